What follows belongs to an exercise in optimizing a design on an open flow for small area and a short achievable clock period; a production flow would make more cautious choices. In this exercise RTL edits were held to simulation tests only and were not proved equivalent to the original. The runs stand in the order in which they began. Some may have run side by side, so a run need not build on the results above it, and the first need not be the original design. Not every run is shown, and edits may drop behaviour that the tests do not exercise. No activity file was given, so power comes from the tool's default toggle rates.

===== design/flow/run.sh =====
#!/bin/bash
# synth_recipe.tcl (not shown) runs the flow's synth.tcl, then flattens the netlist and writes it again
# the make line also repeats each setting of config.mk as NAME=value (left out here)
make -C /OpenROAD-flow-scripts/flow DESIGN_CONFIG=/design/flow/config.mk WORK_HOME=/design/flow/orfs CLKGATE_MAP_FILE= SYNTH_SCRIPT=/design/flow/synth_recipe.tcl finish

===== design/flow/config.mk =====
export PLATFORM = sky130hd
export DESIGN_NAME = sp_ram_be
export DESIGN_NICKNAME = sp_ram_be
export VERILOG_FILES = /design/flow/design.v
export SDC_FILE = /design/flow/constraint.sdc
export NUM_CORES = 4
export LEC_CHECK = 0
export CAP_MARGIN = 20
export CORE_MARGIN = 2
export CORE_UTILIZATION = 40
export SLEW_MARGIN = 20

===== design/flow/constraint.sdc =====
create_clock -name core_clock -period 4.0 [get_ports {clk}]
set_input_delay 0.8000 -clock core_clock [delete_from_list [all_inputs] [get_ports {clk}]]
set_output_delay 0.8000 -clock core_clock [all_outputs]
set_load 0.01 [all_outputs]

===== design/flow/design.v =====
package ram_pkg;
    localparam WM_WRITE_FIRST = "write_first";
    localparam WM_READ_FIRST  = "read_first";
    localparam WM_NO_CHANGE   = "no_change";
    localparam int unsigned LATENCY_MIN = 1;
    localparam int unsigned LATENCY_MAX = 3;
    function automatic integer num_lanes(input integer dw, input integer bw);
        num_lanes = dw / bw;
    endfunction
endpackage
module ram_rd_pipe #(
    parameter int unsigned WIDTH  = 32,
    parameter int unsigned STAGES = 1
) (
    input  logic             clk,
    input  logic             rst,
    input  logic             in_valid,
    input  logic [WIDTH-1:0] in_data,
    output logic             out_valid,
    output logic [WIDTH-1:0] out_data
);
    logic [STAGES-1:0] v;
    logic [WIDTH-1:0]  d [STAGES];
    always_ff @(posedge clk) begin
        if (rst) begin
            v <= '0;
            for (int unsigned i = 0; i < STAGES; i++) d[i] <= '0;
        end else begin
            v[0] <= in_valid;
            if (in_valid) d[0] <= in_data;
            for (int unsigned i = 1; i < STAGES; i++) begin
                v[i] <= v[i-1];
                if (v[i-1]) d[i] <= d[i-1];
            end
        end
    end
    assign out_valid = v[STAGES-1];
    assign out_data  = d[STAGES-1];
endmodule
module sp_ram_be #(
    parameter int unsigned DATA_WIDTH = 32,
    parameter int unsigned BYTE_WIDTH = 8,
    parameter int unsigned DEPTH      = 128,
    parameter int unsigned LATENCY    = 2,
    parameter              WRITE_MODE = "write_first",
    localparam int unsigned LANES     = ram_pkg::num_lanes(DATA_WIDTH, BYTE_WIDTH),
    localparam int unsigned AW        = $clog2(DEPTH)
) (
    input  logic                  clk,
    input  logic                  rst,
    input  logic                  en,
    input  logic [LANES-1:0]      we,
    input  logic [AW-1:0]         addr,
    input  logic [DATA_WIDTH-1:0] din,
    output logic [DATA_WIDTH-1:0] dout,
    output logic                  rvalid
);
    localparam bit IS_READ_FIRST = (WRITE_MODE == ram_pkg::WM_READ_FIRST);
    localparam bit IS_NO_CHANGE  = (WRITE_MODE == ram_pkg::WM_NO_CHANGE);
    if (LATENCY < ram_pkg::LATENCY_MIN || LATENCY > ram_pkg::LATENCY_MAX) begin : g_bad_latency
        $error("sp_ram_be: LATENCY %0d outside legal range", LATENCY);
    end
    if (DATA_WIDTH % BYTE_WIDTH != 0) begin : g_bad_lanes
        $error("sp_ram_be: DATA_WIDTH not a multiple of BYTE_WIDTH");
    end
    if (WRITE_MODE != ram_pkg::WM_WRITE_FIRST && !IS_READ_FIRST && !IS_NO_CHANGE) begin : g_bad_mode
        $error("sp_ram_be: unknown WRITE_MODE");
    end
    logic [DATA_WIDTH-1:0] mem [DEPTH];
    logic                  in_range;
    logic [DATA_WIDTH-1:0] old_word;
    logic [DATA_WIDTH-1:0] merged;
    logic [DATA_WIDTH-1:0] capture;
    logic                  is_read;
    logic                  s1_v;
    logic [DATA_WIDTH-1:0] s1_d;
    if (DEPTH == (2 ** AW)) begin : g_pow2
        assign in_range = 1'b1;
    end else begin : g_npow2
        assign in_range = (addr < AW'(DEPTH));
    end
    always_comb begin
        old_word = in_range ? mem[addr] : '0;
        merged   = old_word;
        for (int unsigned i = 0; i < LANES; i++) begin
            if (we[i]) merged[i*BYTE_WIDTH +: BYTE_WIDTH] = din[i*BYTE_WIDTH +: BYTE_WIDTH];
        end
        if (!in_range)          capture = '0;
        else if (IS_READ_FIRST) capture = old_word;
        else                    capture = merged;
        is_read = en && (!(|we) || !IS_NO_CHANGE);
    end
    always_ff @(posedge clk) begin
        if (!rst && en && in_range) begin
            for (int unsigned i = 0; i < LANES; i++) begin
                if (we[i]) mem[addr][i*BYTE_WIDTH +: BYTE_WIDTH] <= din[i*BYTE_WIDTH +: BYTE_WIDTH];
            end
        end
    end
    always_ff @(posedge clk) begin
        if (rst) begin
            s1_v <= 1'b0;
            s1_d <= '0;
        end else begin
            s1_v <= is_read;
            if (is_read) s1_d <= capture;
        end
    end
    if (LATENCY == 1) begin : g_lat1
        assign dout   = s1_d;
        assign rvalid = s1_v;
    end else begin : g_latn
        ram_rd_pipe #(
            .WIDTH  (DATA_WIDTH),
            .STAGES (LATENCY - 1)
        ) u_pipe (
            .clk       (clk),
            .rst       (rst),
            .in_valid  (s1_v),
            .in_data   (s1_d),
            .out_valid (rvalid),
            .out_data  (dout)
        );
    end
endmodule

==> flow_summary.ini, run 1 <==
[sta]
min_period_ns = 3.280
setup_viol = 0
max_slew.worst_pin.slew_ns = 1.174
max_freq_mhz = 304.9
timing.final.crit_share = 0.8200
hold_viol_final = 0
rsz0062_at_grt = no
setup_slack_ns = 0.7200
finClkSkew_ns = 0.05383
relSlewSlack = 0.2145
slew_violations = 0

[synth]
yosysSeqAreaShare = 0.7640
synth_area_per_cell_um2 = 17.59
syn_inst = 9252
synth-edff-count = 4096
yosys_warnings = 3
synth.cell_area_um2 = 162700
postSynth.asyncResetShare = 0
synth_flop_cell = edfxtp_1
yosysUniqueCellTypes = 83
synth_seq_cells = 4162
syn_nets = 9298

[power_and_ir_drop]
p_per_area_nw_per_um2 = 485.7
power.leakage_nw = 62.88
vdd_drop_max_v = 0.0003856
p_total_mw = 93.51

[cts]
h-tree-depth = 5
ctsHoldBuffers = 0
cts_buffers = 417
clock_path_buffers = 4
ctsResizeCount = 0
cts_tree = built
cts.clk_slew.worst_paths_ns = 0.06
root_buffer = clkbuf_16
postCtsSetupBuffers = 0
cts_sinks = 4162
insertion_delay_ns = 1.01

[floorplan]
fp-row-count = 234
die_y_um = 641.8
core_um2 = 405500
boundaryPins = 79
die_x_um = 641.8
start_util = 0.4013
die_area_um2 = 411900

[drt]
drc_errors = 0
vias = 100100
wl_mm = 568.7
drtPass1Iterations = 6
wl_per_cell_um = 35.16
postRouteAntennaNets = 0
drtIter0Drc = 15770
via_per_inst = 6.190

[global_routing]
grt_max_degree = 100
grtUsageTotal = 0.2677
grt_pass1_wl_mm = 782.3
antenna_found_initial = 40
overflow = 0
grt_pass1_vias = 96580

[hold_path]
hold_class = in2reg

[worst_setup_path]
end_kind = flip-flop
start_kind = primary input
worstPathRequired_ns = 4.89
worstSetupPathType = in2reg
cp.arrival_ns = 4.17
worstPathMaxFanout = 41

[outcome]
run_status = no timing/DRC/antenna violations

[job]
cap_violations = 0

[layout]
final_nets = 10430
fill_cells = 33770
multi_input_area_um2 = 35070
final_common_cell = edfxtp_1
seqCellArea_um2 = 124300
final_util = 0.4748
drive_gt1_frac = 0.2522
area_delta_synth_final_pct = 18.32
final_cell_mix = 4096 x edfxtp_1, 1202 x buf_4, 726 x nor2_1, 478 x mux2i_1, 451 x mux2_2

[placed_design]
pre_cts_slack_ns = -0.3724
place_congestion = 0.9398
io_buffers = 78
hpwl_mm = 365.9
path summary, 6_finish.rpt:
| check | endpoint | slack, ns | from | cells after the start |
|---|---|---|---|---|
| max | s1_d[30]$_SDFFE_PP0P_ | 0.72 | addr[2] | 11 |
| min reg2reg | g_latn.u_pipe.d[0][24]$_SDFFE_PP0P_ | 0.49 | g_latn.u_pipe.d[0][24]$_SDFFE_PP0P_ | 2 |
| max reg2reg | s1_d[3]$_SDFFE_PP0P_ | 1.24 | mem[127][3]$_DFFE_PP_ | 7 |
| min | mem[4][31]$_DFFE_PP_ | 0.30 | din[31] | 1 |
registers in the layout (all words and copies together) (netlist names):
| signal | cells |
|---|---|
| g_latn.u_pipe.d | 32 |
| g_latn.u_pipe.v | 1 |
| mem | 4096 |
| s1_d | 32 |
| s1_v | 1 |
cell usage after synthesis (all sizes together), types with 47 or more instances:
| cell type | number | share of area |
|---|---|---|
| nand2 | 329 | 0.0076 |
| o211ai | 47 | 0.0022 |
| a21oi | 245 | 0.0075 |
| a221oi | 400 | 0.022 |
| mux4 | 215 | 0.030 |
| a22oi | 267 | 0.012 |
| o21ai | 244 | 0.0075 |
| mux2i | 478 | 0.029 |
| edfxtp | 4096 | 0.76 |
| o22ai | 99 | 0.0038 |
| a221o | 163 | 0.010 |
| o2bb2ai | 106 | 0.0057 |
| o221ai | 54 | 0.0029 |
| mux2 | 453 | 0.031 |
| clkbuf | 268 | 0.0062 |
| buf | 424 | 0.015 |
| a22o | 48 | 0.0026 |
| dfxtp | 66 | 0.0081 |
| nor2 | 744 | 0.017 |
power breakdown:
| part | total, mW | internal, mW | switching [mW] |
|---|---|---|---|
| Combinational | 5.98 | 1.84 | 4.14 |
| Sequential | 48.1 | 48.0 | 0.102 |
| Clock | 39.5 | 22.6 | 16.9 |
| Total | 93.5 | 72.4 | 21.1 |
stage by stage:
step | hold slack [ns] | setup TNS, ns | instance area (um^2) | cells
6_report | 0.2969 | 0 | 192500 | 16180
5_1_grt | 0.2754 | 0 | 192500 | 16160
4_1_cts | 0.2434 | 0 | 192500 | 16150
3_5_place_dp | 0.4821 | -1.017 | 178800 | 15390
3_3_place_gp | 0.4800 | -1.257 | 178800 | 15390
2_1_floorplan | 0.4248 | 0 | 162700 | 9252
worst max-delay path: stages:
cell       delay [ns]
buf_8            0.17
buf_12           0.24
nor2b_4          0.49
buf_12           0.41
a22oi_1          0.16
a31o_2           0.25
a2111oi_0        0.89
a211oi_1         0.11
buf_4            0.19
and3_1           0.18
o21ai_0          0.12
area by class of cell:
type                    instances  share of cell area
diodes                         23           0.0002989
clock buffers                 523             0.05756
clock inverters               241             0.01335
inverters                      11           0.0003639
multi-input cells            4387              0.1821
flip-flops and latches       4162              0.6457
well taps                    5428             0.03527
repair buffers               1401             0.06530
per-layer routing:
layer | vias to the layer above | wire [um] | GRT usage
met1 | 51990 | 215100 | 0.3609
met5 | - | 161 | 0
met3 | 1266 | 65850 | 0.06188
li1 | 40070 | - | -
met2 | 6790 | 255500 | 0.4101
met4 | 24 | 32070 | 0.1296
cells by family (layout without fill, tap and decap cells):
kind of cell,after synthesis,in the layout,synth area share
AND/OR/NAND/NOR,1275,1275,0.03249
multiplexers,1146,1146,0.09053
other,0,23,0
AO/OA/AOI/OAI,1966,1966,0.09123
buffers and inverters,703,2176,0.02178
flip-flops,4162,4162,0.7640
==> run 2, diff against run 1 <==
==> design/flow/design.v (replaced) <==
package ram_pkg;
    localparam WM_WRITE_FIRST = "write_first";
    localparam WM_READ_FIRST  = "read_first";
    localparam WM_NO_CHANGE   = "no_change";
    localparam int unsigned LATENCY_MIN = 1;
    localparam int unsigned LATENCY_MAX = 3;
    function automatic integer num_lanes(input integer dw, input integer bw);
        num_lanes = dw / bw;
    endfunction
endpackage
module ram_rd_pipe #(
    parameter int unsigned WIDTH  = 32,
    parameter int unsigned STAGES = 1
) (
    input  logic             clk,
    input  logic             rst,
    input  logic             in_valid,
    input  logic [WIDTH-1:0] in_data,
    output logic             out_valid,
    output logic [WIDTH-1:0] out_data
);
    logic [STAGES-1:0] v;
    logic [WIDTH-1:0]  d [STAGES];
    always_ff @(posedge clk) begin
        if (rst) begin
            v <= '0;
            for (int unsigned i = 0; i < STAGES; i++) d[i] <= '0;
        end else begin
            v[0] <= in_valid;
            if (in_valid) d[0] <= in_data;
            for (int unsigned i = 1; i < STAGES; i++) begin
                v[i] <= v[i-1];
                if (v[i-1]) d[i] <= d[i-1];
            end
        end
    end
    assign out_valid = v[STAGES-1];
    assign out_data  = d[STAGES-1];
endmodule
module sp_ram_be #(
    parameter int unsigned DATA_WIDTH = 32,
    parameter int unsigned BYTE_WIDTH = 8,
    parameter int unsigned DEPTH      = 128,
    parameter int unsigned LATENCY    = 2,
    parameter              WRITE_MODE = "write_first",
    localparam int unsigned LANES     = ram_pkg::num_lanes(DATA_WIDTH, BYTE_WIDTH),
    localparam int unsigned AW        = $clog2(DEPTH)
) (
    input  logic                  clk,
    input  logic                  rst,
    input  logic                  en,
    input  logic [LANES-1:0]      we,
    input  logic [AW-1:0]         addr,
    input  logic [DATA_WIDTH-1:0] din,
    output logic [DATA_WIDTH-1:0] dout,
    output logic                  rvalid
);
    logic [DATA_WIDTH-1:0] mem [DEPTH];
    always_ff @(posedge clk) begin
        if (!rst && en) begin
            for (int unsigned i = 0; i < LANES; i++) begin
                if (we[i]) mem[addr][i*BYTE_WIDTH +: BYTE_WIDTH] <= din[i*BYTE_WIDTH +: BYTE_WIDTH];
            end
        end
    end
    logic             a_v;
    logic [DEPTH-1:0] a_sel;
    always_ff @(posedge clk) begin
        a_v <= en && !rst;
        for (int unsigned w = 0; w < DEPTH; w++) a_sel[w] <= (addr == AW'(w));
    end
    logic [DATA_WIDTH-1:0] rd;
    always_comb begin
        rd = '0;
        for (int unsigned w = 0; w < DEPTH; w++) rd = rd | ({DATA_WIDTH{a_sel[w]}} & mem[w]);
    end
    always_ff @(posedge clk) begin
        if (rst) begin
            rvalid <= 1'b0;
            dout   <= '0;
        end else begin
            rvalid <= a_v;
            if (a_v) dout <= rd;
        end
    end
endmodule
==> run 2 against run 1 <==
Sequential cell count rose by 96. Highest routed layer unchanged. Still clean on timing, DRC and antenna. Hold slack better by 0.0025 ns. Die area decreased by 6.9%. Sequential power up 2%. Via count grew 9.3%. Maximum frequency is 12% lower. Sequential share of layout area is 5.9 points higher. Setup slack got worse by 0.43 ns. Final area decreased by 6.7%. Register-to-register slack worse by 0.90 ns. Count of clock-buffer cells in the layout up 14.
==> flow_summary.ini, run 2 <==
[drt]
postRouteAntennaNets = 0
drtIter0Drc = 27030
drtPass1Iterations = 7
drc_errors = 0
wl_per_cell_um = 55.44
wl_mm = 811.1
via_per_inst = 7.482
vias = 109500

[worst_setup_path]
cp.arrival_ns = 4.43
worstPathRequired_ns = 4.72
end_kind = flip-flop
rr_worst_depth = 6
worstPathMaxFanout = 8
worstSetupPathType = in2reg
worstReg2RegStart = a_sel[61]$_DFF_P_
r2r_setup_slack_ns = 0.34
r2r-end = dout[21]$_SDFFE_PP0P_
start_kind = primary input

[placed_design]
io_buffers = 78
dp.cells = 13710
pre_cts_slack_ns = -0.2034
hpwl_mm = 520.3
place_congestion = 1.063
dpl_cell_area_um2 = 165400

[sta]
max_slew.worst_pin.slew_ns = 1.399
setup_viol = 0
hold_viol_final = 0
min_period_ns = 3.713
setup_slack_ns = 0.2875
relSlewSlack = 0.06522
finClkSkew_ns = 0.06973
rsz0062_at_grt = no
timing.final.crit_share = 0.9281
holdWs_ns = 0.2995
max_freq_mhz = 269.4
slew_violations = 0
final.setup.tns_ns = 0

[layout]
area_delta_synth_final_pct = 18.66
final_util = 0.4777
multi_input_area_um2 = 22950
drive_gt1_frac = 0.1920
final_cell_mix = 4096 x edfxtp_1, 972 x buf_4, 746 x a22o_1, 746 x a221oi_1, 554 x nor2_1
reg.largest.list = mem (4096), a_sel (128), dout (32)
largest-register = mem
seqCellArea_um2 = 126500
fill_cells = 31340
fin_area_um2 = 179700
largest_reg_flops = 4096
fin_cells = 14630
final_nets = 9185
final_common_cell = edfxtp_1

[synth]
synth_top_area_cell = edfxtp_1
syn_nets = 8131
yosysUniqueCellTypes = 24
yosys_warnings = 1
yosys.cell_count.top_type = edfxtp_1
synthTopCellsByArea = edfxtp_1 81%, a221oi_1 4.3%, a22o_1 4.3%
syn_inst = 8085
postSynth.asyncResetShare = 0
synth_flop_cell = edfxtp_1
yosysSeqAreaShare = 0.8338
yosys-top-cells-count = 4096 x edfxtp_1, 746 x a221oi_1, 746 x a22o_1, 555 x nor2_1, 492 x a22oi_1
synth_area_per_cell_um2 = 18.73
yosys.area.top_type_share = 0.8124
synth-edff-count = 4096
synth_seq_cells = 4258
synth.cell_area_um2 = 151400

[hold_path]
hold_class = in2reg
min_from = din[28]
holdPathStages = 1
worstHoldEndpoint = mem[100][28]$_DFFE_PP_

[cts]
insertion_delay_ns = 1.06
cts.clk_slew.worst_paths_ns = 0.06
cts_buffers = 421
ctsResizeCount = 0
clock_path_buffers = 4
ctsHoldBuffers = 0
cts_sinks = 4258
cts_tree = built
postCtsSetupBuffers = 0
h-tree-depth = 5
root_buffer = clkbuf_16

[power_and_ir_drop]
power_frac_seq = 0.533
netSwitchingFraction = 0.2157
pwr-share-comb = 0.024
p_total_mw = 92.06
p_clk_frac = 0.443
power.leakage_nw = 58.28
vdd_drop_max_v = 0.0003508
p_per_area_nw_per_um2 = 512.4
p_int_mw = 72.21
switchingPower_mw = 19.86

[outcome]
run_status = no timing/DRC/antenna violations

[global_routing]
grt_max_degree = 129
grt_pass1_wl_mm = 1013
overflow = 0
antenna_found_initial = 109
grtUsageTotal = 0.4137
grt_pass1_vias = 95380

[floorplan]
boundaryPins = 79
start_util = 0.4026
die_x_um = 619.2
fp-row-count = 225
core_um2 = 376100
die_area_um2 = 383500
die_y_um = 619.2

[job]
cap_violations = 0
[run 2: changes by cell type after synthesis, sizes merged, moves of 118 or more]
cell,change
a22o,+698
mux2,-453
nor2,-189
a22oi,+225
mux2i,-478
buf,-323
a221oi,+346
a21oi,-245
nand2,-162
o21ai,-244
a221o,-163
nand4,+273
mux4,-215
inv,+118
[run 2: final cells by class]
class                   count  share of cell area
repair buffers           1095             0.05130
well taps                4994             0.03478
inverters                 128            0.002674
diodes                    139            0.001936
multi-input cells        3235              0.1277
clock inverters           245             0.01404
clock buffers             537             0.06330
flip-flops and latches   4258              0.7043
[run 2: cell families (layout without fill, tap and decap cells)]
group | after synthesis | after routing | share of synthesized area
other | 0 | 139 | 0
AOI/OAI and AO/OA | 2048 | 2048 | 0.1147
and+or+nand+nor | 1187 | 1187 | 0.03640
DFF | 4258 | 4258 | 0.8338
buffers and inverters | 592 | 2005 | 0.01514
[run 2: critical path: stages]
cell             delay [ns]
clkdlybuf4s50_1        0.80
nand2_1                0.20
nor2_1                 0.63
nand2_1                1.07
nor2_1                 0.60
buf_4                  0.30
[run 2: layer usage]
layer,up-vias,part of all wire,global-route usage
met1,54940,0.32,0.4920
met5,-,0.00079,0.005934
met3,3572,0.19,0.2177
met4,63,0.10,0.3351
li1,36430,-,-
met2,14470,0.40,0.5523
[run 2: how the worst max path moves through the flow]
stage                      startpoint                endpoint  slack, ns  depth (start not counted)
floorplan                     addr[4]    mem[38][0]$_DFFE_PP_       1.39                          5
finish                        addr[3]  mem[111][29]$_DFFE_PP_       0.29                          6
CTS                 a_sel[22]$_DFF_P_   dout[21]$_SDFFE_PP0P_       0.65                          7
global placement              addr[0]   mem[47][24]$_DFFE_PP_      -0.35                          6
global route                  addr[3]   mem[111][5]$_DFFE_PP_       0.48                          6
detailed placement            addr[0]   mem[111][3]$_DFFE_PP_      -0.20                          6
[run 2: power by group through the flow]
stage               registers [mW]  clock network (mW)  logic (mW)
detailed placement            50.0                   0        2.03
CTS                           49.1                40.4        2.03
global route                  49.0                42.0        2.13
global placement              50.0                   0        2.00
finish                        49.1                40.8        2.19
floorplan                     49.9                   0       0.416
==> run 3, diff against run 2 <==
==> design/flow/design.v (replaced) <==
package ram_pkg;
    localparam WM_WRITE_FIRST = "write_first";
    localparam WM_READ_FIRST  = "read_first";
    localparam WM_NO_CHANGE   = "no_change";
    localparam int unsigned LATENCY_MIN = 1;
    localparam int unsigned LATENCY_MAX = 3;
    function automatic integer num_lanes(input integer dw, input integer bw);
        num_lanes = dw / bw;
    endfunction
endpackage
module ram_bit_next (
    input  logic q,
    input  logic d,
    input  logic wr,
    input  logic wr_n,
    output logic nq
);
    assign nq = (q | wr) & (d | wr_n);
endmodule
module ram_rd_pair (
    input  logic s0_n,
    input  logic q0,
    input  logic s1_n,
    input  logic q1,
    output logic z
);
    assign z = !((s0_n | q0) & (s1_n | q1));
endmodule
module ram_nor2 (
    input  logic a,
    input  logic b,
    output logic y
);
    assign y = !(a | b);
endmodule
module ram_nand4 (
    input  logic a,
    input  logic b,
    input  logic c,
    input  logic d,
    output logic y
);
    assign y = !(a & b & c & d);
endmodule
module sp_ram_be #(
    parameter int unsigned DATA_WIDTH = 32,
    parameter int unsigned BYTE_WIDTH = 8,
    parameter int unsigned DEPTH      = 128,
    parameter int unsigned LATENCY    = 2,
    parameter              WRITE_MODE = "write_first",
    localparam int unsigned LANES     = ram_pkg::num_lanes(DATA_WIDTH, BYTE_WIDTH),
    localparam int unsigned AW        = $clog2(DEPTH)
) (
    input  logic                  clk,
    input  logic                  rst,
    input  logic                  en,
    input  logic [LANES-1:0]      we,
    input  logic [AW-1:0]         addr,
    input  logic [DATA_WIDTH-1:0] din,
    output logic [DATA_WIDTH-1:0] dout,
    output logic                  rvalid
);
    logic [DATA_WIDTH-1:0] mem [DEPTH];
    logic [LANES-1:0] lane_en;
    logic [LANES-1:0] wr   [DEPTH];
    logic [LANES-1:0] wr_n [DEPTH];
    always_comb begin
        for (int unsigned i = 0; i < LANES; i++) lane_en[i] = !rst && en && we[i];
        for (int unsigned w = 0; w < DEPTH; w++) begin
            for (int unsigned i = 0; i < LANES; i++) begin
                wr[w][i]   = (addr == AW'(w)) && lane_en[i];
                wr_n[w][i] = !wr[w][i];
            end
        end
    end
    for (genvar w = 0; w < DEPTH; w++) begin : g_word
        logic [DATA_WIDTH-1:0] nxt;
        for (genvar b = 0; b < DATA_WIDTH; b++) begin : g_bit
            ram_bit_next u_next (
                .q    (mem[w][b]),
                .d    (din[b]),
                .wr   (wr[w][b / BYTE_WIDTH]),
                .wr_n (wr_n[w][b / BYTE_WIDTH]),
                .nq   (nxt[b])
            );
        end
        always_ff @(posedge clk) mem[w] <= nxt;
    end
    logic             a_v;
    logic [DEPTH-1:0] sel_n;
    logic             sel_zn;
    always_ff @(posedge clk) begin
        a_v <= en && !rst;
        if (rst) begin
            sel_n  <= '1;
            sel_zn <= 1'b0;
        end else if (en) begin
            for (int unsigned w = 0; w < DEPTH; w++) sel_n[w] <= (addr != AW'(w));
            sel_zn <= 1'b1;
        end
    end
    logic [DATA_WIDTH-1:0] rd_n;
    for (genvar b = 0; b < DATA_WIDTH; b++) begin : g_rd
        logic [DEPTH/2-1:0]  z1;    
        logic [DEPTH/4-1:0]  c2;    
        logic [DEPTH/16-1:0] z3;    
        logic [DEPTH/32-1:0] c4;    
        for (genvar p = 0; p < DEPTH/2; p++) begin : g_l1
            ram_rd_pair u (.s0_n(sel_n[2*p]), .q0(mem[2*p][b]),
                           .s1_n(sel_n[2*p+1]), .q1(mem[2*p+1][b]), .z(z1[p]));
        end
        for (genvar p = 0; p < DEPTH/4; p++) begin : g_l2
            ram_nor2 u (.a(z1[2*p]), .b(z1[2*p+1]), .y(c2[p]));
        end
        for (genvar p = 0; p < DEPTH/16; p++) begin : g_l3
            ram_nand4 u (.a(c2[4*p]), .b(c2[4*p+1]), .c(c2[4*p+2]), .d(c2[4*p+3]), .y(z3[p]));
        end
        for (genvar p = 0; p < DEPTH/32; p++) begin : g_l4
            ram_nor2 u (.a(z3[2*p]), .b(z3[2*p+1]), .y(c4[p]));
        end
        ram_nand4 u_l5 (.a(c4[0]), .b(c4[1]), .c(c4[2]), .d(c4[3]), .y(rd_n[b]));
    end
    logic out_off;
    assign out_off = rst || !sel_zn;
    always_ff @(posedge clk) begin
        rvalid <= a_v && !rst;
        for (int unsigned b = 0; b < DATA_WIDTH; b++) dout[b] <= !(rd_n[b] || out_off);
    end
endmodule
--- a/design/flow/config.mk
+++ b/design/flow/config.mk
@@ -7,5 +7,10 @@
 export LEC_CHECK = 0
 export CAP_MARGIN = 20
 export CORE_MARGIN = 2
-export CORE_UTILIZATION = 40
+export CORE_UTILIZATION = 60
+export CTS_CLUSTER_DIAMETER = 60
+export CTS_CLUSTER_SIZE = 20
+export SETUP_SLACK_MARGIN = 1.7
 export SLEW_MARGIN = 20
+export SYNTH_HIERARCHICAL = 1
+export SYNTH_MINIMUM_KEEP_SIZE = 0
==> run 3 against run 2 <==
Die area fell by 35%. Sequential power fell by 7.1%. Critical path depth rose by 2. Sequential share of layout area fell by 20 points. Count of clock-buffer cells in the layout fell by 227. Area after synthesis fell by 2.5%. Routed wire length fell by 24%. Critical path type is now reg2reg.
==> flow_summary.ini, run 3 <==
[sta]
hold_viol_final = 0
max_slew.worst_pin.slew_ns = 1.149
finClkSkew_ns = 0.04190
relSlewSlack = 0.2342
setup_viol = 0
slew_violations = 0
timing.final.crit_share = 0.6217
rsz0062_at_grt = yes
max_freq_mhz = 402.1
min_period_ns = 2.487
final.setup.tns_ns = 0

[synth]
syn_nets = 13650
yosys.area.top_type_share = 0.5776
yosys.cell_count.top_type = dfxtp_1
synthTopCellsByArea = dfxtp_1 58%, o22a_1 24%, o22ai_1 9.2%
synth_seq_cells = 4259
postSynth.asyncResetShare = 0
yosysUniqueCellTypes = 39
synth.cell_area_um2 = 147600
synth-edff-count = 0
synth_top_area_cell = dfxtp_1
yosysSeqAreaShare = 0.5776
synth_flop_cell = dfxtp_1
yosys_warnings = 13
yosys-top-cells-count = 4259 x dfxtp_1, 4096 x o22a_1, 2176 x o22ai_1, 1739 x nor2_1, 710 x nand2_1
synth_area_per_cell_um2 = 10.85
syn_inst = 13600

[placed_design]
place_congestion = 1.002
io_buffers = 78
hpwl_mm = 419.0
dpl_cell_area_um2 = 157600

[drt]
via_per_inst = 7.561
drtPass1Iterations = 8
wl_per_cell_um = 34.85
drc_errors = 0
drtIter0Drc = 19170
postRouteAntennaNets = 0
vias = 134500
wl_mm = 620.2

[layout]
reg.largest.list = mem (4096), sel_n (128), dout (32)
final_nets = 14490
largest-register = mem
drive_gt1_frac = 0.1247
multi_input_area_um2 = 63280
fin_area_um2 = 168500
final_cell_mix = 4166 x dfxtp_1, 4096 x o22a_1, 2176 x o22ai_1, 1294 x nor2_1, 636 x nand2_1
final_util = 0.6871
largest_reg_flops = 4096
fill_cells = 18600
area_delta_synth_final_pct = 14.16
seqCellArea_um2 = 85550
final_common_cell = dfxtp_1

[power_and_ir_drop]
netSwitchingFraction = 0.2366
vdd_drop_max_v = 0.0004875
pwr-share-comb = 0.066
switchingPower_mw = 18.75
p_total_mw = 79.23
p_int_mw = 60.49
p_per_area_nw_per_um2 = 470.2
power.leakage_nw = 61.23
power_frac_seq = 0.576
p_clk_frac = 0.358

[worst_setup_path]
crit_buf_inv = 2
crit_top_cell = nor2_1
worstPathRequired_ns = 4.89
max_stage_delay_ns = 0.39
critPathTopFamily = simple AND/OR/NAND/NOR gates
cp.arrival_ns = 3.37
worstPathMaxFanout = 9
crit_slowest_cell = nand4_1
path_cells = buf_4, buf_4, o22ai_1, nor2_1, nand4_1, nor2_1, nand4_1, nor2_1
end_kind = flip-flop
start_kind = flip-flop
worstSetupPathType = reg2reg

[cts]
insertion_delay_ns = 0.98
root_buffer = clkbuf_16
cts_buffers = 276
cts_sinks = 4259
cts.clk_slew.worst_paths_ns = 0.08
h-tree-depth = 5
clock_path_buffers = 4
ctsHoldBuffers = 0
cts_tree = built

[global_routing]
grt_pass1_wl_mm = 865.2
overflow = 0
antenna_found_initial = 46
grt_pass1_vias = 125600
grt_max_degree = 80
grtUsageTotal = 0.4702

[job]
cap_violations = 0

[floorplan]
die_area_um2 = 250000
start_util = 0.6019
fp-row-count = 182
die_y_um = 500.0
core_um2 = 245300
boundaryPins = 79
die_x_um = 500.0

[hold_path]
hold_class = in2reg

[outcome]
run_status = no timing/DRC/antenna violations
[run 3: path summary, 6_finish.rpt]
| path | from | to | slack (ns) | cells after the start |
|---|---|---|---|---|
| setup reg to reg | sel_n[12]$_SDFFE_PP1P_ | dout[11]$_DFF_P_ | 1.51 | 8 |
| setup / recovery | sel_n[12]$_SDFFE_PP1P_ | dout[11]$_DFF_P_ | 1.51 | 8 |
| hold / removal | din[2] | mem[15][2]$_DFF_P_ | 0.27 | 2 |
| hold reg to reg | mem[105][25]$_DFF_P_ | mem[105][25]$_DFF_P_ | 0.47 | 1 |
[run 3: area by class of cell]
| cell class | instances | share of cell area |
|---|---|---|
| multi-input cells | 9117 | 0.3755 |
| diodes | 44 | 0.0006534 |
| well taps | 3220 | 0.02391 |
| inverters | 1 | 0.00003712 |
| clock inverters | 52 | 0.004106 |
| clock buffers | 310 | 0.04321 |
| flip-flops and latches | 4259 | 0.5076 |
| repair buffers | 791 | 0.04495 |
[run 3: metrics by stage]
| stage | worst slack [ns] | hold slack, ns | std cells |
|---|---|---|---|
| 2_1_floorplan | 1.641 | 0.4138 | 13600 |
| 3_3_place_gp | -0.02221 | 0.4531 | 17310 |
| 3_5_place_dp | 0.1367 | 0.4612 | 17310 |
| 4_1_cts | 1.642 | 0.2719 | 17700 |
| 5_1_grt | 1.566 | 0.2750 | 17760 |
| 6_report | 1.513 | 0.2713 | 17790 |
[run 3: timing repair]
action,CTS,global route
setup endpoints to repair,4022,2393
resized for setup,509,330
pin swaps,16,28
gates cloned,0,4
setup buffers,35,42
[run 3: Yosys stat by module (local to each module, per instance)]
module / flops+latches / cells inside / area [um^2] / times used
ram_nor2: 0 / 1 / 3.754 / 1152
ram_bit_next: 0 / 1 / 8.758 / 4096
sp_ram_be: 4259 / 6016 / 92810 / 1
ram_nand4: 0 / 1 / 6.256 / 288
ram_rd_pair: 0 / 1 / 6.256 / 2048
[run 3: power by group through the flow]
stage / clock network (mW) / logic, mW / registers, mW
6_report: 28.4 / 5.21 / 45.6
4_1_cts: 28.3 / 4.90 / 45.6
5_1_grt: 29.9 / 5.26 / 45.8
2_1_floorplan: 0 / 2.46 / 46.3
3_3_place_gp: 0 / 4.70 / 46.5
3_5_place_dp: 0 / 4.86 / 46.6
[run 3: cell families (layout without fill, tap and decap cells)]
family / Yosys count / count (layout) / synth area share
AND/OR/NAND/NOR: 2844 / 2845 / 0.08062
AO/OA/AOI/OAI: 6272 / 6272 / 0.3352
flip-flops: 4259 / 4259 / 0.5776
other: 0 / 44 / 0
buffers and inverters: 225 / 1154 / 0.006585
[run 3: layer usage]
metal / part of all wire / GRT usage / vias to the layer above
met1: 0.36 / 0.5845 / 65880
met4: 0.097 / 0.3846 / 20
met5: 0.00043 / 0.003859 / -
met3: 0.14 / 0.1512 / 2401
li1: - / - / 56350
met2: 0.41 / 0.6657 / 9881
==> run 4, diff against run 3 <==
--- a/design/flow/config.mk
+++ b/design/flow/config.mk
@@ -7,9 +7,7 @@
 export LEC_CHECK = 0
 export CAP_MARGIN = 20
 export CORE_MARGIN = 2
-export CORE_UTILIZATION = 60
-export CTS_CLUSTER_DIAMETER = 60
-export CTS_CLUSTER_SIZE = 20
+export CORE_UTILIZATION = 55
 export SETUP_SLACK_MARGIN = 1.7
 export SLEW_MARGIN = 20
 export SYNTH_HIERARCHICAL = 1
==> run 4 against run 3 <==
Still clean. Hold slack lost 0.068 ns. Core utilization decreased by 3.0 points. Clock skew down 0.0060 ns. Die area is 9.0% higher. Critical path depth unchanged. Combinational power about the same. Critical path type is now in2reg. Largest power group unchanged.
==> flow_summary.ini, run 4 <==
[power_and_ir_drop]
p_total_mw = 91.84
p_per_area_nw_per_um2 = 522.5
vdd_drop_max_v = 0.0005148
power.leakage_nw = 64.99

[synth]
synth_seq_cells = 4259
synthTopCellsByArea = dfxtp_1 58%, o22a_1 24%, o22ai_1 9.2%
synth_area_per_cell_um2 = 10.85
yosys_warnings = 13
syn_nets = 13650
synth.cell_area_um2 = 147600
yosys.cell_count.top_type = dfxtp_1
synth_top_area_cell = dfxtp_1
yosys.area.top_type_share = 0.5776
yosysSeqAreaShare = 0.5776
synth_flop_cell = dfxtp_1
yosysUniqueCellTypes = 39
postSynth.asyncResetShare = 0
syn_inst = 13600
yosys-top-cells-count = 4259 x dfxtp_1, 4096 x o22a_1, 2176 x o22ai_1, 1739 x nor2_1, 710 x nand2_1
synth-edff-count = 0

[cts]
clock_path_buffers = 4
cts_buffers = 425
cts.clk_slew.worst_paths_ns = 0.06
cts_tree = built
cts_sinks = 4259
h-tree-depth = 5
insertion_delay_ns = 0.98
ctsHoldBuffers = 0
root_buffer = clkbuf_16

[drt]
postRouteAntennaNets = 0
dr.max_layer_used = met5
vias = 134600
drtIter0Drc = 17950
met3_length_mm = 82.80
drtPass1Iterations = 7
drc_errors = 0
dr_wl_met2_mm = 262.6
wl_met1_mm = 236.5
wl_mm = 636.6
via_per_inst = 7.239
wl_per_cell_um = 34.24

[worst_setup_path]
crit_slowest_cell = nor2_1
r2r-end = dout[26]$_DFF_P_
crit_buf_inv = 4
worstReg2RegStart = sel_n[7]$_SDFFE_PP1P_
worstSetupPathType = in2reg
end_kind = flip-flop
worstPathRequired_ns = 4.92
start_kind = primary input
max_stage_delay_ns = 0.63
r2r_setup_slack_ns = 1.61
crit_top_cell = buf_12
rr_worst_depth = 8
worstPathMaxFanout = 64
startpoint = addr[5]
path_cells = clkdlybuf4s50_1, buf_12, nor2b_1, buf_4, nand2_4, buf_12, nor2_1, o22a_1
critPathTopFamily = buffers and inverters
cp.arrival_ns = 3.40

[layout]
final_cell_mix = 4176 x dfxtp_1, 4096 x o22a_1, 2176 x o22ai_1, 1354 x nor2_1, 635 x buf_4
final_common_cell = dfxtp_1
drive_gt1_frac = 0.1456
reg.largest.list = mem (4096), sel_n (128), dout (32)
area_delta_synth_final_pct = 19.06
final_nets = 14720
largest-register = mem
fill_cells = 20940
largest_reg_flops = 4096

[hold_path]
holdPathStages = 2
worstHoldEndpoint = mem[48][30]$_DFF_P_
hold_class = in2reg
min_from = din[30]

[floorplan]
die_x_um = 522.1
core_um2 = 267400
start_util = 0.5520
die_area_um2 = 272600
boundaryPins = 79
die_y_um = 522.1
fp-row-count = 190

[sta]
rsz0062_at_grt = yes
finClkSkew_ns = 0.03592
min_period_ns = 2.478
max_slew.worst_pin.slew_ns = 1.164
relSlewSlack = 0.2240
hold_viol_final = 0
max_freq_mhz = 403.5
final.setup.tns_ns = 0
setup_viol = 0
timing.final.crit_share = 0.6196
slew_violations = 0

[placed_design]
place_congestion = 1.005
hpwl_mm = 435.5
io_buffers = 78

[global_routing]
grt_pass1_wl_mm = 891.1
grtUsageTotal = 0.4467
grt_pass1_vias = 127800
antenna_found_initial = 44
grt_max_degree = 80
overflow = 0

[outcome]
run_status = no timing/DRC/antenna violations

[job]
cap_violations = 0
==> run 4: cell counts after synthesis <==
No cell type changed its count.
==> run 4: area by class of cell <==
cell class | instances | area (um^2) | share of cell area
Sequential cell | 4259 | 85500 | 0.4865
Tap cell | 3552 | 4444 | 0.02529
Timing Repair Buffer | 871 | 8259 | 0.04699
Clock buffer | 626 | 12750 | 0.07254
Multi-Input combinational cell | 9116 | 63140 | 0.3592
Clock inverter | 148 | 1610 | 0.009162
Inverter | 1 | 6.256 | 0.00003560
Antenna cell | 20 | 50.05 | 0.0002848
==> run 4: worst max path at each step <==
| stage | cells after the start | slack [ns] | end |
|---|---|---|---|
| after detailed placement | 8 | 0.26 | mem[71][8]$_DFF_P_ |
| final | 8 | 1.52 | mem[110][31]$_DFF_P_ |
| after global routing | 7 | 1.59 | dout[11]$_DFF_P_ |
| after global placement | 7 | 0.29 | mem[0][11]$_DFF_P_ |
| after CTS | 7 | 1.52 | dout[11]$_DFF_P_ |
| after floorplan | 6 | 1.64 | mem[48][0]$_DFF_P_ |
==> run 4: report_power, final <==
group / total [mW] / leakage, nW / switching (mW) / internal, mW
Sequential: 45.7 / 34.6 / 1.17 / 44.5
Combinational: 5.22 / 23.3 / 2.97 / 2.25
Clock: 40.9 / 7.09 / 17.0 / 23.9
Total: 91.8 / 65.0 / 21.2 / 70.7
==> run 4: logic make-up after synthesis <==
family,synth area share
buffers and inverters,0.006585
DFF,0.5776
AOI/OAI and AO/OA,0.3352
and+or+nand+nor,0.08062
==> run 4: timing repair <==
action / 4_1_cts / 5_1_grt
gates resized for setup: 557 / 239
endpoints found under the setup margin: 3222 / 2287
pin swaps: 15 / 17
cloned: 4 / 0
setup buffers: 20 / 25
==> run 4: layer usage <==
layer / GRT usage / vias up
li1: - / 57050
met1: 0.5592 / 66610
met2: 0.6397 / 8912
met3: 0.1416 / 1991
met4: 0.3411 / 18
met5: 0 / -
==> run 4: stage by stage <==
step	cells	hold slack (ns)	utilization	setup slack [ns]	instance area (um^2)
CTS	18550	0.1648	0.6532	1.519	174700
global placement	17750	0.4531	0.5948	0.2895	159100
finish	18590	0.2036	0.6572	1.522	175800
detailed placement	17750	0.4612	0.5948	0.2600	159100
global route	18580	0.1978	0.6570	1.592	175700
floorplan	13600	0.4138	-	1.641	147900
==> run 4: worst register-to-register path, cell delays in order, from the launching register on <==
cell and delay (ns):
dfxtp_2 0.46, buf_6 0.30, o22ai_1 0.17, nor2_1 0.21
nand4_1 0.25, nor2_2 0.29, buf_4 0.25, nand4_1 0.23
nor2_1 0.19
==> run 4: per-module statistics from Yosys, one instance, submodules excluded <==
module	area, um^2	times used	flip-flops and latches
ram_nor2	3.754	1152	0
ram_nand4	6.256	288	0
sp_ram_be	92810	1	4259
ram_bit_next	8.758	4096	0
ram_rd_pair	6.256	2048	0
==> run 5, diff against run 4 <==
--- a/design/flow/design.v
+++ b/design/flow/design.v
@@ -42,6 +42,19 @@
 );
     assign y = !(a & b & c & d);
 endmodule
+module ram_nand2 (
+    input  logic a,
+    input  logic b,
+    output logic y
+);
+    assign y = !(a & b);
+endmodule
+module ram_inv (
+    input  logic a,
+    output logic y
+);
+    assign y = !a;
+endmodule
 module sp_ram_be #(
     parameter int unsigned DATA_WIDTH = 32,
     parameter int unsigned BYTE_WIDTH = 8,
@@ -61,16 +74,32 @@
     output logic                  rvalid
 );
     logic [DATA_WIDTH-1:0] mem [DEPTH];
-    logic [LANES-1:0] lane_en;
-    logic [LANES-1:0] wr   [DEPTH];
-    logic [LANES-1:0] wr_n [DEPTH];
+    localparam int unsigned AL = AW / 2;             
+    localparam int unsigned AH = AW - AL;            
+    logic [(1 << AH)-1:0] pre_h;
+    logic [(1 << AH)-1:0] pre_h_n;
+    logic [(1 << AL)-1:0] pre_l;
+    logic [LANES-1:0]     lane_en;
+    logic [LANES-1:0]     pre_lw_n [1 << AL];
+    logic [DEPTH-1:0]     wl_n;
+    logic [LANES-1:0]     wr   [DEPTH];
+    logic [LANES-1:0]     wr_n [DEPTH];
     always_comb begin
+        for (int unsigned j = 0; j < (1 << AH); j++) begin
+            pre_h[j]   = (addr[AW-1:AL] == AH'(j));
+            pre_h_n[j] = !pre_h[j];
+        end
+        for (int unsigned j = 0; j < (1 << AL); j++) pre_l[j] = !rst && (addr[AL-1:0] == AL'(j));
         for (int unsigned i = 0; i < LANES; i++) lane_en[i] = !rst && en && we[i];
-        for (int unsigned w = 0; w < DEPTH; w++) begin
-            for (int unsigned i = 0; i < LANES; i++) begin
-                wr[w][i]   = (addr == AW'(w)) && lane_en[i];
-                wr_n[w][i] = !wr[w][i];
-            end
+        for (int unsigned j = 0; j < (1 << AL); j++) begin
+            for (int unsigned i = 0; i < LANES; i++) pre_lw_n[j][i] = !(pre_l[j] && lane_en[i]);
+        end
+    end
+    for (genvar w = 0; w < DEPTH; w++) begin : g_dec
+        ram_nand2 u_wl (.a(pre_h[w >> AL]), .b(pre_l[w % (1 << AL)]), .y(wl_n[w]));
+        for (genvar i = 0; i < LANES; i++) begin : g_lane
+            ram_nor2 u_wr  (.a(pre_h_n[w >> AL]), .b(pre_lw_n[w % (1 << AL)][i]), .y(wr[w][i]));
+            ram_inv  u_wrn (.a(wr[w][i]), .y(wr_n[w][i]));
         end
     end
     for (genvar w = 0; w < DEPTH; w++) begin : g_word
@@ -89,15 +118,20 @@
     logic             a_v;
     logic [DEPTH-1:0] sel_n;
     logic             sel_zn;
+    logic             sel_ld;
+    logic             sel_ld_n;
+    logic [DEPTH-1:0] sel_nxt;
+    logic             sel_zn_nxt;
+    assign sel_ld   = en || rst;
+    assign sel_ld_n = !sel_ld;
+    for (genvar w = 0; w < DEPTH; w++) begin : g_sel
+        ram_bit_next u_sel (.q(sel_n[w]), .d(wl_n[w]), .wr(sel_ld), .wr_n(sel_ld_n), .nq(sel_nxt[w]));
+    end
+    ram_bit_next u_selz (.q(sel_zn), .d(!rst), .wr(sel_ld), .wr_n(sel_ld_n), .nq(sel_zn_nxt));
     always_ff @(posedge clk) begin
-        a_v <= en && !rst;
-        if (rst) begin
-            sel_n  <= '1;
-            sel_zn <= 1'b0;
-        end else if (en) begin
-            for (int unsigned w = 0; w < DEPTH; w++) sel_n[w] <= (addr != AW'(w));
-            sel_zn <= 1'b1;
-        end
+        a_v    <= en && !rst;
+        sel_n  <= sel_nxt;
+        sel_zn <= sel_zn_nxt;
     end
     logic [DATA_WIDTH-1:0] rd_n;
     for (genvar b = 0; b < DATA_WIDTH; b++) begin : g_rd
--- a/design/flow/config.mk
+++ b/design/flow/config.mk
@@ -7,7 +7,9 @@
 export LEC_CHECK = 0
 export CAP_MARGIN = 20
 export CORE_MARGIN = 2
-export CORE_UTILIZATION = 55
+export CORE_UTILIZATION = 60
+export CTS_CLUSTER_DIAMETER = 60
+export CTS_CLUSTER_SIZE = 20
 export SETUP_SLACK_MARGIN = 1.7
 export SLEW_MARGIN = 20
 export SYNTH_HIERARCHICAL = 1
==> run 5 against run 4 <==
Final area shrank 4.4%. Setup slack improved by 0.061 ns. Non-clock buffer count is 37 lower. Still clean. Sequential share of layout area grew 2.3 points. Via count shrank 5.9%. Sequential cell count stayed put. Maximum frequency grew 2.5%. Synthesized cell count is 2.4% lower. Hold slack worse by 0.095 ns.
==> flow_summary.ini, run 5 <==
[worst_setup_path]
crit_buf_inv = 2
r2r_setup_slack_ns = 1.58
worstPathRequired_ns = 4.86
max_stage_delay_ns = 0.42
worstSetupPathType = reg2reg
crit_slowest_cell = nand4_1
end_kind = flip-flop
path_cells = clkbuf_8, o22ai_1, nor2_1, nand4_1, nor2_2, buf_4, nand4_1, nor2_1
r2r-end = dout[25]$_DFF_P_
critPathTopFamily = simple AND/OR/NAND/NOR gates
worstReg2RegStart = sel_n[106]$_DFF_P_
worstPathMaxFanout = 33
cp.arrival_ns = 3.28
start_kind = flip-flop
rr_worst_depth = 8

[floorplan]
core_um2 = 242800
die_y_um = 497.7
die_x_um = 497.7
boundaryPins = 79
fp-row-count = 181
start_util = 0.6024
die_area_um2 = 247700

[layout]
final_util = 0.6920
reg.largest.list = mem (4096), sel_n (128), dout (32)
final_cell_mix = 4225 x o22a_1, 4147 x dfxtp_1, 2048 x o22ai_1, 1359 x nor2_1, 631 x buf_4
largest-register = mem
area_delta_synth_final_pct = 14.87
fin_area_um2 = 168000
drive_gt1_frac = 0.1198
largest_reg_flops = 4096
final_common_cell = o22a_1
final_nets = 14420

[hold_path]
min_from = din[29]
holdPathStages = 2
hold_class = in2reg
worstHoldEndpoint = mem[96][29]$_DFF_P_

[placed_design]
io_buffers = 78
hpwl_mm = 358.2
dpl_cell_area_um2 = 157900
place_congestion = 0.9603

[sta]
hold_viol_final = 0
setup_viol = 0
max_freq_mhz = 413.7
rsz0062_at_grt = yes
finClkSkew_ns = 0.04013
timing.final.crit_share = 0.6042
slew_violations = 0
relSlewSlack = 0.2718
min_period_ns = 2.417
final.setup.tns_ns = 0
max_slew.worst_pin.slew_ns = 1.092

[synth]
synth_area_per_cell_um2 = 11.02
postSynth.asyncResetShare = 0
yosysUniqueCellTypes = 18
synth_flop_cell = dfxtp_1
syn_inst = 13270
synth.cell_area_um2 = 146300
yosysSeqAreaShare = 0.5830
yosys.cell_count.top_type = dfxtp_1
synth_seq_cells = 4259
yosys.area.top_type_share = 0.5830
synth_top_area_cell = dfxtp_1
syn_nets = 13320
yosys_warnings = 13
synth-edff-count = 0
synthTopCellsByArea = dfxtp_1 58%, o22a_1 25%, o22ai_1 8.8%
yosys-top-cells-count = 4259 x dfxtp_1, 4225 x o22a_1, 2048 x o22ai_1, 1709 x nor2_1, 516 x inv_1

[cts]
cts_sinks = 4259
ctsHoldBuffers = 0
cts_buffers = 275
clock_path_buffers = 4
cts_tree = built
insertion_delay_ns = 0.95
cts.clk_slew.worst_paths_ns = 0.08
h-tree-depth = 5
root_buffer = clkbuf_16

[power_and_ir_drop]
p_per_area_nw_per_um2 = 470.1
p_total_mw = 78.99
power.leakage_nw = 61.15
vdd_drop_max_v = 0.0004893

[global_routing]
antenna_found_initial = 30
grt_max_degree = 130
grt_pass1_vias = 120300
overflow = 0
grtUsageTotal = 0.4091
grt_pass1_wl_mm = 773.0

[drt]
vias = 126600
postRouteAntennaNets = 0
drtPass1Iterations = 8
via_per_inst = 7.165
wl_mm = 532.8
drtIter0Drc = 16580
wl_per_cell_um = 30.16
drc_errors = 0

[outcome]
run_status = no timing/DRC/antenna violations

[job]
cap_violations = 0
==> run 5: cell types whose count changed in the layout (fill, tap and decap cells not counted), moves of 31 or more <==
cell / change
o22a_1: +129
nor2_4: +112
clkbuf_8: -87
nor2_2: -175
nand2_2: -74
clkbuf_16: -161
clkinv_2: -76
buf_12: -31
o22ai_1: -128
inv_2: +44
clkbuf_1: -68
nand2_1: -478
inv_1: +470
==> run 5: how the worst max path moves through the flow <==
stage                                   from             endpoint  slack [ns]  cells after the start
after floorplan                          rst     sel_n[0]$_DFF_P_        0.28                      4
after global placement                   rst  mem[94][11]$_DFF_P_       -0.04                      8
after detailed placement             addr[6]  mem[61][30]$_DFF_P_       -0.11                      7
after CTS                                rst   mem[30][6]$_DFF_P_        1.61                      8
after global routing      sel_n[106]$_DFF_P_     dout[25]$_DFF_P_        1.61                      8
final                     sel_n[106]$_DFF_P_     dout[25]$_DFF_P_        1.58                      8
==> run 5: cell type report <==
class | count | area [um^2]
Sequential cell | 4259 | 85530
Fill cell | 18400 | 74770
Multi-Input combinational cell | 8483 | 61060
Timing Repair Buffer | 834 | 7502
Clock buffer | 311 | 7293
Tap cell | 3202 | 4006
Inverter | 516 | 1967
Clock inverter | 51 | 614.3
Antenna cell | 12 | 30.03
==> run 5: modules after synthesis (local to each module, per instance) <==
module | times used | area (um^2) | flip-flops and latches
sp_ram_be | 1 | 85980 | 4259
ram_bit_next | 4225 | 8.758 | 0
ram_nand4 | 288 | 6.256 | 0
ram_rd_pair | 2048 | 6.256 | 0
ram_inv | 512 | 3.754 | 0
ram_nand2 | 128 | 3.754 | 0
ram_nor2 | 1664 | 3.754 | 0
==> run 5: cells by family after synthesis <==
group                  synth area share
AND/OR/NAND/NOR                 0.06260
flip-flops                       0.5830
AO/OA/AOI/OAI                    0.3406
buffers and inverters           0.01380
==> run 5: routing by layer <==
layer  track usage  share of wire  vias to the layer above
met5             0        0.00015                        -
met3       0.08936           0.11                     1484
met4        0.2458          0.066                       12
met1        0.5443           0.40                    62370
li1              -              -                    55410
met2        0.6109           0.43                     7317
==> run 5: repair_timing <==
| action | 4_1_cts | 5_1_grt |
|---|---|---|
| pin swaps | 22 | 41 |
| resized for setup | 597 | 224 |
| setup buffers | 17 | 27 |
| endpoints found under the setup margin | 3983 | 1677 |
==> run 5: power breakdown <==
part | internal [mW] | switching (mW) | total (mW)
Clock | 13.6 | 14.4 | 28.0
Sequential | 44.5 | 1.22 | 45.7
Combinational | 2.28 | 2.98 | 5.27
==> run 5: metrics by stage <==
step / hold slack (ns) / setup slack [ns] / cells
final: 0.1087 / 1.583 / 17670
after global routing: 0.09121 / 1.613 / 17660
after CTS: 0.06340 / 1.614 / 17630
after detailed placement: 0.4375 / -0.1059 / 17250
after global placement: 0.4300 / -0.03647 / 17250
after floorplan: 0.4138 / 0.2765 / 13270
==> run 6, diff against run 5 <==
--- a/design/flow/config.mk
+++ b/design/flow/config.mk
@@ -10,7 +10,7 @@
 export CORE_UTILIZATION = 60
 export CTS_CLUSTER_DIAMETER = 60
 export CTS_CLUSTER_SIZE = 20
-export SETUP_SLACK_MARGIN = 1.7
+export SETUP_SLACK_MARGIN = 1.85
 export SLEW_MARGIN = 20
 export SYNTH_HIERARCHICAL = 1
 export SYNTH_MINIMUM_KEEP_SIZE = 0
==> run 6 against run 5 <==
Still clean. Non-clock buffer count grew 58. Global-route usage shrank 0.64 points. Synthesized cell count is the same. First-iteration DRC count shrank 3.9%. Core utilization grew 1.4 points. Final cell count grew 0.41%. Setup slack gained 0.15 ns. Maximum frequency grew 6.4%. Critical path depth is the same. Critical path type unchanged. Critical endpoint is now dout[8]$_DFF_P_. Largest cell class unchanged.
==> flow_summary.ini, run 6 <==
[outcome]
run_status = no timing/DRC/antenna violations

[sta]
holdWs_ns = 0.08818
finClkSkew_ns = 0.02680
max_freq_mhz = 440.2
rsz0062_at_grt = yes
max_slew.worst_pin.slew_ns = 1.185
min_period_ns = 2.271
timing.final.crit_share = 0.5679
setup_viol = 0
hold_viol_final = 0
slew_violations = 0
relSlewSlack = 0.2101

[worst_setup_path]
end_kind = flip-flop
worstPathMaxFanout = 8
worstSetupPathType = reg2reg
max_stage_delay_ns = 0.40
cp.arrival_ns = 3.11
crit_buf_inv = 2
crit_slowest_cell = dfxtp_4
worstPathRequired_ns = 4.84
start_kind = flip-flop
path_cells = buf_6, o22ai_1, nor2_1, nand4_1, nor2_2, buf_4, nand4_1, nor2_4
crit_top_cell = nand4_1
critPathTopFamily = simple AND/OR/NAND/NOR gates

[floorplan]
core_um2 = 242800
die_x_um = 497.7
boundaryPins = 79
die_y_um = 497.7
fp-row-count = 181
die_area_um2 = 247700
start_util = 0.6024

[drt]
via_per_inst = 7.127
wl_mm = 527.2
wl_per_cell_um = 29.72
drtIter0Drc = 15930
postRouteAntennaNets = 0
vias = 126400
drc_errors = 0
drtPass1Iterations = 6

[layout]
final_util = 0.7062
largest-register = mem
drive_gt1_frac = 0.1359
reg.largest.list = mem (4096), sel_n (128), dout (32)
largest_reg_flops = 4096
final_nets = 14480
area_delta_synth_final_pct = 17.22
final_common_cell = o22a_1
final_cell_mix = 4225 x o22a_1, 4129 x dfxtp_1, 2046 x o22ai_1, 1218 x nor2_1, 578 x buf_4

[synth]
yosys.area.top_type_share = 0.5830
synth_flop_cell = dfxtp_1
synth_area_per_cell_um2 = 11.02
syn_nets = 13320
yosys-top-cells-count = 4259 x dfxtp_1, 4225 x o22a_1, 2048 x o22ai_1, 1709 x nor2_1, 516 x inv_1
synth_top_area_cell = dfxtp_1
postSynth.asyncResetShare = 0
synth.cell_area_um2 = 146300
synth-edff-count = 0
synthTopCellsByArea = dfxtp_1 58%, o22a_1 25%, o22ai_1 8.8%
yosys_warnings = 13
yosysUniqueCellTypes = 18
yosysSeqAreaShare = 0.5830
synth_seq_cells = 4259
yosys.cell_count.top_type = dfxtp_1
syn_inst = 13270

[global_routing]
grtUsageTotal = 0.4027
overflow = 0
grt_max_degree = 128
grt_pass1_vias = 119700
antenna_found_initial = 18
grt_pass1_wl_mm = 763.4

[placed_design]
io_buffers = 78
place_congestion = 0.9668
hpwl_mm = 351.6

[power_and_ir_drop]
pwr-share-comb = 0.066
p_clk_frac = 0.359
power_frac_seq = 0.575
switchingPower_mw = 18.58
power.leakage_nw = 62.01
p_per_area_nw_per_um2 = 463.3
vdd_drop_max_v = 0.0004758
netSwitchingFraction = 0.2339
p_int_mw = 60.84

[cts]
cts.clk_slew.worst_paths_ns = 0.08
clock_path_buffers = 4
insertion_delay_ns = 0.94
cts_sinks = 4259
h-tree-depth = 5
root_buffer = clkbuf_16
cts_buffers = 276
cts_tree = built
ctsHoldBuffers = 0

[hold_path]
hold_class = in2reg

[job]
cap_violations = 0
==> run 6: worst paths after layout <==
kind                startpoint                   to  slack, ns  cells after the start
max          sel_n[18]$_DFF_P_      dout[8]$_DFF_P_       1.73                      8
min                    din[14]  mem[22][14]$_DFF_P_       0.09                      2
max reg2reg  sel_n[18]$_DFF_P_      dout[8]$_DFF_P_       1.73                      8
min reg2reg        a_v$_DFF_P_       rvalid$_DFF_P_       0.46                      1
==> run 6: area by class of cell <==
class	count	area, um^2
sequential	4259	85680
fill	17610	71330
clock inverter	47	680.7
inverter	516	1979
clock buffer	326	7445
timing repair inverter	1	5.005
multi-input combinational	8484	62650
antenna	13	32.53
tap	3202	4006
timing repair buffer	892	8964
==> run 6: power by group through the flow <==
stage / logic [mW] / clock network (mW) / registers, mW
floorplan: 2.44 / 0 / 46.3
global placement: 4.73 / 0 / 46.6
detailed placement: 4.90 / 0 / 46.7
CTS: 5.05 / 28.6 / 45.6
global route: 5.39 / 30.1 / 45.9
finish: 5.28 / 28.5 / 45.7
==> run 6: what timing repair did <==
action                      CTS  global route
pin swaps                   103           112
setup endpoints to repair  4282          1332
resized for setup          1179           224
setup buffers               184           111
cloned                        4             3
==> run 6: layer usage <==
| layer | vias up | global-route usage | wire length (um) |
|---|---|---|---|
| met1 | 62280 | 0.5415 | 210200 |
| met3 | 1350 | 0.09449 | 59970 |
| met2 | 7190 | 0.5945 | 223000 |
| met4 | 12 | 0.2310 | 34020 |
| li1 | 55600 | - | - |
| met5 | - | 0 | 78 |
==> run 6: cell families after synthesis <==
family / Yosys count / share of synthesized area
AOI/OAI and AO/OA: 6273 / 0.3406
DFF: 4259 / 0.5830
and+or+nand+nor: 2210 / 0.06260
buffers and inverters: 531 / 0.01380
==> run 6: metrics by stage <==
stage,instances,area [um^2],power (mW),setup TNS (ns),worst slack [ns]
5_1_grt,17730,171400,81.38,0,1.746
3_3_place_gp,17050,156300,51.32,-1.554,-0.1005
4_1_cts,17610,169600,79.32,0,1.755
2_1_floorplan,13270,147000,48.78,0,0.2765
6_report,17740,171400,79.42,0,1.729
3_5_place_dp,17050,156300,51.58,-5.578,-0.1457
==> run 6: modules after synthesis, one instance, submodules excluded <==
module / area, um^2 / cells inside / copies in the design / flip-flops and latches
ram_bit_next: 8.758 / 1 / 4225 / 0
ram_inv: 3.754 / 1 / 512 / 0
ram_nand2: 3.754 / 1 / 128 / 0
ram_nand4: 6.256 / 1 / 288 / 0
ram_nor2: 3.754 / 1 / 1664 / 0
ram_rd_pair: 6.256 / 1 / 2048 / 0
sp_ram_be: 85980 / 4408 / 1 / 4259
==> run 7, diff against run 6 <==
--- a/design/flow/config.mk
+++ b/design/flow/config.mk
@@ -8,9 +8,9 @@
 export CAP_MARGIN = 20
 export CORE_MARGIN = 2
 export CORE_UTILIZATION = 60
-export CTS_CLUSTER_DIAMETER = 60
-export CTS_CLUSTER_SIZE = 20
-export SETUP_SLACK_MARGIN = 1.85
+export CTS_CLUSTER_DIAMETER = 80
+export CTS_CLUSTER_SIZE = 25
+export SETUP_SLACK_MARGIN = 1.7
 export SLEW_MARGIN = 20
 export SYNTH_HIERARCHICAL = 1
 export SYNTH_MINIMUM_KEEP_SIZE = 0
==> run 7 against run 6 <==
Still clean. Area after synthesis did not move. Setup slack got worse by 0.14 ns. Maximum frequency fell by 5.7%. Core utilization fell by 2.2 points. Critical path type unchanged. Critical endpoint is now dout[25]$_DFF_P_. Largest cell class unchanged. Highest routed layer unchanged.
==> flow_summary.ini, run 7 <==
[synth]
synth_top_area_cell = dfxtp_1
synth_area_per_cell_um2 = 11.02
yosys.cell_count.top_type = dfxtp_1
synthTopCellsByArea = dfxtp_1 58%, o22a_1 25%, o22ai_1 8.8%
synth_seq_cells = 4259
yosysUniqueCellTypes = 18
yosys_warnings = 13
synth.cell_area_um2 = 146300
postSynth.asyncResetShare = 0
syn_nets = 13320
synth-edff-count = 0
yosys-top-cells-count = 4259 x dfxtp_1, 4225 x o22a_1, 2048 x o22ai_1, 1709 x nor2_1, 516 x inv_1
yosys.area.top_type_share = 0.5830
synth_flop_cell = dfxtp_1
syn_inst = 13270
yosysSeqAreaShare = 0.5830

[sta]
rsz0062_at_grt = yes
relSlewSlack = 0.2551
max_slew.worst_pin.slew_ns = 1.117
finClkSkew_ns = 0.02773
timing.final.crit_share = 0.6022
min_period_ns = 2.409
max_freq_mhz = 415.2
holdWs_ns = 0.1569
hold_viol_final = 0
slew_violations = 0
setup_viol = 0

[layout]
area_delta_synth_final_pct = 13.53
reg.largest.list = mem (4096), sel_n (128), dout (32)
fin_area_um2 = 166000
largest-register = mem
largest_reg_flops = 4096
final_cell_mix = 4225 x o22a_1, 4149 x dfxtp_1, 2048 x o22ai_1, 1369 x nor2_1, 641 x buf_4
final_nets = 14350
drive_gt1_frac = 0.1125
fill_cells = 18580
final_common_cell = o22a_1

[cts]
cts_buffers = 193
h-tree-depth = 4
ctsHoldBuffers = 0
cts.clk_slew.worst_paths_ns = 0.10
cts_sinks = 4259
cts_tree = built
root_buffer = clkbuf_16
insertion_delay_ns = 0.90
clock_path_buffers = 3

[worst_setup_path]
crit_buf_inv = 0
max_stage_delay_ns = 0.61
end_kind = flip-flop
path_cells = o22ai_1, nor2_1, nand4_1, nor2_2, nand4_1, nor2_1
start_kind = flip-flop
critPathTopFamily = simple AND/OR/NAND/NOR gates
crit_slowest_cell = dfxtp_2
worstPathMaxFanout = 17
cp.arrival_ns = 3.24
worstPathRequired_ns = 4.83
worstSetupPathType = reg2reg

[drt]
via_per_inst = 7.153
drtIter0Drc = 16350
postRouteAntennaNets = 0
drtPass1Iterations = 6
vias = 125600
wl_mm = 530.5
drc_errors = 0
wl_per_cell_um = 30.21

[floorplan]
die_y_um = 497.7
boundaryPins = 79
fp-row-count = 181
core_um2 = 242800
die_area_um2 = 247700
start_util = 0.6024
die_x_um = 497.7

[power_and_ir_drop]
vdd_drop_max_v = 0.0004394
power.leakage_nw = 60.10
p_per_area_nw_per_um2 = 444.8

[hold_path]
hold_class = in2reg

[job]
cap_violations = 0

[global_routing]
grt_pass1_vias = 119300
overflow = 0
grtUsageTotal = 0.4066
grt_max_degree = 130
antenna_found_initial = 27
grt_pass1_wl_mm = 767.4

[placed_design]
dpl_cell_area_um2 = 157900
io_buffers = 78
place_congestion = 0.9603
hpwl_mm = 358.2

[outcome]
run_status = no timing/DRC/antenna violations
## run 7: metrics by stage
step	setup slack, ns	util	power, mW	TNS [ns]	instances
floorplan	0.2765	-	48.78	0	13270
global placement	-0.03647	0.6504	51.42	-0.2656	17250
detailed placement	-0.1059	0.6504	51.70	-5.288	17250
CTS	1.583	0.6797	73.75	0	17510
global route	1.659	0.6838	75.74	0	17550
finish	1.591	0.6839	73.86	0	17560
## run 7: modules after synthesis (local to each module, per instance)
module	cells	flip-flops and latches
ram_rd_pair	1	0
ram_nor2	1	0
ram_inv	1	0
ram_bit_next	1	0
sp_ram_be	4408	4259
ram_nand2	1	0
ram_nand4	1	0
## run 7: repair_timing
action,in CTS,in global routing
gates cloned,0,5
setup buffers,23,34
gates resized for setup,600,182
pin swaps,23,34
endpoints found under the setup margin,4044,1090
## run 7: layer usage
metal / wire length, um / global-route usage / vias to the layer above
met2: 228000 / 0.6098 / 7144
li1: - / - / 55250
met4: 35100 / 0.2351 / 14
met5: 80 / 0 / -
met1: 209600 / 0.5429 / 61860
met3: 57750 / 0.08756 / 1345
## run 7: cell families after synthesis
logic type	count (synthesis)	synth area share
AO/OA/AOI/OAI	6273	0.3406
buffers and inverters	531	0.01380
AND/OR/NAND/NOR	2210	0.06260
flip-flops	4259	0.5830
## run 7: final cells by class
cell class | instances | area, um^2 | share of cell area
repair buffers | 852 | 7978 | 0.04805
clock inverters | 37 | 588.1 | 0.003542
diodes | 10 | 25.02 | 0.0001507
well taps | 3202 | 4006 | 0.02413
multi-input cells | 8483 | 61010 | 0.3675
inverters | 516 | 1967 | 0.01185
flip-flops and latches | 4259 | 85550 | 0.5153
clock buffers | 201 | 4910 | 0.02957
## run 7: worst reg2reg max path, stage by stage, from the launching register on
cell and delay [ns]:
dfxtp_2 0.61, o22ai_1 0.18, nor2_1 0.30, nand4_1 0.29, nor2_2 0.45, nand4_1 0.30, nor2_1 0.18
## run 7: report_power, final
part	total [mW]	switching, mW	internal, mW
Clock	22.9	13.5	9.40
Combinational	5.28	2.97	2.30
Sequential	45.7	1.22	44.5
## run 7: path summary, 6_finish.rpt
| check | startpoint | cells after the start | slack [ns] | end |
|---|---|---|---|---|
| min | din[29] | 2 | 0.16 | mem[97][29]$_DFF_P_ |
| max reg2reg | sel_n[78]$_DFF_P_ | 6 | 1.59 | dout[25]$_DFF_P_ |
| min reg2reg | a_v$_DFF_P_ | 1 | 0.46 | rvalid$_DFF_P_ |
| max | sel_n[78]$_DFF_P_ | 6 | 1.59 | dout[25]$_DFF_P_ |
==> run 8, diff against run 7 <==
--- a/design/flow/config.mk
+++ b/design/flow/config.mk
@@ -7,9 +7,9 @@
 export LEC_CHECK = 0
 export CAP_MARGIN = 20
 export CORE_MARGIN = 2
-export CORE_UTILIZATION = 60
-export CTS_CLUSTER_DIAMETER = 80
-export CTS_CLUSTER_SIZE = 25
+export CORE_UTILIZATION = 66
+export CTS_CLUSTER_DIAMETER = 60
+export CTS_CLUSTER_SIZE = 20
 export SETUP_SLACK_MARGIN = 1.7
 export SLEW_MARGIN = 20
 export SYNTH_HIERARCHICAL = 1
==> run 8 against run 7 <==
Still clean. Sequential cell count stayed put. Clock skew is 0.0016 ns higher. Area after synthesis stayed put. Total power is 2.9% higher. Critical endpoint is now dout[13]$_DFF_P_. Critical path depth is 2 higher.
==> flow_summary.ini, run 8 <==
[synth]
syn_nets = 13320
yosysUniqueCellTypes = 18
synth-edff-count = 0
synthSimpleGateAreaFrac = 0.06260
postSynth.asyncResetShare = 0
syn_inst = 13270
yosys.cell_count.top_type = dfxtp_1
synth_comb_area_leader = compound AO/OA/AOI/OAI gates
synth_top_area_cell = dfxtp_1
yosys_warnings = 13
synth_area_per_cell_um2 = 11.02
synthTopCellsByArea = dfxtp_1 58%, o22a_1 25%, o22ai_1 8.8%
yosys.area.top_type_share = 0.5830
synthAdderAreaFrac = 0
synth_seq_cells = 4259
synth_compound_area_frac = 0.3406
yosys-top-cells-count = 4259 x dfxtp_1, 4225 x o22a_1, 2048 x o22ai_1, 1709 x nor2_1, 516 x inv_1
synth.cell_area_um2 = 146300
synthMuxAreaShare = 0
synth_xor_xnor_area_share = 0
yosysSeqAreaShare = 0.5830
synth_flop_cell = dfxtp_1

[sta]
min_period_ns = 2.408
rsz0062_at_grt = yes
relSlewSlack = 0.2708
hold_viol_final = 0
holdWs_ns = 0.2236
finClkSkew_ns = 0.02935
setup_viol = 0
max_freq_mhz = 415.3
timing.final.crit_share = 0.6020
max_slew.worst_pin.slew_ns = 1.094
slew_violations = 0

[floorplan]
fp-row-count = 172
die_area_um2 = 225400
start_util = 0.6650
die_y_um = 474.7
boundaryPins = 79
core_um2 = 219900
die_x_um = 474.7

[power_and_ir_drop]
vdd_drop_max_v = 0.0004862
power.leakage_nw = 60.09
p_total_mw = 75.97
p_per_area_nw_per_um2 = 457.1

[placed_design]
hpwl_mm = 348.3
place_congestion = 1.009
io_buffers = 78
dp.cells = 16910
dpl_cell_area_um2 = 156600

[global_routing]
grt_pass1_vias = 119900
grt_pass1_wl_mm = 746.9
grt_use_met3 = 0.1169
antenna_found_initial = 30
met1_usage = 0.5688
grtUsageTotal = 0.4348
grtUsageMet2 = 0.6347
grt_max_degree = 130
busiest_layer = met2
overflow = 0

[cts]
insertion_delay_ns = 0.94
cts_buffers = 236
root_buffer = clkbuf_16
cts_sinks = 4259
cts_tree = built
clock_path_buffers = 3
cts.clk_slew.worst_paths_ns = 0.09
h-tree-depth = 4
ctsHoldBuffers = 0

[worst_setup_path]
worstPathMaxFanout = 11
start_kind = flip-flop
end_kind = flip-flop
cp.arrival_ns = 3.26
worstSetupPathType = reg2reg
rr_worst_depth = 8
r2r-end = dout[13]$_DFF_P_
worstReg2RegStart = sel_n[51]$_DFF_P_
r2r_setup_slack_ns = 1.59
worstPathRequired_ns = 4.85

[hold_path]
holdPathStages = 2
worstHoldEndpoint = mem[98][31]$_DFF_P_
min_from = din[31]
hold_class = in2reg

[drt]
drtIter0Drc = 17360
via_per_inst = 7.324
drc_errors = 0
postRouteAntennaNets = 0
wl_per_cell_um = 29.67
vias = 126700
wl_mm = 513.1
drtPass1Iterations = 8

[layout]
area_delta_synth_final_pct = 13.63
final_cell_mix = 4225 x o22a_1, 4142 x dfxtp_1, 2048 x o22ai_1, 1340 x nor2_1, 573 x buf_4
reg.largest.list = mem (4096), sel_n (128), dout (32)
largest-register = mem
fin_area_um2 = 166200
fill_cells = 15000
fin_cells = 17290
drive_gt1_frac = 0.1121
final_nets = 14300
largest_reg_flops = 4096
final_common_cell = o22a_1

[job]
cap_violations = 0

[outcome]
run_status = no timing/DRC/antenna violations
[run 8: cell types whose count changed in the layout (fill, tap and decap cells not counted), sizes merged, moves of 2 or more]
cell / delta
clkdlybuf4s15: -16
clkinvlp: +2
inv: -10
dlygate4sd2: -3
diode: +14
clkdlybuf4s50: +3
buf: -78
clkbuf: +64
[run 8: metal layers]
metal	share of wire	routed length [um]	vias to the layer above
li1	-	-	55160
met1	0.38	194700	61750
met2	0.42	216600	8175
met3	0.13	66020	1567
met4	0.069	35630	10
met5	0.00011	56	-
[run 8: final cells by class]
type | count | area [um^2] | share of cell area
Timing Repair Buffer | 758 | 6730 | 0.04050
Sequential cell | 4259 | 85530 | 0.5147
Multi-Input combinational cell | 8483 | 61520 | 0.3702
Tap cell | 2958 | 3701 | 0.02227
Clock inverter | 29 | 390.4 | 0.002349
Inverter | 516 | 1971 | 0.01186
Antenna cell | 24 | 60.06 | 0.0003614
Clock buffer | 266 | 6289 | 0.03784
[run 8: per-stage QoR]
stage                     setup slack (ns)  setup TNS [ns]  utilization
after floorplan                     0.2765               0            -
after global placement             0.08122               0       0.7122
after detailed placement          -0.05793         -0.2872       0.7122
after CTS                            1.534               0       0.7504
after global routing                 1.627               0       0.7555
final                                1.592               0       0.7556
[run 8: critical path, stage by stage, from the launching register on]
cell and delay, ns:
dfxtp_4 0.46, buf_4 0.19, o22ai_1 0.11, nor2_2 0.21, nand4_1 0.45, nor2_1 0.27, buf_4 0.24, nand4_1 0.24
nor2_1 0.16
[run 8: kinds of logic after synthesis]
family          count (synthesis)
simple gates                 2210
flops                        4259
buf+inv                       531
compound gates               6273
[run 8: where the power goes]
group / switching (mW) / internal, mW / leakage, nW / total (mW)
sequential: 1.24 / 44.5 / 34.5 / 45.7
clock: 13.6 / 11.6 / 3.28 / 25.2
combinational: 2.86 / 2.23 / 22.3 / 5.09
total: 17.7 / 58.3 / 60.1 / 76.0
[run 8: how the worst max path moves through the flow]
stage                 startpoint                   to  slack (ns)  depth (start not counted)
2_1_floorplan                rst     sel_n[0]$_DFF_P_        0.28                          4
3_3_place_gp             addr[1]  mem[108][4]$_DFF_P_        0.08                          9
3_5_place_dp             addr[1]   mem[76][7]$_DFF_P_       -0.06                          7
4_1_cts                  addr[5]   mem[38][2]$_DFF_P_        1.53                          8
5_1_grt        sel_n[51]$_DFF_P_     dout[15]$_DFF_P_        1.63                          8
6_report       sel_n[51]$_DFF_P_     dout[13]$_DFF_P_        1.59                          8
[run 8: per-module statistics from Yosys, one instance, submodules excluded]
module / cell area (um^2) / copies in the design / flip-flops and latches
sp_ram_be: 85980 / 1 / 4259
ram_nand2: 3.754 / 128 / 0
ram_rd_pair: 6.256 / 2048 / 0
ram_inv: 3.754 / 512 / 0
ram_nor2: 3.754 / 1664 / 0
ram_bit_next: 8.758 / 4225 / 0
ram_nand4: 6.256 / 288 / 0
[run 8: what timing repair did]
item,4_1_cts,5_1_grt
gates resized for setup,668,202
cloned,0,1
pin swaps,16,38
setup endpoints to repair,3824,2139
setup buffers,12,55
==> run 9, diff against run 8 <==
==> design/flow/config.mk (replaced) <==
export PLATFORM = sky130hd
export DESIGN_NAME = sp_ram_be
export DESIGN_NICKNAME = sp_ram_be
export VERILOG_FILES = /design/flow/design.v
export SDC_FILE = /design/flow/constraint.sdc
export NUM_CORES = 4
export LEC_CHECK = 0
export CAP_MARGIN = 20
export CORE_MARGIN = 2
export CORE_UTILIZATION = 60
export CTS_CLUSTER_DIAMETER = 100
export CTS_CLUSTER_SIZE = 25
export SETUP_SLACK_MARGIN = 1.85
export SLEW_MARGIN = 20
export SYNTH_HIERARCHICAL = 1
export SYNTH_MINIMUM_KEEP_SIZE = 0
==> run 9 against run 8 <==
Synthesized cell count stayed put. Count of clock-buffer cells in the layout is 70 lower. Setup slack better by 0.16 ns. Final area is 1.4% higher. First-iteration DRC count is 10% lower. Area after synthesis stayed put. Sequential power hardly changed. Highest routed layer unchanged.
==> flow_summary.ini, run 9 <==
[outcome]
run_status = no timing/DRC/antenna violations

[synth]
yosys_warnings = 13
yosys-top-cells-count = 4259 x dfxtp_1, 4225 x o22a_1, 2048 x o22ai_1, 1709 x nor2_1, 516 x inv_1
syn_inst = 13270
synth.cell_area_um2 = 146300
synth_area_per_cell_um2 = 11.02
yosysSeqAreaShare = 0.5830
postSynth.asyncResetShare = 0
synth_seq_cells = 4259
synth_top_area_cell = dfxtp_1
yosys.area.top_type_share = 0.5830
synth-edff-count = 0
syn_nets = 13320
synthTopCellsByArea = dfxtp_1 58%, o22a_1 25%, o22ai_1 8.8%
synth_flop_cell = dfxtp_1
yosys.cell_count.top_type = dfxtp_1
yosysUniqueCellTypes = 18

[worst_setup_path]
worstSetupPathType = reg2reg
crit_slowest_cell = dfxtp_4
worstPathRequired_ns = 4.82
crit_top_cell = nor2_1
crit_buf_inv = 2
max_stage_delay_ns = 0.44
critPathTopFamily = simple AND/OR/NAND/NOR gates
worstReg2RegStart = sel_n[50]$_DFF_P_
end_kind = flip-flop
rr_worst_depth = 8
cp.arrival_ns = 3.07
start_kind = flip-flop
path_cells = buf_12, o22ai_1, nor2_1, nand4_1, nor2_1, buf_4, nand4_1, nor2_1
r2r_setup_slack_ns = 1.75
r2r-end = dout[29]$_DFF_P_
worstPathMaxFanout = 16

[global_routing]
grt_pass1_wl_mm = 756.2
grtUsageTotal = 0.3989
grt_pass1_vias = 118200
overflow = 0
antenna_found_initial = 20
grt_max_degree = 128

[sta]
relSlewSlack = 0.2937
slew_violations = 0
rsz0062_at_grt = yes
min_period_ns = 2.252
finClkSkew_ns = 0.03209
max_slew.worst_pin.slew_ns = 1.059
setup_slack_ns = 1.748
timing.final.crit_share = 0.5629
hold_viol_final = 0
holdWs_ns = 0.1511
max_freq_mhz = 444.1
setup_viol = 0

[floorplan]
die_x_um = 497.7
start_util = 0.6024
boundaryPins = 79
die_y_um = 497.7
fp-row-count = 181
core_um2 = 242800
die_area_um2 = 247700

[drt]
vias = 125400
drc_errors = 0
drtIter0Drc = 15630
postRouteAntennaNets = 0
drtPass1Iterations = 6
wl_per_cell_um = 29.77
via_per_inst = 7.137
wl_mm = 523.2

[layout]
final_cell_mix = 4225 x o22a_1, 4123 x dfxtp_1, 2046 x o22ai_1, 1203 x nor2_1, 568 x buf_4
largest_reg_flops = 4096
area_delta_synth_final_pct = 15.22
largest-register = mem
final_nets = 14390
fin_area_um2 = 168500
final_common_cell = o22a_1
drive_gt1_frac = 0.1295
reg.largest.list = mem (4096), sel_n (128), dout (32)

[cts]
root_buffer = clkbuf_16
cts_sinks = 4259
ctsHoldBuffers = 0
cts_tree = built
h-tree-depth = 4
insertion_delay_ns = 0.89
cts.clk_slew.worst_paths_ns = 0.09
clock_path_buffers = 3
cts_buffers = 188

[hold_path]
worstHoldEndpoint = mem[22][14]$_DFF_P_
holdPathStages = 2
hold_class = in2reg
min_from = din[14]

[placed_design]
io_buffers = 78
dpl_cell_area_um2 = 156300
hpwl_mm = 351.6
pre_cts_slack_ns = -0.1457
place_congestion = 0.9668

[power_and_ir_drop]
power.leakage_nw = 60.60
vdd_drop_max_v = 0.0004313
p_per_area_nw_per_um2 = 431.7

[job]
cap_violations = 0
==> run 9: per-module statistics from Yosys (local to each module, per instance) <==
module	flip-flops and latches	area, um^2	times used	cells inside
ram_rd_pair	0	6.256	2048	1
ram_nor2	0	3.754	1664	1
ram_nand4	0	6.256	288	1
ram_bit_next	0	8.758	4225	1
sp_ram_be	4259	85980	1	4408
ram_nand2	0	3.754	128	1
ram_inv	0	3.754	512	1
==> run 9: layout make-up <==
type | count | area (um^2)
sequential | 4259 | 85710
fill | 17950 | 74260
multi-input combinational | 8484 | 62650
timing repair buffer | 896 | 9145
clock buffer | 196 | 4893
tap | 3202 | 4006
inverter | 516 | 1978
clock inverter | 7 | 83.83
antenna | 15 | 37.54
timing repair inverter | 1 | 5.005
==> run 9: repair_timing <==
item / 4_1_cts / 5_1_grt
setup endpoints to repair: 4282 / 1169
setup buffers: 179 / 119
resized for setup: 1202 / 251
pin swaps: 110 / 139
gates cloned: 4 / 4
==> run 9: routing by layer <==
metal  share of wire  GRT usage
met1            0.40     0.5399
met2            0.42     0.5912
met3            0.11    0.09148
met4           0.064     0.2182
met5         0.00013          0
==> run 9: through the flow <==
stage / setup TNS, ns / instances / utilization / power [mW]
2_1_floorplan: 0 / 13270 / - / 48.78
3_3_place_gp: -1.554 / 17050 / 0.6439 / 51.32
3_5_place_dp: -5.578 / 17050 / 0.6439 / 51.58
4_1_cts: 0 / 17440 / 0.6860 / 72.61
5_1_grt: 0 / 17570 / 0.6940 / 74.63
6_report: 0 / 17580 / 0.6941 / 72.75
==> run 9: worst max path at each step <==
stage / startpoint / end / slack, ns / cells after the start
2_1_floorplan: rst / sel_n[0]$_DFF_P_ / 0.28 / 4
3_3_place_gp: rst / mem[50][28]$_DFF_P_ / -0.10 / 7
3_5_place_dp: addr[4] / mem[50][28]$_DFF_P_ / -0.15 / 7
4_1_cts: addr[4] / mem[40][23]$_DFF_P_ / 1.77 / 7
5_1_grt: addr[4] / mem[103][1]$_DFF_P_ / 1.77 / 8
6_report: sel_n[50]$_DFF_P_ / dout[29]$_DFF_P_ / 1.75 / 8
==> run 9: cell families after synthesis <==
family	synth area share
flops	0.5830
compound gates	0.3406
simple gates	0.06260
buf+inv	0.01380
==> run 9: power by group <==
group          total [mW]  internal, mW  switching [mW]
registers            45.7          44.4            1.23
logic                5.29          2.31            2.98
clock network        21.8          8.76            13.0
==> run 10, diff against run 9 <==
--- a/design/flow/design.v
+++ b/design/flow/design.v
@@ -137,8 +137,10 @@
     for (genvar b = 0; b < DATA_WIDTH; b++) begin : g_rd
         logic [DEPTH/2-1:0]  z1;    
         logic [DEPTH/4-1:0]  c2;    
-        logic [DEPTH/16-1:0] z3;    
-        logic [DEPTH/32-1:0] c4;    
+        logic [DEPTH/8-1:0]  z3;    
+        logic [DEPTH/16-1:0] c4;    
+        logic [DEPTH/32-1:0] z5;    
+        logic [DEPTH/64-1:0] c6;    
         for (genvar p = 0; p < DEPTH/2; p++) begin : g_l1
             ram_rd_pair u (.s0_n(sel_n[2*p]), .q0(mem[2*p][b]),
                            .s1_n(sel_n[2*p+1]), .q1(mem[2*p+1][b]), .z(z1[p]));
@@ -146,13 +148,19 @@
         for (genvar p = 0; p < DEPTH/4; p++) begin : g_l2
             ram_nor2 u (.a(z1[2*p]), .b(z1[2*p+1]), .y(c2[p]));
         end
-        for (genvar p = 0; p < DEPTH/16; p++) begin : g_l3
-            ram_nand4 u (.a(c2[4*p]), .b(c2[4*p+1]), .c(c2[4*p+2]), .d(c2[4*p+3]), .y(z3[p]));
+        for (genvar p = 0; p < DEPTH/8; p++) begin : g_l3
+            ram_nand2 u (.a(c2[2*p]), .b(c2[2*p+1]), .y(z3[p]));
         end
-        for (genvar p = 0; p < DEPTH/32; p++) begin : g_l4
+        for (genvar p = 0; p < DEPTH/16; p++) begin : g_l4
             ram_nor2 u (.a(z3[2*p]), .b(z3[2*p+1]), .y(c4[p]));
         end
-        ram_nand4 u_l5 (.a(c4[0]), .b(c4[1]), .c(c4[2]), .d(c4[3]), .y(rd_n[b]));
+        for (genvar p = 0; p < DEPTH/32; p++) begin : g_l5
+            ram_nand2 u (.a(c4[2*p]), .b(c4[2*p+1]), .y(z5[p]));
+        end
+        for (genvar p = 0; p < DEPTH/64; p++) begin : g_l6
+            ram_nor2 u (.a(z5[2*p]), .b(z5[2*p+1]), .y(c6[p]));
+        end
+        ram_nand2 u_l7 (.a(c6[0]), .b(c6[1]), .y(rd_n[b]));
     end
     logic out_off;
     assign out_off = rst || !sel_zn;
==> run 10 against run 9 <==
Count of clock-buffer cells in the layout down 5. Highest routed layer unchanged. Still clean. Global-route usage grew 0.82 points. Area after synthesis up 0.99%. Synthesized cell count increased by 4.3%. Combinational power up 3%. Sequential cell count did not move. Critical endpoint is now rvalid.
==> flow_summary.ini, run 10 <==
[layout]
fin_area_um2 = 169600
reg.largest.list = mem (4096), sel_n (128), dout (32)
largest-register = mem
fin_cells = 18120
final_nets = 14930
largest_reg_flops = 4096
drive_gt1_frac = 0.1284
final_cell_mix = 4225 x o22a_1, 4127 x dfxtp_1, 2048 x o22ai_1, 1352 x nor2_1, 737 x nand2_1
area_delta_synth_final_pct = 14.82
final_common_cell = o22a_1
fill_cells = 18510

[sta]
timing.final.crit_share = 0.5764
setup_viol = 0
rsz0062_at_grt = yes
setup_slack_ns = 1.694
min_period_ns = 2.306
relSlewSlack = 0.2566
hold_viol_final = 0
finClkSkew_ns = 0.03424
slew_violations = 0
holdWs_ns = 0.1484
max_freq_mhz = 433.7
final.setup.tns_ns = 0
max_slew.worst_pin.slew_ns = 1.115

[worst_setup_path]
crit_slowest_cell = dfxtp_4
end_kind = primary output
crit_buf_inv = 1
cp.arrival_ns = 1.51
worstPathRequired_ns = 3.20
worstSetupPathType = reg2out
path_cells = buf_6
max_stage_delay_ns = 0.46
start_kind = flip-flop
critPathTopFamily = flip-flops
worstPathMaxFanout = 1

[placed_design]
dpl_cell_area_um2 = 158300
dp.cells = 17710
hpwl_mm = 365.0
place_congestion = 0.9813
pre_cts_slack_ns = -0.2470
io_buffers = 78

[synth]
synth.cell_area_um2 = 147700
postSynth.asyncResetShare = 0
yosys.area.top_type_share = 0.5773
synthTopCellsByArea = dfxtp_1 58%, o22a_1 25%, o22ai_1 8.7%
yosys_warnings = 13
synth_area_per_cell_um2 = 10.66
yosysUniqueCellTypes = 18
yosys-top-cells-count = 4259 x dfxtp_1, 4225 x o22a_1, 2048 x o22ai_1, 1901 x nor2_1, 827 x nand2_1
yosysSeqAreaShare = 0.5773
synth-edff-count = 0
yosys.cell_count.top_type = dfxtp_1
syn_inst = 13850
synth_flop_cell = dfxtp_1
syn_nets = 13900
synth_seq_cells = 4259
synth_top_area_cell = dfxtp_1

[cts]
ctsHoldBuffers = 0
cts_buffers = 188
h-tree-depth = 4
cts.clk_slew.worst_paths_ns = 0.11
insertion_delay_ns = 0.92
root_buffer = clkbuf_16
cts_tree = built
clock_path_buffers = 3
cts_sinks = 4259

[drt]
drc_errors = 0
via_per_inst = 7.068
wl_mm = 532.4
wl_per_cell_um = 29.38
drtPass1Iterations = 6
drtIter0Drc = 15960
vias = 128100
postRouteAntennaNets = 0

[floorplan]
die_x_um = 500.1
die_area_um2 = 250100
fp-row-count = 182
core_um2 = 245300
start_util = 0.6022
die_y_um = 500.1
boundaryPins = 79

[outcome]
run_status = no timing/DRC/antenna violations

[global_routing]
grt_pass1_wl_mm = 772.5
antenna_found_initial = 25
grt_max_degree = 130
overflow = 0
grt_pass1_vias = 121300
grtUsageTotal = 0.4070

[power_and_ir_drop]
p_per_area_nw_per_um2 = 429.8
vdd_drop_max_v = 0.0004646
power.leakage_nw = 63.64

[job]
cap_violations = 0

[hold_path]
hold_class = in2reg
## run 10: area by class of cell
class | count | area, um^2 | share of cell area
Clock buffer | 191 | 4780 | 0.02818
Tap cell | 3220 | 4029 | 0.02376
Sequential cell | 4259 | 85660 | 0.5051
Antenna cell | 8 | 20.02 | 0.0001180
Inverter | 516 | 1974 | 0.01164
Clock inverter | 13 | 191.4 | 0.001129
Timing Repair Buffer | 855 | 8252 | 0.04866
Multi-Input combinational cell | 9059 | 64680 | 0.3814
## run 10: routing by layer
metal | vias to the layer above | global-route usage | routed length [um]
li1 | 56370 | - | -
met3 | 1245 | 0.09213 | 61080
met4 | 12 | 0.2319 | 33580
met5 | - | 0 | 80
met1 | 63370 | 0.5514 | 212800
met2 | 7082 | 0.5990 | 224900
## run 10: final timing paths
check / startpoint / endpoint / slack (ns) / cells past startpoint
setup / recovery: rvalid$_DFF_P_ / rvalid / 1.69 / 1
hold / removal: din[19] / mem[8][19]$_DFF_P_ / 0.15 / 2
setup reg to reg: sel_n[32]$_DFF_P_ / dout[5]$_DFF_P_ / 1.73 / 9
hold reg to reg: a_v$_DFF_P_ / rvalid$_DFF_P_ / 0.47 / 1
## run 10: per-module statistics from Yosys, one instance, submodules excluded
module / cells inside / area [um^2]
ram_bit_next: 1 / 8.758
ram_inv: 1 / 3.754
ram_nand2: 1 / 3.754
ram_nor2: 1 / 3.754
ram_rd_pair: 1 / 6.256
sp_ram_be: 4408 / 85980
## run 10: kinds of logic (layout without fill, tap and decap cells)
kind of cell | Yosys count | in the layout | synth area share
AO/OA/AOI/OAI | 6273 | 6273 | 0.3373
AND/OR/NAND/NOR | 2786 | 2786 | 0.07175
buffers and inverters | 531 | 1575 | 0.01366
flip-flops | 4259 | 4259 | 0.5773
other | 0 | 8 | 0
## run 10: per-stage QoR
stage / util / total power [mW]
finish: 0.6915 / 72.89
CTS: 0.6841 / 72.77
floorplan: - / 48.86
global placement: 0.6453 / 51.42
global route: 0.6914 / 74.85
detailed placement: 0.6454 / 51.70
## run 10: repair_timing
item | CTS | global route
endpoints found under the setup margin | 4110 | 1567
pin swaps | 60 | 30
setup buffers | 119 | 84
resized for setup | 1224 | 282
## run 10: power breakdown
part / switching, mW / leakage, nW / internal [mW]
registers: 1.22 / 34.6 / 44.5
clock network: 13.1 / 2.44 / 8.63
logic: 3.14 / 26.6 / 2.32
==> run 11, diff against run 10 <==
--- a/design/flow/design.v
+++ b/design/flow/design.v
@@ -137,10 +137,8 @@
     for (genvar b = 0; b < DATA_WIDTH; b++) begin : g_rd
         logic [DEPTH/2-1:0]  z1;    
         logic [DEPTH/4-1:0]  c2;    
-        logic [DEPTH/8-1:0]  z3;    
-        logic [DEPTH/16-1:0] c4;    
-        logic [DEPTH/32-1:0] z5;    
-        logic [DEPTH/64-1:0] c6;    
+        logic [DEPTH/16-1:0] z3;    
+        logic [DEPTH/32-1:0] c4;    
         for (genvar p = 0; p < DEPTH/2; p++) begin : g_l1
             ram_rd_pair u (.s0_n(sel_n[2*p]), .q0(mem[2*p][b]),
                            .s1_n(sel_n[2*p+1]), .q1(mem[2*p+1][b]), .z(z1[p]));
@@ -148,19 +146,13 @@
         for (genvar p = 0; p < DEPTH/4; p++) begin : g_l2
             ram_nor2 u (.a(z1[2*p]), .b(z1[2*p+1]), .y(c2[p]));
         end
-        for (genvar p = 0; p < DEPTH/8; p++) begin : g_l3
-            ram_nand2 u (.a(c2[2*p]), .b(c2[2*p+1]), .y(z3[p]));
+        for (genvar p = 0; p < DEPTH/16; p++) begin : g_l3
+            ram_nand4 u (.a(c2[4*p]), .b(c2[4*p+1]), .c(c2[4*p+2]), .d(c2[4*p+3]), .y(z3[p]));
         end
-        for (genvar p = 0; p < DEPTH/16; p++) begin : g_l4
+        for (genvar p = 0; p < DEPTH/32; p++) begin : g_l4
             ram_nor2 u (.a(z3[2*p]), .b(z3[2*p+1]), .y(c4[p]));
         end
-        for (genvar p = 0; p < DEPTH/32; p++) begin : g_l5
-            ram_nand2 u (.a(c4[2*p]), .b(c4[2*p+1]), .y(z5[p]));
-        end
-        for (genvar p = 0; p < DEPTH/64; p++) begin : g_l6
-            ram_nor2 u (.a(z5[2*p]), .b(z5[2*p+1]), .y(c6[p]));
-        end
-        ram_nand2 u_l7 (.a(c6[0]), .b(c6[1]), .y(rd_n[b]));
+        ram_nand4 u_l5 (.a(c4[0]), .b(c4[1]), .c(c4[2]), .d(c4[3]), .y(rd_n[b]));
     end
     logic out_off;
     assign out_off = rst || !sel_zn;
--- a/design/flow/config.mk
+++ b/design/flow/config.mk
@@ -10,7 +10,7 @@
 export CORE_UTILIZATION = 60
 export CTS_CLUSTER_DIAMETER = 100
 export CTS_CLUSTER_SIZE = 25
-export SETUP_SLACK_MARGIN = 1.85
+export SETUP_SLACK_MARGIN = 1.95
 export SLEW_MARGIN = 20
 export SYNTH_HIERARCHICAL = 1
 export SYNTH_MINIMUM_KEEP_SIZE = 0
==> run 11 against run 10 <==
Combinational power fell by 3%. Final cell count is 2.4% lower. Setup slack got worse by 0.045 ns. Count of clock-buffer cells in the layout increased by 1. Global-route usage is 0.10 points higher. Critical path depth up 6. Die area fell by 0.97%. Non-clock buffer count grew 145. Routed wire length decreased by 0.32%. Critical path type is now reg2reg. Critical endpoint is now dout[27]$_DFF_P_. Largest cell class unchanged.
==> flow_summary.ini, run 11 <==
[layout]
fin_area_um2 = 170700
largest_reg_flops = 4096
final_common_cell = o22a_1
largest-register = mem
final_nets = 14490
area_delta_synth_final_pct = 16.69
reg.largest.list = mem (4096), sel_n (128), dout (32)
final_cell_mix = 4225 x o22a_1, 4124 x dfxtp_1, 1990 x o22ai_1, 1171 x nor2_1, 600 x buf_4
fill_cells = 17870
fin_cells = 17680
drive_gt1_frac = 0.1407

[global_routing]
overflow = 0
grtUsageTotal = 0.4081
grt_pass1_vias = 120900
grt_pass1_wl_mm = 773.0
grt_max_degree = 130
antenna_found_initial = 31

[synth]
yosys.area.top_type_share = 0.5830
synth_compound_area_frac = 0.3406
synthSimpleGateAreaFrac = 0.06260
synth_comb_area_leader = compound AO/OA/AOI/OAI gates
synth.cell_area_um2 = 146300
syn_inst = 13270
yosys.cell_count.top_type = dfxtp_1
yosysUniqueCellTypes = 18
synth_area_per_cell_um2 = 11.02
synth_seq_cells = 4259
synth_top_area_cell = dfxtp_1
yosys_warnings = 13
synth_xor_xnor_area_share = 0
synth_flop_cell = dfxtp_1
syn_nets = 13320
postSynth.asyncResetShare = 0
synthAdderAreaFrac = 0
yosys-top-cells-count = 4259 x dfxtp_1, 4225 x o22a_1, 2048 x o22ai_1, 1709 x nor2_1, 516 x inv_1
synthMuxAreaShare = 0
synthTopCellsByArea = dfxtp_1 58%, o22a_1 25%, o22ai_1 8.8%
synth-edff-count = 0
yosysSeqAreaShare = 0.5830

[worst_setup_path]
start_kind = flip-flop
worstReg2RegStart = sel_n[73]$_DFF_P_
cp.arrival_ns = 3.18
max_stage_delay_ns = 0.45
critPathTopFamily = simple AND/OR/NAND/NOR gates
r2r-end = dout[27]$_DFF_P_
end_kind = flip-flop
rr_worst_depth = 7
r2r_setup_slack_ns = 1.65
worstPathMaxFanout = 4
worstPathRequired_ns = 4.83
worstSetupPathType = reg2reg
crit_slowest_cell = nand4_1
path_cells = buf_4, o22ai_2, nor2_2, nand4_1, nor2_4, nand4_1, nor2_1
crit_buf_inv = 1
crit_top_cell = nand4_1

[hold_path]
min_from = en
holdPathStages = 2
hold_class = in2reg
worstHoldEndpoint = a_v$_DFF_P_

[sta]
timing.final.crit_share = 0.5877
hold_viol_final = 0
relSlewSlack = 0.2852
max_freq_mhz = 425.4
finClkSkew_ns = 0.03083
max_slew.worst_pin.slew_ns = 1.072
slew_violations = 0
setup_viol = 0
min_period_ns = 2.351
rsz0062_at_grt = yes
final.setup.tns_ns = 0
setup_slack_ns = 1.649

[floorplan]
boundaryPins = 79
die_area_um2 = 247700
die_y_um = 497.7
core_um2 = 242800
start_util = 0.6024
die_x_um = 497.7
fp-row-count = 181

[cts]
cts.clk_slew.worst_paths_ns = 0.10
h-tree-depth = 4
cts_buffers = 188
insertion_delay_ns = 0.90
cts_tree = built
root_buffer = clkbuf_16
clock_path_buffers = 3
ctsHoldBuffers = 0
cts_sinks = 4259

[placed_design]
io_buffers = 78
dpl_cell_area_um2 = 156600
dp.cells = 17080
hpwl_mm = 351.7
pre_cts_slack_ns = -0.1378
place_congestion = 0.9685

[drt]
dr.max_layer_used = met5
dr_wl_met2_mm = 226.7
drtIter0Drc = 15880
wl_mm = 530.7
wl_per_cell_um = 30.02
postRouteAntennaNets = 0
drtPass1Iterations = 7
vias = 126600
wl_met1_mm = 210.6
met3_length_mm = 57.81
drc_errors = 0
via_per_inst = 7.163

[outcome]
run_status = no timing/DRC/antenna violations

[power_and_ir_drop]
power.leakage_nw = 61.87
vdd_drop_max_v = 0.0004571
p_per_area_nw_per_um2 = 426.6
p_total_mw = 72.81

[job]
cap_violations = 0
## run 11: cell types whose count changed after synthesis, sizes merged
cell	delta
nor2	-192
nand4	+288
nand2	-672
## run 11: layout make-up
class | count | area [um^2] | area share
Timing Repair Buffer | 1000 | 10700 | 0.06268
Antenna cell | 14 | 35.03 | 0.0002053
Multi-Input combinational cell | 8483 | 63240 | 0.3706
Clock buffer | 192 | 4805 | 0.02815
Inverter | 516 | 1986 | 0.01163
Tap cell | 3202 | 4006 | 0.02348
Sequential cell | 4259 | 85700 | 0.5022
Clock inverter | 13 | 195.2 | 0.001144
## run 11: worst max path at each step
stage                 startpoint                   end  slack (ns)  depth (start not counted)
6_report       sel_n[73]$_DFF_P_      dout[27]$_DFF_P_        1.65                          7
5_1_grt        sel_n[74]$_DFF_P_      dout[30]$_DFF_P_        1.72                          9
4_1_cts         dout[28]$_DFF_P_              dout[28]        1.80                          1
3_5_place_dp             addr[0]  mem[107][14]$_DFF_P_       -0.14                          7
3_3_place_gp             addr[0]   mem[35][10]$_DFF_P_       -0.05                          7
2_1_floorplan                rst      sel_n[0]$_DFF_P_        0.28                          4
## run 11: Yosys stat by module, one instance, submodules excluded
module / flops+latches / area (um^2) / copies in the design / cells
ram_inv: 0 / 3.754 / 512 / 1
ram_rd_pair: 0 / 6.256 / 2048 / 1
ram_nand2: 0 / 3.754 / 128 / 1
ram_nand4: 0 / 6.256 / 288 / 1
ram_bit_next: 0 / 8.758 / 4225 / 1
sp_ram_be: 4259 / 85980 / 1 / 4408
ram_nor2: 0 / 3.754 / 1664 / 1
## run 11: cell families (layout without fill, tap and decap cells)
group / count (synthesis) / in the layout
other: 0 / 14
DFF: 4259 / 4259
and+or+nand+nor: 2210 / 2210
buffers and inverters: 531 / 1721
AOI/OAI and AO/OA: 6273 / 6273
## run 11: layer usage
layer,GRT usage,vias up
met5,0,-
met4,0.2467,24
met3,0.09387,1273
met2,0.6070,7114
met1,0.5410,62670
li1,-,55550
## run 11: repair_timing
| action | 4_1_cts | 5_1_grt |
|---|---|---|
| setup buffers | 275 | 88 |
| pin swaps | 235 | 208 |
| gates cloned | 16 | 5 |
| endpoints found under the setup margin | 4250 | 1354 |
| gates resized for setup | 1390 | 261 |
## run 11: report_power, final
group | internal [mW] | switching, mW
registers | 44.4 | 1.24
clock network | 8.67 | 13.1
logic | 2.34 | 2.98
total | 55.5 | 17.4
## run 11: metrics by stage
stage          utilization  hold WS (ns)
2_1_floorplan            -        0.4138
3_3_place_gp        0.6449        0.4254
3_5_place_dp        0.6449        0.4364
4_1_cts             0.6950        0.2044
5_1_grt             0.7029        0.2281
6_report            0.7030        0.2351

[what the ideal ports hide]
No port has a modelled driver above. Below, the same layouts with a new extraction and two added sets of constraints.
Step 1 assumes that a clkbuf_16 drives the clock port and a buf_2 every other input.
Step 2, shift: input delay + t, output delay - t, t = (earliest + latest rising clock arrival at the registers) / 2. This alone moves slack from input paths to output paths.
Slacks: ideal ports / drivers / drivers and shift; pairs: ideal ports / drivers.
run | t (ns) | setup WS [ns] | worst setup path after step 2 | pins driven straight from the clock port
run 1 | 1.106 | 0.720 / 0.729 / -0.377 | input to register | 1
run 2 | 1.143 | 0.287 / 0.343 / -0.760 | input to register | 1
run 3 | 1.056 | 1.513 / 1.513 / 0.526 | input to register | 1
run 4 | 1.071 | 1.522 / 1.602 / 0.532 | input to register | 1
run 5 | 1.028 | 1.583 / 1.583 / 0.601 | input to register | 1
run 6 | 1.041 | 1.729 / 1.684 / 0.795 | input to register | 1
run 7 | 0.983 | 1.591 / 1.591 / 0.675 | input to register | 1
run 8 | 1.004 | 1.592 / 1.592 / 0.613 | input to register | 1
run 9 | 0.979 | 1.748 / 1.738 / 0.843 | input to register | 1
run 10 | 0.998 | 1.694 / 1.593 / 0.635 | input to register | 1
run 11 | 1.008 | 1.649 / 1.649 / 0.894 | input to register | 1
With both steps, setup timing fails in run 1 and run 2, where it was met with ideal ports. For run 1, which loses most, drivers alone change the setup slack by +0.009 ns; drivers and shift together by -1.097 ns.
